This is an optimization exercise on Yosys and OpenROAD, whose aim is small area, a short achievable clock period and few clock cycles per item, not a production implementation. Only simulation tests tie the RTL to the original design; equivalence was not proved. Runs are listed by start time; runs that overlapped did not see each other's results, and the first one shown may already differ from the original design. Not every run is shown, and edits may drop behaviour that the tests do not exercise. Power is estimated from default activity; no workload was simulated.

### flow/design.v
`default_nettype none
package qrd_pkg;
    localparam int LINE_BITS        = 512;
    localparam int LINE_OFFSET_BITS = 6;
    localparam int BYTE_ADDR_BITS   = 48;
    localparam int LINE_ADDR_BITS   = BYTE_ADDR_BITS - LINE_OFFSET_BITS;
    localparam int NUM_LANES  = 3;
    localparam int VEC_LEN    = 2;
    localparam int FLOAT_BITS = 32;
    localparam int ROW_BITS   = 3;
    localparam int COL_BITS   = 2;
    localparam int CSR_ADDR_BITS = 3;
    localparam int CSR_DATA_BITS = 64;
    localparam logic [CSR_ADDR_BITS-1:0] CSR_IN_ADDR    = 3'd0;
    localparam logic [CSR_ADDR_BITS-1:0] CSR_START      = 3'd1;
    localparam logic [CSR_ADDR_BITS-1:0] CSR_OUT_ADDR   = 3'd2;
    localparam logic [CSR_ADDR_BITS-1:0] CSR_STATUS     = 3'd3;
    localparam logic [CSR_ADDR_BITS-1:0] CSR_LANE_CLEAR = 3'd5;
    localparam int VEC_BITS = VEC_LEN * FLOAT_BITS;
    localparam int CMD_RD_COL_LSB = 0;
    localparam int CMD_RD_ROW_LSB = CMD_RD_COL_LSB + COL_BITS;
    localparam int CMD_RD_EN_BIT  = CMD_RD_ROW_LSB + ROW_BITS;
    localparam int CMD_WR_VEC_LSB = CMD_RD_EN_BIT + 1;
    localparam int CMD_WR_COL_LSB = CMD_WR_VEC_LSB + VEC_BITS;
    localparam int CMD_WR_ROW_LSB = CMD_WR_COL_LSB + COL_BITS;
    localparam int CMD_WR_EN_BIT  = CMD_WR_ROW_LSB + ROW_BITS;
    localparam int REPLY_VALID_BIT = VEC_BITS;
    localparam int LANE_CMD_BITS   = CMD_WR_EN_BIT + 1;
    localparam int LANE_REPLY_BITS = VEC_BITS + 1;
endpackage
`default_nettype wire
`timescale 1ns/1ps
`default_nettype none
import qrd_pkg::*;
module qrd_csr_regs (
    input  logic                               clk,
    input  logic                               is_reset_signal_written,
    input  logic                               csr_cyc,
    input  logic                               csr_stb,
    input  logic                               csr_we,
    input  logic [qrd_pkg::CSR_ADDR_BITS-1:0]  csr_adr,
    input  logic [qrd_pkg::CSR_DATA_BITS-1:0]  csr_dat_w,
    input  logic                               busy,
    input  logic                               done,
    input  logic [7:0]                         job_count,
    output logic                               csr_ack,
    output logic [qrd_pkg::CSR_DATA_BITS-1:0]  csr_dat_r,
    output logic [qrd_pkg::LINE_ADDR_BITS-1:0] in_line_addr,
    output logic [qrd_pkg::LINE_ADDR_BITS-1:0] out_line_addr,
    output logic                               start,
    output logic                               lane_clear
);
    logic                     access;
    logic                     wr_access;
    logic [CSR_DATA_BITS-1:0] rd_data;
    assign access    = csr_cyc && csr_stb && !csr_ack;
    assign wr_access = access && csr_we;
    always_comb begin
        case (csr_adr)
            CSR_IN_ADDR:  rd_data = CSR_DATA_BITS'({in_line_addr, {LINE_OFFSET_BITS{1'b0}}});
            CSR_OUT_ADDR: rd_data = CSR_DATA_BITS'({out_line_addr, {LINE_OFFSET_BITS{1'b0}}});
            CSR_STATUS:   rd_data = CSR_DATA_BITS'({job_count, 6'b0, done, busy});
            default:      rd_data = '0;
        endcase
    end
    always_ff @(posedge clk) begin
        if (is_reset_signal_written) begin
            csr_ack    <= 1'b0;
            start      <= 1'b0;
            lane_clear <= 1'b0;
        end else begin
            csr_ack    <= access;
            start      <= wr_access && (csr_adr == CSR_START);
            lane_clear <= wr_access && (csr_adr == CSR_LANE_CLEAR) && !busy;
        end
    end
    always_ff @(posedge clk) begin
        if (wr_access && (csr_adr == CSR_IN_ADDR)) begin
            in_line_addr <= csr_dat_w[BYTE_ADDR_BITS-1:LINE_OFFSET_BITS];
        end
        if (wr_access && (csr_adr == CSR_OUT_ADDR)) begin
            out_line_addr <= csr_dat_w[BYTE_ADDR_BITS-1:LINE_OFFSET_BITS];
        end
        if (access && !csr_we) begin
            csr_dat_r <= rd_data;
        end
    end
endmodule
`default_nettype wire
`timescale 1ns/1ps
`default_nettype none
import qrd_pkg::*;
module qrd_job_ctrl #(
    parameter int NUM_LANES = qrd_pkg::NUM_LANES
) (
    input  logic                                  clk,
    input  logic                                  is_reset_signal_written,
    input  logic                                  start,
    input  logic [qrd_pkg::LINE_ADDR_BITS-1:0]    in_line_addr,
    input  logic [qrd_pkg::LINE_ADDR_BITS-1:0]    out_line_addr,
    input  logic                                  mem_ack,
    input  logic [qrd_pkg::LINE_BITS-1:0]         mem_dat_r,
    input  logic [NUM_LANES*qrd_pkg::LANE_REPLY_BITS-1:0] lane_reply,
    output logic                                  mem_cyc,
    output logic                                  mem_stb,
    output logic                                  mem_we,
    output logic [qrd_pkg::LINE_ADDR_BITS-1:0]    mem_adr,
    output logic [qrd_pkg::LINE_BITS-1:0]         mem_dat_w,
    output logic [NUM_LANES*qrd_pkg::LANE_CMD_BITS-1:0]   lane_cmd,
    output logic                                  lane_cmd_valid,
    output logic                                  busy,
    output logic                                  done,
    output logic [7:0]                            job_count
);
    typedef enum logic [2:0] {
        ST_IDLE,
        ST_FETCH,
        ST_APPLY,
        ST_COLLECT,
        ST_STORE
    } state_t;
    state_t               state;
    logic                 bus_phase;
    logic [LINE_BITS-1:0] result_line;
    assign bus_phase = (state == ST_FETCH) || (state == ST_STORE);
    assign mem_cyc   = bus_phase;
    assign mem_stb   = bus_phase;
    assign mem_we    = (state == ST_STORE);
    assign busy      = (state != ST_IDLE);
    always_comb begin
        result_line = '0;
        for (int k = 0; k < NUM_LANES; k++) begin
            result_line[k*LANE_REPLY_BITS +: LANE_REPLY_BITS] = lane_reply[k*LANE_REPLY_BITS +: LANE_REPLY_BITS];
        end
    end
    always_ff @(posedge clk) begin
        if (is_reset_signal_written) begin
            state          <= ST_IDLE;
            lane_cmd_valid <= 1'b0;
            done           <= 1'b0;
            job_count      <= '0;
        end else begin
            lane_cmd_valid <= 1'b0;
            case (state)
                ST_IDLE: begin
                    if (start) begin
                        state <= ST_FETCH;
                        done  <= 1'b0;
                    end
                end
                ST_FETCH: begin
                    if (mem_ack) begin
                        state          <= ST_APPLY;
                        lane_cmd_valid <= 1'b1;
                    end
                end
                ST_APPLY: begin
                    state <= ST_COLLECT;
                end
                ST_COLLECT: begin
                    state <= ST_STORE;
                end
                ST_STORE: begin
                    if (mem_ack) begin
                        state     <= ST_IDLE;
                        done      <= 1'b1;
                        job_count <= job_count + 8'd1;
                    end
                end
                default: begin
                    state <= ST_IDLE;
                end
            endcase
        end
    end
    always_ff @(posedge clk) begin
        if ((state == ST_IDLE) && start) begin
            mem_adr <= in_line_addr;
        end
        if ((state == ST_FETCH) && mem_ack) begin
            for (int k = 0; k < NUM_LANES; k++) begin
                lane_cmd[k*LANE_CMD_BITS +: LANE_CMD_BITS] <= mem_dat_r[k*LANE_CMD_BITS +: LANE_CMD_BITS];
            end
        end
        if (state == ST_COLLECT) begin
            mem_adr   <= out_line_addr;
            mem_dat_w <= result_line;
        end
    end
endmodule
`default_nettype wire
`timescale 1ns/1ps
`default_nettype none
import qrd_pkg::*;
module qrd_lane_store #(
    parameter int ROW_BITS = qrd_pkg::ROW_BITS,
    parameter int COL_BITS = qrd_pkg::COL_BITS
) (
    input  logic                                  clk,
    input  logic                                  is_reset_signal_written,
    input  logic                                  lane_clear,
    input  logic                                  cmd_valid,
    input  logic [qrd_pkg::LANE_CMD_BITS-1:0]     cmd,
    output logic [qrd_pkg::LANE_REPLY_BITS-1:0]   reply
);
    localparam int ROWS    = 1 << ROW_BITS;
    localparam int COLS    = 1 << COL_BITS;
    localparam int ENTRIES = ROWS * COLS;
    logic [VEC_BITS-1:0]       store [0:ENTRIES-1];
    logic [ENTRIES-1:0]        entry_valid;
    logic [ROW_BITS-1:0]       wr_row;
    logic [COL_BITS-1:0]       wr_col;
    logic [ROW_BITS-1:0]       rd_row;
    logic [COL_BITS-1:0]       rd_col;
    logic [VEC_BITS-1:0]       wr_vec;
    logic                      do_write;
    logic                      do_read;
    logic                      rd_valid_q;
    logic [VEC_BITS-1:0]       rd_vec_q;
    assign wr_row   = cmd[CMD_WR_ROW_LSB +: ROW_BITS];
    assign wr_col   = cmd[CMD_WR_COL_LSB +: COL_BITS];
    assign rd_row   = cmd[CMD_RD_ROW_LSB +: ROW_BITS];
    assign rd_col   = cmd[CMD_RD_COL_LSB +: COL_BITS];
    assign wr_vec   = cmd[CMD_WR_VEC_LSB +: VEC_BITS];
    assign do_write = cmd_valid && cmd[CMD_WR_EN_BIT];
    assign do_read  = cmd_valid && cmd[CMD_RD_EN_BIT];
    always_ff @(posedge clk) begin
        if (is_reset_signal_written) begin
            entry_valid <= '0;
            rd_valid_q  <= 1'b0;
        end else begin
            rd_valid_q <= do_read;
            if (lane_clear) begin
                entry_valid <= '0;
            end else if (do_write) begin
                entry_valid[{wr_row, wr_col}] <= 1'b1;
            end
        end
    end
    always_ff @(posedge clk) begin
        if (do_write) begin
            store[{wr_row, wr_col}] <= wr_vec;
        end
        if (cmd_valid) begin
            rd_vec_q <= (do_read && entry_valid[{rd_row, rd_col}]) ? store[{rd_row, rd_col}] : '0;
        end
    end
    assign reply = {rd_valid_q, rd_vec_q};
endmodule
`default_nettype wire
`timescale 1ns/1ps
`default_nettype none
import qrd_pkg::*;
module qrd_top #(
    parameter int NUM_LANES = qrd_pkg::NUM_LANES,
    parameter int ROW_BITS  = qrd_pkg::ROW_BITS,
    parameter int COL_BITS  = qrd_pkg::COL_BITS
) (
    input  logic                               clk,
    input  logic                               is_reset_signal_written,
    input  logic                               csr_cyc,
    input  logic                               csr_stb,
    input  logic                               csr_we,
    input  logic [qrd_pkg::CSR_ADDR_BITS-1:0]  csr_adr,
    input  logic [qrd_pkg::CSR_DATA_BITS-1:0]  csr_dat_w,
    input  logic                               mem_ack,
    input  logic [qrd_pkg::LINE_BITS-1:0]      mem_dat_r,
    output logic                               csr_ack,
    output logic [qrd_pkg::CSR_DATA_BITS-1:0]  csr_dat_r,
    output logic                               mem_cyc,
    output logic                               mem_stb,
    output logic                               mem_we,
    output logic [qrd_pkg::LINE_ADDR_BITS-1:0] mem_adr,
    output logic [qrd_pkg::LINE_BITS-1:0]      mem_dat_w
);
    logic [LINE_ADDR_BITS-1:0]   in_line_addr;
    logic [LINE_ADDR_BITS-1:0]   out_line_addr;
    logic                        start;
    logic                        lane_clear;
    logic                        busy;
    logic                        done;
    logic [7:0]                  job_count;
    logic                        lane_cmd_valid;
    logic [NUM_LANES*LANE_CMD_BITS-1:0]   lane_cmd;
    logic [NUM_LANES*LANE_REPLY_BITS-1:0] lane_reply;
    qrd_csr_regs i_csr_regs (
        .clk                     (clk),
        .is_reset_signal_written (is_reset_signal_written),
        .csr_cyc                 (csr_cyc),
        .csr_stb                 (csr_stb),
        .csr_we                  (csr_we),
        .csr_adr                 (csr_adr),
        .csr_dat_w               (csr_dat_w),
        .busy                    (busy),
        .done                    (done),
        .job_count               (job_count),
        .csr_ack                 (csr_ack),
        .csr_dat_r               (csr_dat_r),
        .in_line_addr            (in_line_addr),
        .out_line_addr           (out_line_addr),
        .start                   (start),
        .lane_clear              (lane_clear)
    );
    qrd_job_ctrl #(
        .NUM_LANES (NUM_LANES)
    ) i_job_ctrl (
        .clk                     (clk),
        .is_reset_signal_written (is_reset_signal_written),
        .start                   (start),
        .in_line_addr            (in_line_addr),
        .out_line_addr           (out_line_addr),
        .mem_ack                 (mem_ack),
        .mem_dat_r               (mem_dat_r),
        .lane_reply              (lane_reply),
        .mem_cyc                 (mem_cyc),
        .mem_stb                 (mem_stb),
        .mem_we                  (mem_we),
        .mem_adr                 (mem_adr),
        .mem_dat_w               (mem_dat_w),
        .lane_cmd                (lane_cmd),
        .lane_cmd_valid          (lane_cmd_valid),
        .busy                    (busy),
        .done                    (done),
        .job_count               (job_count)
    );
    for (genvar k = 0; k < NUM_LANES; k++) begin : g_lane
        qrd_lane_store #(
            .ROW_BITS (ROW_BITS),
            .COL_BITS (COL_BITS)
        ) i_lane_store (
            .clk                     (clk),
            .is_reset_signal_written (is_reset_signal_written),
            .lane_clear              (lane_clear),
            .cmd_valid               (lane_cmd_valid),
            .cmd                     (lane_cmd[k*LANE_CMD_BITS +: LANE_CMD_BITS]),
            .reply                   (lane_reply[k*LANE_REPLY_BITS +: LANE_REPLY_BITS])
        );
    end
endmodule
`default_nettype wire
### flow/run.sh
#!/bin/bash
# synth_recipe.tcl (not shown) runs the flow's synth.tcl, then flattens the netlist and writes it again
# the make line also repeats each setting of config.mk as NAME=value (left out here)
make -C /OpenROAD-flow-scripts/flow DESIGN_CONFIG=/design/flow/config.mk WORK_HOME=/design/flow/orfs CLKGATE_MAP_FILE= SYNTH_SCRIPT=/design/flow/synth_recipe.tcl finish
### flow/config.mk
export PLATFORM = sky130hd
export DESIGN_NAME = qrd_top
export DESIGN_NICKNAME = qrd_top
export VERILOG_FILES = /design/flow/design.v
export SDC_FILE = /design/flow/constraint.sdc
export NUM_CORES = 4
export LEC_CHECK = 0
export CAP_MARGIN = 20
export CORE_MARGIN = 2
export CORE_UTILIZATION = 40
export SLEW_MARGIN = 20
### flow/constraint.sdc
create_clock -name core_clock -period 5.0 [get_ports {clk}]
set_input_delay 1.0000 -clock core_clock [delete_from_list [all_inputs] [get_ports {clk}]]
set_output_delay 1.0000 -clock core_clock [all_outputs]
set_load 0.01 [all_outputs]
==> impl_metrics.ini, run 1 <==
[synth]
synthCells = 12940
ys_ff_latch = 7044
synthesis.area_sq_um = 268700
ys_warn_count = 3
synth_edf_count = 6929
ys_types = 66
ys.flop_type = edfxtp_1
async_reset_ff_share_pct = 0
seq_area_frac_synth_pct = 78.30
syn_avg_cell_area_sq_um = 20.77

[worst_setup_path]
crit_path_frequent_cell = buf_12
path_cells = buf_12 > mux4_1 > mux4_2 > a21oi_4 > buf_12 > a21oi_1
path_buf_inv = 2
crit_fanout = 64
cp.required_ns = 5.74
crit_type = reg -> reg
path_delay_family = flip-flops
slowest_stage = edfxtp_1
r2r-start = i_job_ctrl.lane_cmd[154]
crit_path_end_kind = register
cp.arrival_ns = 4.53
start_kind = register
cp-startpoint = i_job_ctrl.lane_cmd[154]
max_stage_delay_ns = 0.98

[clock_network]
hold_buffers = 0
cts_sinks = 7044
h-tree-depth = 6
cts_made_buffers = 720
clock_latency_ns = 1.17
cts.clk_slew.worst_paths_ns = 0.07
root_buffer = clkbuf_16
post_cts_buffers = 0
cts_resized = 0
cts_tree = built
ctsLongestPathBuffers = 4

[timing]
setup_viol = 0
min_period_over_period_pct = 75.62
worstMarginPinSlew_ns = 1.118
rsz0062_at_grt = false
finClkSkew_ns = 0.1374
final-hold-violation-count = 0
fmax_mhz = 264.5
timing.slew.headroom_pct = 25.45
final_max_slew_viol_count = 0
finalCriticalPeriod_ns = 3.781

[global_routing]
grt_pass1_vias = 131800
grt_max_degree = 108
grt_remaining_overflow = 0
grt_pass1_wl_mm = 1002
antenna_found_initial = 51
grt_usage_pct = 20.46

[detailed_routing]
vias_per_cell = 5.713
drcViolationCount = 0
routed_wl_mm = 718.4
vias = 134200
firstDrtPassIters = 6
wire_per_inst_um = 30.58
postRouteAntennaNets = 0
drt_iter0_markers = 14680

[finish]
final_cell_mix = 6929 x edfxtp_1, 1104 x mux2i_1, 1064 x mux4_2
fin_util_pct = 46.23
layout_commonest_cell = edfxtp_1
final_nets = 14540
area_growth_pct = 15.35
drive_gt1_share_pct = 19.15

[job]
max_cap_violations = 0

[die]
rows = 301
core_sq_um = 670400
dieHeight_um = 823.5
io_pins = 1207
die_w_um = 823.5
start_util_pct = 40.08
dieArea_sq_um = 678200

[placed_design]
place.gp.congestion = 0.7511
dp_hpwl_mm = 376.3
io_buffer_count = 563

[min_path]
hp-class = reg -> reg
hp-start = g_lane[0].i_lane_store.rd_vec_q[33]

[status]
status = timing/DRC/antenna clean
cells by family after synthesis:
kind of cell,after synthesis,share of synthesized area (%)
mux,2304,13.61
other cells,1,0.001396
simple gates,1180,1.997
buf+inv,1085,2.311
fa+ha+maj,13,0.06054
xor+xnor,26,0.08476
compound gates,1283,3.634
flops,7044,78.30
cell usage after synthesis, drive strengths merged, types with 2 or more instances:
library cell	n	area [sq um]
or3b	6	52.55
mux4	1065	23990
a221o	134	1341
a31oi	18	112.6
nor3b	12	90.09
nor4	73	456.7
a32o	4	40.04
and2	7	43.80
xnor2	12	105.1
o22ai	83	519.3
edfxtp	6929	208100
nand2b	90	563.0
a22o	119	1042
a22oi	148	1111
o21ai	103	515.5
nand3b	25	187.7
inv	20	75.07
clkinv	2	7.510
or3	14	87.58
nand4	2	12.51
xor2	14	122.6
or2	4	25.02
a2111oi	40	355.3
nor2b	13	81.33
dfxtp	115	2302
nor3	117	590.6
a21oi	221	1110
mux2i	1104	11050
a21o	8	60.06
a311oi	55	481.7
mux2	135	1520
ha	13	162.7
a32oi	2	17.52
a221oi	300	2628
nand2	189	709.4
and3	10	62.56
nand3	43	220.2
o211ai	2	15.01
clkbuf	341	1280
a311o	11	110.1
o221ai	21	183.9
nor2	571	2143
buf	722	4846
o311ai	8	70.07
worst reg2reg max path, cell delays in order (launching register included):
cell	delay, ns
edfxtp_1	0.98
buf_12	0.36
mux4_1	0.39
mux4_2	0.55
a21oi_4	0.19
buf_12	0.53
a21oi_1	0.36
routing by layer:
layer  wire (um)  track usage [%]
met4       21290            5.647
met3       52640            2.812
met1      300800            29.26
met5          27                0
met2      343600            33.13
through the flow:
step	instance area (sq um)	TNS, ns	worst slack (ns)	std cells	hold WS, ns
2_1_floorplan	270100	-839.89	-2.138	13270	0.3855
3_3_place_gp	286800	0	1.397	22150	0.3912
3_5_place_dp	286800	0	1.346	22150	0.3983
4_1_cts	309700	0	1.278	23470	0.2667
5_1_grt	309900	0	1.098	23480	0.3269
6_report	309900	0	1.219	23490	0.3709
final timing paths:
path	to	slack [ns]	cells past startpoint
min reg2reg	i_job_ctrl.mem_dat_w[33]	0.37	0
max reg2reg	g_lane[2].i_lane_store.rd_vec_q[47]	1.22	6
max	g_lane[2].i_lane_store.rd_vec_q[47]	1.22	6
min	i_job_ctrl.mem_dat_w[33]	0.37	0
cell type report:
| class | count | area (sq um) |
|---|---|---|
| well taps | 8938 | 11180 |
| clock buffers | 871 | 18750 |
| flip-flops and latches | 7044 | 210400 |
| inverters | 22 | 105.1 |
| repair buffers | 1006 | 11030 |
| multi-input cells | 5143 | 54240 |
| fillers | 55680 | 360500 |
| clock inverters | 448 | 4145 |
| diodes | 21 | 52.55 |
sequential cells by signal (all words and copies together) (netlist names), 8 cells and up:
name	count
g_lane.i_lane_store.store	6144
i_job_ctrl.lane_cmd	228
i_job_ctrl.mem_dat_w	195
g_lane.i_lane_store.rd_vec_q	192
g_lane.i_lane_store.entry_valid	96
i_csr_regs.csr_dat_r	44
i_csr_regs.in_line_addr	42
i_csr_regs.out_line_addr	42
i_job_ctrl.mem_adr	42
i_job_ctrl.job_count	8
Testbench counts, summed over its fixed seeds: cycles 31,770, jobs 2,000.
Power of run 1 is not shown: the default activity estimate is doubtful for this run.
==> run 2: changes to the inputs <==
--- a/flow/design.v
+++ b/flow/design.v
@@ -43,2 +43,3 @@
     input  logic                               busy,
+    input  logic                               busy_q,
     input  logic                               done,
@@ -49,2 +50,3 @@
     output logic [qrd_pkg::LINE_ADDR_BITS-1:0] out_line_addr,
+    output logic                               wr_in_addr,
     output logic                               start,
@@ -52,13 +54,14 @@
 );
-    logic                     access;
-    logic                     wr_access;
-    logic [CSR_DATA_BITS-1:0] rd_data;
-    assign access    = csr_cyc && csr_stb && !csr_ack;
-    assign wr_access = access && csr_we;
+    logic wr_access;
+    assign csr_ack    = csr_cyc && csr_stb && !is_reset_signal_written;
+    assign wr_access  = csr_ack && csr_we;
+    assign wr_in_addr = wr_access && (csr_adr == CSR_IN_ADDR);
+    assign start      = wr_access && (csr_adr == CSR_START);
+    assign lane_clear = wr_access && (csr_adr == CSR_LANE_CLEAR) && !busy_q;
     always_comb begin
         case (csr_adr)
-            CSR_IN_ADDR:  rd_data = CSR_DATA_BITS'({in_line_addr, {LINE_OFFSET_BITS{1'b0}}});
-            CSR_OUT_ADDR: rd_data = CSR_DATA_BITS'({out_line_addr, {LINE_OFFSET_BITS{1'b0}}});
-            CSR_STATUS:   rd_data = CSR_DATA_BITS'({job_count, 6'b0, done, busy});
-            default:      rd_data = '0;
+            CSR_IN_ADDR:  csr_dat_r = CSR_DATA_BITS'({in_line_addr, {LINE_OFFSET_BITS{1'b0}}});
+            CSR_OUT_ADDR: csr_dat_r = CSR_DATA_BITS'({out_line_addr, {LINE_OFFSET_BITS{1'b0}}});
+            CSR_STATUS:   csr_dat_r = CSR_DATA_BITS'({job_count, 6'b0, done, busy});
+            default:      csr_dat_r = '0;
         endcase
@@ -66,14 +69,3 @@
     always_ff @(posedge clk) begin
-        if (is_reset_signal_written) begin
-            csr_ack    <= 1'b0;
-            start      <= 1'b0;
-            lane_clear <= 1'b0;
-        end else begin
-            csr_ack    <= access;
-            start      <= wr_access && (csr_adr == CSR_START);
-            lane_clear <= wr_access && (csr_adr == CSR_LANE_CLEAR) && !busy;
-        end
-    end
-    always_ff @(posedge clk) begin
-        if (wr_access && (csr_adr == CSR_IN_ADDR)) begin
+        if (wr_in_addr) begin
             in_line_addr <= csr_dat_w[BYTE_ADDR_BITS-1:LINE_OFFSET_BITS];
@@ -83,5 +75,2 @@
         end
-        if (access && !csr_we) begin
-            csr_dat_r <= rd_data;
-        end
     end
@@ -93,3 +82,4 @@
 module qrd_job_ctrl #(
-    parameter int NUM_LANES = qrd_pkg::NUM_LANES
+    parameter int NUM_LANES = qrd_pkg::NUM_LANES,
+    parameter int IDX_BITS  = qrd_pkg::ROW_BITS + qrd_pkg::COL_BITS
 ) (
@@ -97,3 +87,6 @@
     input  logic                                  is_reset_signal_written,
+    input  logic                                  wr_in_addr,
+    input  logic [qrd_pkg::LINE_ADDR_BITS-1:0]    wr_in_data,
     input  logic                                  start,
+    input  logic                                  lane_clear,
     input  logic [qrd_pkg::LINE_ADDR_BITS-1:0]    in_line_addr,
@@ -108,4 +101,8 @@
     output logic [qrd_pkg::LINE_BITS-1:0]         mem_dat_w,
-    output logic [NUM_LANES*qrd_pkg::LANE_CMD_BITS-1:0]   lane_cmd,
-    output logic                                  lane_cmd_valid,
+    output logic [NUM_LANES-1:0]                  lane_wr_en,
+    output logic [NUM_LANES*IDX_BITS-1:0]         lane_wr_idx,
+    output logic [NUM_LANES*qrd_pkg::VEC_BITS-1:0] lane_wr_vec,
+    output logic [NUM_LANES-1:0]                  lane_rd_en,
+    output logic [NUM_LANES*IDX_BITS-1:0]         lane_rd_idx,
+    output logic                                  busy_q,
     output logic                                  busy,
@@ -114,60 +111,89 @@
 );
-    typedef enum logic [2:0] {
-        ST_IDLE,
-        ST_FETCH,
-        ST_APPLY,
-        ST_COLLECT,
-        ST_STORE
+    localparam int CMD_BITS  = NUM_LANES * LANE_CMD_BITS;
+    localparam int RES_BITS  = NUM_LANES * LANE_REPLY_BITS;
+    typedef enum logic [1:0] {
+        ST_IDLE,    
+        ST_READ,    
+        ST_READY,   
+        ST_WRITE    
     } state_t;
-    state_t               state;
-    logic                 bus_phase;
-    logic [LINE_BITS-1:0] result_line;
-    assign bus_phase = (state == ST_FETCH) || (state == ST_STORE);
-    assign mem_cyc   = bus_phase;
-    assign mem_stb   = bus_phase;
-    assign mem_we    = (state == ST_STORE);
-    assign busy      = (state != ST_IDLE);
-    always_comb begin
-        result_line = '0;
-        for (int k = 0; k < NUM_LANES; k++) begin
-            result_line[k*LANE_REPLY_BITS +: LANE_REPLY_BITS] = lane_reply[k*LANE_REPLY_BITS +: LANE_REPLY_BITS];
-        end
-    end
+    state_t                state;
+    logic                  stale_q;
+    logic                  done_q;
+    logic [7:0]            count_q;
+    logic [LINE_ADDR_BITS-1:0] rd_adr_q;
+    logic [CMD_BITS-1:0]   cmd_q;
+    logic [RES_BITS-1:0]   result_q;
+    logic                  rd_ack;
+    logic                  wr_ack;
+    logic                  go;
+    logic                  apply_q;
+    logic [CMD_BITS-1:0]   rd_src;
+    assign rd_ack = mem_ack && (state == ST_READ);
+    assign wr_ack = mem_ack && (state == ST_WRITE);
+    assign go     = start && !busy_q;
+    assign mem_stb = (state == ST_READ) || (state == ST_WRITE)
+                  || ((state == ST_IDLE) && wr_in_addr)
+                  || ((state == ST_READY) && go);
+    assign mem_cyc = mem_stb;
+    assign mem_we  = (state == ST_READY) || (state == ST_WRITE);
+    assign mem_adr = (state == ST_IDLE) ? wr_in_data :
+                     (state == ST_READ) ? rd_adr_q : out_line_addr;
+    assign mem_dat_w = LINE_BITS'(result_q);
+    assign busy      = busy_q && !wr_ack;
+    assign done      = done_q || wr_ack;
+    assign job_count = wr_ack ? count_q + 8'd1 : count_q;
     always_ff @(posedge clk) begin
         if (is_reset_signal_written) begin
-            state          <= ST_IDLE;
-            lane_cmd_valid <= 1'b0;
-            done           <= 1'b0;
-            job_count      <= '0;
+            state   <= ST_IDLE;
+            stale_q <= 1'b0;
+            busy_q  <= 1'b0;
+            done_q  <= 1'b0;
+            count_q <= '0;
         end else begin
-            lane_cmd_valid <= 1'b0;
+            if (go) begin
+                busy_q <= 1'b1;
+                done_q <= 1'b0;
+            end
             case (state)
                 ST_IDLE: begin
-                    if (start) begin
-                        state <= ST_FETCH;
-                        done  <= 1'b0;
+                    if (wr_in_addr) begin
+                        state    <= ST_READ;
+                        rd_adr_q <= wr_in_data;
+                    end else if (go) begin
+                        state    <= ST_READ;
+                        rd_adr_q <= in_line_addr;
                     end
                 end
-                ST_FETCH: begin
-                    if (mem_ack) begin
-                        state          <= ST_APPLY;
-                        lane_cmd_valid <= 1'b1;
+                ST_READ: begin
+                    if (rd_ack) begin
+                        if (stale_q || wr_in_addr) begin
+                            rd_adr_q <= wr_in_addr ? wr_in_data : in_line_addr;
+                            stale_q  <= 1'b0;
+                        end else if (busy_q || go) begin
+                            state <= ST_WRITE;
+                        end else begin
+                            state <= ST_READY;
+                        end
+                    end else if (wr_in_addr) begin
+                        stale_q <= 1'b1;
                     end
                 end
-                ST_APPLY: begin
-                    state <= ST_COLLECT;
-                end
-                ST_COLLECT: begin
-                    state <= ST_STORE;
-                end
-                ST_STORE: begin
-                    if (mem_ack) begin
-                        state     <= ST_IDLE;
-                        done      <= 1'b1;
-                        job_count <= job_count + 8'd1;
+                ST_READY: begin
+                    if (wr_in_addr) begin
+                        state    <= ST_READ;
+                        rd_adr_q <= wr_in_data;
+                    end else if (go) begin
+                        state <= ST_WRITE;
                     end
                 end
-                default: begin
-                    state <= ST_IDLE;
+                ST_WRITE: begin
+                    if (wr_ack) begin
+                        state   <= ST_IDLE;
+                        busy_q  <= 1'b0;
+                        done_q  <= 1'b1;
+                        count_q <= count_q + 8'd1;
+                    end
                 end
+                default: state <= ST_IDLE;
             endcase
@@ -176,15 +202,24 @@
     always_ff @(posedge clk) begin
-        if ((state == ST_IDLE) && start) begin
-            mem_adr <= in_line_addr;
-        end
-        if ((state == ST_FETCH) && mem_ack) begin
-            for (int k = 0; k < NUM_LANES; k++) begin
-                lane_cmd[k*LANE_CMD_BITS +: LANE_CMD_BITS] <= mem_dat_r[k*LANE_CMD_BITS +: LANE_CMD_BITS];
-            end
+        if (is_reset_signal_written) begin
+            apply_q <= 1'b0;
+        end else begin
+            apply_q <= wr_ack;
         end
-        if (state == ST_COLLECT) begin
-            mem_adr   <= out_line_addr;
-            mem_dat_w <= result_line;
+    end
+    always_ff @(posedge clk) begin
+        if (rd_ack) begin
+            cmd_q <= mem_dat_r[CMD_BITS-1:0];
         end
     end
+    assign rd_src = rd_ack ? mem_dat_r[CMD_BITS-1:0] : cmd_q;
+    always_ff @(posedge clk) begin
+        result_q <= lane_reply;
+    end
+    for (genvar k = 0; k < NUM_LANES; k++) begin : g_lane
+        assign lane_wr_en[k]  = apply_q && cmd_q[k*LANE_CMD_BITS + CMD_WR_EN_BIT];
+        assign lane_wr_idx[k*IDX_BITS +: IDX_BITS] = cmd_q[k*LANE_CMD_BITS + CMD_WR_COL_LSB +: IDX_BITS];
+        assign lane_wr_vec[k*VEC_BITS +: VEC_BITS] = cmd_q[k*LANE_CMD_BITS + CMD_WR_VEC_LSB +: VEC_BITS];
+        assign lane_rd_en[k]  = rd_src[k*LANE_CMD_BITS + CMD_RD_EN_BIT];
+        assign lane_rd_idx[k*IDX_BITS +: IDX_BITS] = rd_src[k*LANE_CMD_BITS + CMD_RD_COL_LSB +: IDX_BITS];
+    end
 endmodule
@@ -201,38 +236,18 @@
     input  logic                                  lane_clear,
-    input  logic                                  cmd_valid,
-    input  logic [qrd_pkg::LANE_CMD_BITS-1:0]     cmd,
+    input  logic                                  wr_en,
+    input  logic [ROW_BITS+COL_BITS-1:0]          wr_idx,
+    input  logic [qrd_pkg::VEC_BITS-1:0]          wr_vec,
+    input  logic                                  rd_en,
+    input  logic [ROW_BITS+COL_BITS-1:0]          rd_idx,
+    input  logic                                  rd_mask,
     output logic [qrd_pkg::LANE_REPLY_BITS-1:0]   reply
 );
-    localparam int ROWS    = 1 << ROW_BITS;
-    localparam int COLS    = 1 << COL_BITS;
-    localparam int ENTRIES = ROWS * COLS;
-    logic [VEC_BITS-1:0]       store [0:ENTRIES-1];
-    logic [ENTRIES-1:0]        entry_valid;
-    logic [ROW_BITS-1:0]       wr_row;
-    logic [COL_BITS-1:0]       wr_col;
-    logic [ROW_BITS-1:0]       rd_row;
-    logic [COL_BITS-1:0]       rd_col;
-    logic [VEC_BITS-1:0]       wr_vec;
-    logic                      do_write;
-    logic                      do_read;
-    logic                      rd_valid_q;
-    logic [VEC_BITS-1:0]       rd_vec_q;
-    assign wr_row   = cmd[CMD_WR_ROW_LSB +: ROW_BITS];
-    assign wr_col   = cmd[CMD_WR_COL_LSB +: COL_BITS];
-    assign rd_row   = cmd[CMD_RD_ROW_LSB +: ROW_BITS];
-    assign rd_col   = cmd[CMD_RD_COL_LSB +: COL_BITS];
-    assign wr_vec   = cmd[CMD_WR_VEC_LSB +: VEC_BITS];
-    assign do_write = cmd_valid && cmd[CMD_WR_EN_BIT];
-    assign do_read  = cmd_valid && cmd[CMD_RD_EN_BIT];
+    localparam int ENTRIES = 1 << (ROW_BITS + COL_BITS);
+    logic [VEC_BITS-1:0] store [0:ENTRIES-1];
+    logic [ENTRIES-1:0]  entry_valid;
     always_ff @(posedge clk) begin
-        if (is_reset_signal_written) begin
+        if (is_reset_signal_written || lane_clear) begin
             entry_valid <= '0;
-            rd_valid_q  <= 1'b0;
-        end else begin
-            rd_valid_q <= do_read;
-            if (lane_clear) begin
-                entry_valid <= '0;
-            end else if (do_write) begin
-                entry_valid[{wr_row, wr_col}] <= 1'b1;
-            end
+        end else if (wr_en) begin
+            entry_valid[wr_idx] <= 1'b1;
         end
@@ -240,10 +255,7 @@
     always_ff @(posedge clk) begin
-        if (do_write) begin
-            store[{wr_row, wr_col}] <= wr_vec;
-        end
-        if (cmd_valid) begin
-            rd_vec_q <= (do_read && entry_valid[{rd_row, rd_col}]) ? store[{rd_row, rd_col}] : '0;
+        if (wr_en) begin
+            store[wr_idx] <= wr_vec;
         end
     end
-    assign reply = {rd_valid_q, rd_vec_q};
+    assign reply = {rd_en, (rd_en && entry_valid[rd_idx] && !rd_mask) ? store[rd_idx] : {VEC_BITS{1'b0}}};
 endmodule
@@ -275,6 +287,9 @@
 );
+    localparam int IDX_BITS = ROW_BITS + COL_BITS;
     logic [LINE_ADDR_BITS-1:0]   in_line_addr;
     logic [LINE_ADDR_BITS-1:0]   out_line_addr;
+    logic                        wr_in_addr;
     logic                        start;
     logic                        lane_clear;
+    logic                        busy_q;
     logic                        busy;
@@ -282,4 +297,7 @@
     logic [7:0]                  job_count;
-    logic                        lane_cmd_valid;
-    logic [NUM_LANES*LANE_CMD_BITS-1:0]   lane_cmd;
+    logic [NUM_LANES-1:0]        lane_wr_en;
+    logic [NUM_LANES*IDX_BITS-1:0] lane_wr_idx;
+    logic [NUM_LANES*VEC_BITS-1:0] lane_wr_vec;
+    logic [NUM_LANES-1:0]        lane_rd_en;
+    logic [NUM_LANES*IDX_BITS-1:0] lane_rd_idx;
     logic [NUM_LANES*LANE_REPLY_BITS-1:0] lane_reply;
@@ -294,2 +312,3 @@
         .busy                    (busy),
+        .busy_q                  (busy_q),
         .done                    (done),
@@ -300,2 +319,3 @@
         .out_line_addr           (out_line_addr),
+        .wr_in_addr              (wr_in_addr),
         .start                   (start),
@@ -304,3 +324,4 @@
     qrd_job_ctrl #(
-        .NUM_LANES (NUM_LANES)
+        .NUM_LANES (NUM_LANES),
+        .IDX_BITS  (IDX_BITS)
     ) i_job_ctrl (
@@ -308,3 +329,6 @@
         .is_reset_signal_written (is_reset_signal_written),
+        .wr_in_addr              (wr_in_addr),
+        .wr_in_data              (csr_dat_w[BYTE_ADDR_BITS-1:LINE_OFFSET_BITS]),
         .start                   (start),
+        .lane_clear              (lane_clear),
         .in_line_addr            (in_line_addr),
@@ -319,4 +343,8 @@
         .mem_dat_w               (mem_dat_w),
-        .lane_cmd                (lane_cmd),
-        .lane_cmd_valid          (lane_cmd_valid),
+        .lane_wr_en              (lane_wr_en),
+        .lane_wr_idx             (lane_wr_idx),
+        .lane_wr_vec             (lane_wr_vec),
+        .lane_rd_en              (lane_rd_en),
+        .lane_rd_idx             (lane_rd_idx),
+        .busy_q                  (busy_q),
         .busy                    (busy),
@@ -333,4 +361,8 @@
             .lane_clear              (lane_clear),
-            .cmd_valid               (lane_cmd_valid),
-            .cmd                     (lane_cmd[k*LANE_CMD_BITS +: LANE_CMD_BITS]),
+            .wr_en                   (lane_wr_en[k]),
+            .wr_idx                  (lane_wr_idx[k*IDX_BITS +: IDX_BITS]),
+            .wr_vec                  (lane_wr_vec[k*VEC_BITS +: VEC_BITS]),
+            .rd_en                   (lane_rd_en[k]),
+            .rd_idx                  (lane_rd_idx[k*IDX_BITS +: IDX_BITS]),
+            .rd_mask                 (lane_clear),
             .reply                   (lane_reply[k*LANE_REPLY_BITS +: LANE_REPLY_BITS])
==> impl_metrics.ini, run 2 <==
[die]
start_util_pct = 40.18
dieArea_sq_um = 655300
rows = 295
io_pins = 1207
dieHeight_um = 809.5
die_w_um = 809.5
core_sq_um = 645900

[detailed_routing]
firstDrtPassIters = 8
postRouteAntennaNets = 0
routed_wl_mm = 740.0
wire_per_inst_um = 29.07
drcViolationCount = 0
vias = 143600
drt_iter0_markers = 15460
vias_per_cell = 5.643

[finish]
nFillCells = 53860
seq_area_sq_um = 200600
final_cell_mix = 6438 x edfxtp_1, 1867 x mux2i_1, 1333 x nand2_1
area_growth_pct = 18.62
largest_register_ffs = 6144
fin_cells = 25450
largest-register = g_lane.i_lane_store.store
multi_input_area_sq_um = 54820
final_nets = 16810
largestRegisters = g_lane.i_lane_store.store x6144, i_job_ctrl.cmd_q x227, i_job_ctrl.result_q x193
layout_commonest_cell = edfxtp_1
drive_gt1_share_pct = 16.21

[global_routing]
grt_remaining_overflow = 0
antenna_found_initial = 53
met1_usage_pct = 29.39
grt_pass1_vias = 140000
grt_max_degree = 88
grt_use_met3_pct = 3.715
grt_pass1_wl_mm = 1039
grt_usage_pct = 21.78
busiest_layer = met2
met2_usage_pct = 36.39

[synth]
ys_types = 71
synthCells = 14680
synth_top_area_share_pct = 74.49
synthesis.area_sq_um = 259500
synth_common_cells = 6438 x edfxtp_1, 1868 x mux2i_1, 1341 x nand2_1
seq_area_frac_synth_pct = 77.29
synth_edf_count = 6438
ys.flop_type = edfxtp_1
yosys.area.top_type = edfxtp_1
ys_ff_latch = 6800
ys_warn_count = 3
async_reset_ff_share_pct = 0
syn_avg_cell_area_sq_um = 17.67
yosys-top-cells-area = edfxtp_1 74%, mux2i_1 7.2%, mux4_2 3.4%
yosysMostFrequentCell = edfxtp_1

[placed_design]
dp_hpwl_mm = 420.7
dp.cells = 24120
place.gp.congestion = 0.8076
io_buffer_count = 563

[worst_setup_path]
crit_type = in -> out
cp.arrival_ns = 3.69
cp-startpoint = mem_ack
crit_path_end_kind = primary output
path_buf_inv = 4
path_cells = clkdlybuf4s50_1 > buf_12 > and3_1 > and3_1 > nand4_1 > nor2_1 > xnor2_1 > o22a_1 > nor2_1 > buf_4 > clkdlybuf4s50_1
cp.depth = 11
slowest_stage = clkdlybuf4s50_1
start_kind = primary input
cp.required_ns = 4.00
max_stage_delay_ns = 0.59
crit_fanout = 5
r2r_setup_slack_ns = 1.29
r2r-start = i_job_ctrl.state[1]
rr_endpoint = i_job_ctrl.result_q[86]
crit_end = csr_dat_r[15]
worst_r2r_path_depth = 13
path_delay_family = buffers and inverters

[power]
p_switching_mw = 31.77
p_int_mw = 98.27
power_frac_seq_pct = 47.6
irDropWorstVdd_mv = 0.4811
power_density_nw_per_um2 = 422.4
power.leakage_nw = 103.5
comb_power_share_pct = 12.6
total_power_mw = 130.0
swShare_pct = 24.43
clkPwrFrac_pct = 39.9

[timing]
timing.slew.headroom_pct = 21.00
fin_setup_tns_ns = 0
finalCriticalPeriod_ns = 4.695
finClkSkew_ns = 0.1094
setup_viol = 0
final-hold-violation-count = 0
final_max_slew_viol_count = 0
worstMarginPinSlew_ns = 1.182
min_period_over_period_pct = 93.89
fmax_mhz = 213.0
rsz0062_at_grt = false
whs_ns = 0.3834

[clock_network]
ctsLongestPathBuffers = 4
cts_made_buffers = 698
post_cts_buffers = 0
cts_tree = built
clock_latency_ns = 1.17
h-tree-depth = 6
root_buffer = clkbuf_16
cts_resized = 0
cts.clk_slew.worst_paths_ns = 0.07
hold_buffers = 0
cts_sinks = 6800

[min_path]
hp-class = in -> reg

[job]
max_cap_violations = 0

[status]
status = timing/DRC/antenna clean
[run 2: cell types whose count changed after synthesis, moves of 258 or more]
cell      previous run  this run
a21oi_1            220       478
nor2_1             571       278
o22ai_1             83       578
nand2_1            189      1341
mux2i_1           1104      1868
mux4_2            1064       390
edfxtp_1          6929      6438
[run 2: routing by layer]
| layer | vias to the layer above | part of all wire, % |
|---|---|---|
| met2 | 5689 | 49 |
| met3 | 1180 | 7.5 |
| li1 | 61000 | - |
| met4 | 22 | 3.1 |
| met1 | 75730 | 41 |
| met5 | - | 0.018 |
[run 2: through the flow]
step           utilization [%]  worst slack, ns  instance area [sq um]
3_5_place_dp             44.07           0.2392                 284700
2_1_floorplan                -           0.4229                 260800
6_report                 47.66           0.3053                 307900
5_1_grt                  47.65           0.1752                 307800
4_1_cts                  47.62           0.2118                 307600
3_3_place_gp             44.07           0.2481                 284700
[run 2: power groups by stage]
| stage | sequential, mW | combinational, mW | clock [mW] |
|---|---|---|---|
| CTS | 61.8 | 16.3 | 52.6 |
| detailed placement | 63.0 | 16.3 | 0 |
| finish | 61.8 | 16.4 | 51.8 |
| floorplan | 62.9 | 9.17 | 0 |
| global placement | 63.0 | 16.2 | 0 |
| global route | 61.8 | 17.3 | 54.7 |
[run 2: worst min path at each step]
stage	cells after the start	from	endpoint
floorplan	2	g_lane[0].i_lane_store.entry_valid[13]	g_lane[0].i_lane_store.entry_valid[13]
global placement	2	g_lane[0].i_lane_store.entry_valid[13]	g_lane[0].i_lane_store.entry_valid[13]
detailed placement	2	g_lane[1].i_lane_store.entry_valid[14]	g_lane[1].i_lane_store.entry_valid[14]
CTS	1	mem_dat_r[194]	i_job_ctrl.cmd_q[194]
global route	1	mem_dat_r[199]	i_job_ctrl.cmd_q[199]
finish	1	mem_dat_r[217]	i_job_ctrl.cmd_q[217]
[run 2: kinds of logic (layout without fill, tap and decap cells)]
group	count (synthesis)	after routing	synth area share, %
AOI/OAI and AO/OA	1903	1903	4.966
xor gates and xnor gates	22	22	0.07425
adders and majority gates	13	13	0.06268
buffers and inverters	1208	2995	2.503
DFF	6800	6800	77.29
muxes	2316	2316	10.85
other	1	369	0.001445
and+or+nand+nor	2421	2421	4.256
[run 2: area by class of cell]
type | instances | area share [%]
Antenna cell | 32 | 0.02601
Clock buffer | 926 | 6.170
Clock inverter | 367 | 1.262
Inverter | 20 | 0.03942
Multi-Input combinational cell | 7012 | 17.81
Sequential cell | 6800 | 65.16
Tap cell | 8613 | 3.501
Timing Repair Buffer | 1682 | 6.041
[run 2: worst register-to-register path: cells and delay by family (launching register included)]
| family | cells | cell delay (ns) |
|---|---|---|
| simple gates | 1 | 0.19 |
| buf+inv | 7 | 1.39 |
| compound gates | 4 | 1.42 |
| mux | 1 | 0.10 |
| flops | 1 | 0.40 |
Testbench counts for the RTL of run 2, summed over its fixed seeds: cycles 11,012, jobs 2,000.
==> run 3: changes to the inputs <==
--- a/flow/design.v
+++ b/flow/design.v
@@ -51,2 +51,3 @@
     output logic                               wr_in_addr,
+    output logic                               wr_out_addr,
     output logic                               start,
@@ -58,2 +59,3 @@
     assign wr_in_addr = wr_access && (csr_adr == CSR_IN_ADDR);
+    assign wr_out_addr = wr_access && (csr_adr == CSR_OUT_ADDR);
     assign start      = wr_access && (csr_adr == CSR_START);
@@ -72,3 +74,3 @@
         end
-        if (wr_access && (csr_adr == CSR_OUT_ADDR)) begin
+        if (wr_out_addr) begin
             out_line_addr <= csr_dat_w[BYTE_ADDR_BITS-1:LINE_OFFSET_BITS];
@@ -88,3 +90,4 @@
     input  logic                                  wr_in_addr,
-    input  logic [qrd_pkg::LINE_ADDR_BITS-1:0]    wr_in_data,
+    input  logic                                  wr_out_addr,
+    input  logic [qrd_pkg::LINE_ADDR_BITS-1:0]    wr_in_data,    
     input  logic                                  start,
@@ -113,9 +116,8 @@
     localparam int RES_BITS  = NUM_LANES * LANE_REPLY_BITS;
-    typedef enum logic [1:0] {
-        ST_IDLE,    
-        ST_READ,    
-        ST_READY,   
-        ST_WRITE    
-    } state_t;
-    state_t                state;
+    localparam int S_IDLE  = 0;    
+    localparam int S_READ  = 1;    
+    localparam int S_READY = 2;    
+    localparam int S_WRITE = 3;    
+    logic [3:0]            st_q;
+    logic [3:0]            st_d;
     logic                  stale_q;
@@ -123,3 +125,4 @@
     logic [7:0]            count_q;
-    logic [LINE_ADDR_BITS-1:0] rd_adr_q;
+    logic [7:0]            count_p1_q;
+    logic [LINE_ADDR_BITS-1:0] mem_adr_q;
     logic [CMD_BITS-1:0]   cmd_q;
@@ -129,72 +132,79 @@
     logic                  go;
-    logic                  apply_q;
+    logic                  start_ok_q;
+    logic                  mem_we_q;
+    logic                  adr_idle_q;
+    logic                  busy_d;
+    logic                  done_d;
+    logic [7:0]            count_d;
+    logic                  ack_busy_q;
+    logic                  ack_done_q;
+    logic [7:0]            ack_count_q;
     logic [CMD_BITS-1:0]   rd_src;
-    assign rd_ack = mem_ack && (state == ST_READ);
-    assign wr_ack = mem_ack && (state == ST_WRITE);
+    assign rd_ack = mem_ack && st_q[S_READ];
+    assign wr_ack = mem_ack && st_q[S_WRITE];
     assign go     = start && !busy_q;
-    assign mem_stb = (state == ST_READ) || (state == ST_WRITE)
-                  || ((state == ST_IDLE) && wr_in_addr)
-                  || ((state == ST_READY) && go);
+    assign mem_stb = st_q[S_READ] || st_q[S_WRITE]
+                  || (st_q[S_IDLE] && wr_in_addr)
+                  || (start_ok_q && start);
     assign mem_cyc = mem_stb;
-    assign mem_we  = (state == ST_READY) || (state == ST_WRITE);
-    assign mem_adr = (state == ST_IDLE) ? wr_in_data :
-                     (state == ST_READ) ? rd_adr_q : out_line_addr;
+    assign mem_we  = mem_we_q;
+    assign mem_adr = adr_idle_q ? wr_in_data : mem_adr_q;
     assign mem_dat_w = LINE_BITS'(result_q);
-    assign busy      = busy_q && !wr_ack;
-    assign done      = done_q || wr_ack;
-    assign job_count = wr_ack ? count_q + 8'd1 : count_q;
+    assign busy      = mem_ack ? ack_busy_q  : busy_q;
+    assign done      = mem_ack ? ack_done_q  : done_q;
+    assign job_count = mem_ack ? ack_count_q : count_q;
+    assign busy_d  = go || (busy_q && !wr_ack);
+    assign done_d  = wr_ack || (done_q && !go);
+    assign count_d = wr_ack ? count_p1_q : count_q;
+    always_comb begin
+        st_d = st_q;
+        if (st_q[S_IDLE] && (wr_in_addr || go)) begin
+            st_d = 4'b0001 << S_READ;
+        end
+        if (st_q[S_READ] && rd_ack && !(stale_q || wr_in_addr)) begin
+            st_d = (busy_q || go) ? (4'b0001 << S_WRITE) : (4'b0001 << S_READY);
+        end
+        if (st_q[S_READY] && wr_in_addr) begin
+            st_d = 4'b0001 << S_READ;
+        end else if (st_q[S_READY] && go) begin
+            st_d = 4'b0001 << S_WRITE;
+        end
+        if (wr_ack) begin
+            st_d = 4'b0001 << S_IDLE;
+        end
+    end
     always_ff @(posedge clk) begin
         if (is_reset_signal_written) begin
-            state   <= ST_IDLE;
-            stale_q <= 1'b0;
-            busy_q  <= 1'b0;
-            done_q  <= 1'b0;
-            count_q <= '0;
+            st_q       <= 4'b0001 << S_IDLE;
+            stale_q    <= 1'b0;
+            busy_q     <= 1'b0;
+            done_q     <= 1'b0;
+            count_q    <= 8'd0;
+            count_p1_q <= 8'd1;
         end else begin
-            if (go) begin
-                busy_q <= 1'b1;
-                done_q <= 1'b0;
-            end
-            case (state)
-                ST_IDLE: begin
-                    if (wr_in_addr) begin
-                        state    <= ST_READ;
-                        rd_adr_q <= wr_in_data;
-                    end else if (go) begin
-                        state    <= ST_READ;
-                        rd_adr_q <= in_line_addr;
-                    end
+            st_q   <= st_d;
+            busy_q <= busy_d;
+            done_q <= done_d;
+            if (st_q[S_READ]) begin
+                if (rd_ack) begin
+                    stale_q <= 1'b0;
+                end else if (wr_in_addr) begin
+                    stale_q <= 1'b1;
                 end
-                ST_READ: begin
-                    if (rd_ack) begin
-                        if (stale_q || wr_in_addr) begin
-                            rd_adr_q <= wr_in_addr ? wr_in_data : in_line_addr;
-                            stale_q  <= 1'b0;
-                        end else if (busy_q || go) begin
-                            state <= ST_WRITE;
-                        end else begin
-                            state <= ST_READY;
-                        end
-                    end else if (wr_in_addr) begin
-                        stale_q <= 1'b1;
-                    end
-                end
-                ST_READY: begin
-                    if (wr_in_addr) begin
-                        state    <= ST_READ;
-                        rd_adr_q <= wr_in_data;
-                    end else if (go) begin
-                        state <= ST_WRITE;
-                    end
-                end
-                ST_WRITE: begin
-                    if (wr_ack) begin
-                        state   <= ST_IDLE;
-                        busy_q  <= 1'b0;
-                        done_q  <= 1'b1;
-                        count_q <= count_q + 8'd1;
-                    end
-                end
-                default: state <= ST_IDLE;
-            endcase
+            end
+            if (wr_ack) begin
+                count_q    <= count_p1_q;
+                count_p1_q <= count_p1_q + 8'd1;
+            end
+        end
+    end
+    always_ff @(posedge clk) begin
+        if ((st_q[S_IDLE] || st_q[S_READY]) && wr_in_addr) begin
+            mem_adr_q <= wr_in_data;
+        end else if (st_q[S_IDLE] && go) begin
+            mem_adr_q <= in_line_addr;
+        end else if (rd_ack && (stale_q || wr_in_addr)) begin
+            mem_adr_q <= wr_in_addr ? wr_in_data : in_line_addr;
+        end else if (rd_ack || st_q[S_READY]) begin
+            mem_adr_q <= wr_out_addr ? wr_in_data : out_line_addr;
         end
@@ -203,5 +213,15 @@
         if (is_reset_signal_written) begin
-            apply_q <= 1'b0;
+            start_ok_q  <= 1'b0;
+            mem_we_q    <= 1'b0;
+            adr_idle_q  <= 1'b1;
+            ack_busy_q  <= 1'b0;
+            ack_done_q  <= 1'b0;
+            ack_count_q <= 8'd0;
         end else begin
-            apply_q <= wr_ack;
+            start_ok_q  <= st_d[S_READY] && !lane_clear;
+            mem_we_q    <= st_d[S_READY] || st_d[S_WRITE];
+            adr_idle_q  <= !(st_d[S_READ] || st_d[S_READY] || st_d[S_WRITE]);
+            ack_busy_q  <= busy_d && !st_d[S_WRITE];
+            ack_done_q  <= done_d || st_d[S_WRITE];
+            ack_count_q <= st_d[S_WRITE] ? count_p1_q : count_d;
         end
@@ -209,3 +229,3 @@
     always_ff @(posedge clk) begin
-        if (rd_ack) begin
+        if (st_q[S_READ]) begin
             cmd_q <= mem_dat_r[CMD_BITS-1:0];
@@ -213,3 +233,3 @@
     end
-    assign rd_src = rd_ack ? mem_dat_r[CMD_BITS-1:0] : cmd_q;
+    assign rd_src = mem_ack ? mem_dat_r[CMD_BITS-1:0] : cmd_q;
     always_ff @(posedge clk) begin
@@ -218,3 +238,3 @@
     for (genvar k = 0; k < NUM_LANES; k++) begin : g_lane
-        assign lane_wr_en[k]  = apply_q && cmd_q[k*LANE_CMD_BITS + CMD_WR_EN_BIT];
+        assign lane_wr_en[k]  = wr_ack && cmd_q[k*LANE_CMD_BITS + CMD_WR_EN_BIT];
         assign lane_wr_idx[k*IDX_BITS +: IDX_BITS] = cmd_q[k*LANE_CMD_BITS + CMD_WR_COL_LSB +: IDX_BITS];
@@ -236,3 +256,3 @@
     input  logic                                  lane_clear,
-    input  logic                                  wr_en,
+    input  logic                                  wr_req,
     input  logic [ROW_BITS+COL_BITS-1:0]          wr_idx,
@@ -241,3 +261,2 @@
     input  logic [ROW_BITS+COL_BITS-1:0]          rd_idx,
-    input  logic                                  rd_mask,
     output logic [qrd_pkg::LANE_REPLY_BITS-1:0]   reply
@@ -247,2 +266,12 @@
     logic [ENTRIES-1:0]  entry_valid;
+    logic [ENTRIES-1:0]  wr_sel_q;
+    always_ff @(posedge clk) begin
+        if (is_reset_signal_written) begin
+            wr_sel_q <= '0;
+        end else begin
+            for (int e = 0; e < ENTRIES; e++) begin
+                wr_sel_q[e] <= wr_req && (wr_idx == e);
+            end
+        end
+    end
     always_ff @(posedge clk) begin
@@ -250,4 +279,4 @@
             entry_valid <= '0;
-        end else if (wr_en) begin
-            entry_valid[wr_idx] <= 1'b1;
+        end else begin
+            entry_valid <= entry_valid | wr_sel_q;
         end
@@ -255,7 +284,23 @@
     always_ff @(posedge clk) begin
-        if (wr_en) begin
-            store[wr_idx] <= wr_vec;
+        for (int e = 0; e < ENTRIES; e++) begin
+            if (wr_sel_q[e]) begin
+                store[e] <= wr_vec;
+            end
+        end
+    end
+    logic [ENTRIES-1:0]  rd_sel;
+    logic [VEC_BITS-1:0] rd_vec;
+    logic rd_hit;
+    always_comb begin
+        for (int e = 0; e < ENTRIES; e++) begin
+            rd_sel[e] = (rd_idx == e);
+        end
+        rd_vec = '0;
+        for (int e = 0; e < ENTRIES; e++) begin
+            rd_vec = rd_vec | ({VEC_BITS{rd_sel[e]}} & store[e]);
         end
+        rd_hit = rd_en && entry_valid[rd_idx];
+        rd_vec = rd_vec & {VEC_BITS{rd_hit}};
     end
-    assign reply = {rd_en, (rd_en && entry_valid[rd_idx] && !rd_mask) ? store[rd_idx] : {VEC_BITS{1'b0}}};
+    assign reply = {rd_en, rd_vec};
 endmodule
@@ -291,2 +336,3 @@
     logic                        wr_in_addr;
+    logic                        wr_out_addr;
     logic                        start;
@@ -320,2 +366,3 @@
         .wr_in_addr              (wr_in_addr),
+        .wr_out_addr             (wr_out_addr),
         .start                   (start),
@@ -330,2 +377,3 @@
         .wr_in_addr              (wr_in_addr),
+        .wr_out_addr             (wr_out_addr),
         .wr_in_data              (csr_dat_w[BYTE_ADDR_BITS-1:LINE_OFFSET_BITS]),
@@ -361,3 +409,3 @@
             .lane_clear              (lane_clear),
-            .wr_en                   (lane_wr_en[k]),
+            .wr_req                  (lane_wr_en[k]),
             .wr_idx                  (lane_wr_idx[k*IDX_BITS +: IDX_BITS]),
@@ -366,3 +414,2 @@
             .rd_idx                  (lane_rd_idx[k*IDX_BITS +: IDX_BITS]),
-            .rd_mask                 (lane_clear),
             .reply                   (lane_reply[k*LANE_REPLY_BITS +: LANE_REPLY_BITS])
--- a/flow/config.mk
+++ b/flow/config.mk
@@ -9,3 +9,7 @@
 export CORE_MARGIN = 2
-export CORE_UTILIZATION = 40
+export CORE_UTILIZATION = 45
+export CTS_CLUSTER_DIAMETER = 100
+export CTS_CLUSTER_SIZE = 24
+export SETUP_SLACK_MARGIN = 2.1
 export SLEW_MARGIN = 20
+export TNS_END_PERCENT = 10
==> impl_metrics.ini, run 3 <==
[finish]
final_area_sq_um = 279000
nFillCells = 44060
final_nets = 15260
largestRegisters = g_lane.i_lane_store.store x6144, i_job_ctrl.cmd_q x228, i_job_ctrl.result_q x195
largest-register = g_lane.i_lane_store.store
area_growth_pct = 12.34
final_cell_mix = 6414 x edfxtp_1, 2531 x a22oi_1, 724 x nand2_1
layout_commonest_cell = edfxtp_1
largest_register_ffs = 6144
drive_gt1_share_pct = 11.42

[worst_setup_path]
max_stage_delay_ns = 0.65
rr_endpoint = i_job_ctrl.result_q[145]
crit_fanout = 1
start_kind = register
worst_r2r_path_depth = 9
r2r_setup_slack_ns = 1.83
crit_type = reg -> out
slowest_stage = clkdlybuf4s50_1
cp.arrival_ns = 2.32
path_buf_inv = 1
r2r-start = i_job_ctrl.cmd_q[156]
path_cells = clkdlybuf4s50_1
cp.required_ns = 4.00
path_delay_family = buffers and inverters
crit_path_end_kind = primary output

[die]
core_sq_um = 549300
rows = 272
dieHeight_um = 746.9
start_util_pct = 45.21
dieArea_sq_um = 557800
die_w_um = 746.9
io_pins = 1207

[timing]
min_period_over_period_pct = 66.35
whs_ns = 0.3816
worstMarginPinSlew_ns = 1.190
timing.slew.headroom_pct = 20.65
final_max_slew_viol_count = 0
setup_viol = 0
rsz0062_at_grt = true
fin_setup_tns_ns = 0
final-hold-violation-count = 0
fmax_mhz = 301.4
finalCriticalPeriod_ns = 3.318
setup_ws_ns = 1.682
finClkSkew_ns = 0.09032

[detailed_routing]
drcViolationCount = 0
vias = 146100
firstDrtPassIters = 7
postRouteAntennaNets = 0
vias_per_cell = 6.558
routed_wl_mm = 840.2
wire_per_inst_um = 37.72
drt_iter0_markers = 23170

[global_routing]
grt_remaining_overflow = 0
grt_pass1_vias = 134700
grt_pass1_wl_mm = 1124
antenna_found_initial = 56
grt_max_degree = 66
grt_usage_pct = 28.76

[power]
power.leakage_nw = 87.40
total_power_mw = 97.27
power_density_nw_per_um2 = 348.7
irDropWorstVdd_mv = 0.2882

[placed_design]
dpl_cell_area_sq_um = 266400
post-place-ws_ns = 0.2267
io_buffer_count = 563
place.gp.congestion = 0.7987
dp_hpwl_mm = 445.4

[min_path]
min_to = i_job_ctrl.cmd_q[78]
hold-path-cell-count = 1
hp-class = in -> reg
hp-start = mem_dat_r[78]

[synth]
synth_common_cells = 6414 x edfxtp_1, 2534 x a22oi_1, 728 x nand2_1
yosysMostFrequentCell = edfxtp_1
ys.flop_type = edfxtp_1
synthesis.area_sq_um = 248300
ys_warn_count = 4
ys_types = 73
synthCells = 13730
yosys-top-cells-area = edfxtp_1 78%, a22oi_1 7.7%, dfxtp_1 4.1%
ys_ff_latch = 6921
yosys.area.top_type = edfxtp_1
seq_area_frac_synth_pct = 81.65
synth_edf_count = 6414
syn_avg_cell_area_sq_um = 18.08
synth_top_area_share_pct = 77.56
async_reset_ff_share_pct = 0

[clock_network]
hold_buffers = 0
cts.clk_slew.worst_paths_ns = 0.10
cts_made_buffers = 334
ctsLongestPathBuffers = 4
cts_tree = built
h-tree-depth = 5
root_buffer = clkbuf_16
cts_sinks = 6921
clock_latency_ns = 1.10

[job]
max_cap_violations = 0

[status]
status = timing/DRC/antenna clean
-- run 3: cell count changes in the layout (fill, tap and decap cells not counted), moves of 191 or more --
cell       change
o22ai_1      -573
nand3_1      -191
buf_4        -230
mux4_2       -379
mux2i_1     -1827
a22oi_1     +2528
nand2_1      -609
a21oi_1      -371
clkbuf_16    -357
nor2_1       +217
-- run 3: worst max-delay path by stage --
stage	from	endpoint	cells after the start
CTS	i_job_ctrl.adr_idle_q	mem_adr[32]	4
floorplan	i_job_ctrl.st_q[1]	i_job_ctrl.mem_adr_q[0]	2
global placement	mem_dat_r[79]	i_job_ctrl.result_q[98]	9
detailed placement	mem_dat_r[79]	i_job_ctrl.result_q[98]	9
finish	i_job_ctrl.result_q[111]	mem_dat_w[111]	1
global route	i_job_ctrl.adr_idle_q	mem_adr[22]	5
-- run 3: per-stage QoR --
| step | instances | util, % |
|---|---|---|
| final | 22280 | 50.79 |
| after global routing | 22220 | 50.76 |
| after CTS | 22090 | 50.45 |
| after detailed placement | 21440 | 48.49 |
| after global placement | 21440 | 48.48 |
| after floorplan | 14070 | - |
-- run 3: layout make-up --
class	count	area, sq um	area share [%]
diodes	69	172.7	0.06189
inverters	5	18.77	0.006728
flip-flops and latches	6921	203200	72.82
well taps	7261	9085	3.257
repair buffers	1358	14920	5.349
clock buffers	564	9316	3.340
multi-input cells	6057	41620	14.92
clock inverters	40	683.2	0.2449
-- run 3: per-layer routing --
layer	up-vias	track usage (%)	share of wire (%)
li1	57500	-	-
met1	76890	40.84	38
met2	10230	45.46	46
met3	1439	4.947	12
met4	20	9.393	4.1
met5	-	0	0.016
-- run 3: where the power goes --
part | switching [mW] | leakage (nW) | internal (mW)
Combinational | 1.73 | 20.8 | 1.22
Sequential | 0.276 | 61.8 | 62.5
Clock | 18.5 | 4.73 | 13.1
Total | 20.5 | 87.4 | 76.8
-- run 3: timing repair --
action	CTS	global route
gates resized for setup	435	182
pin swaps	31	30
endpoints found under the setup margin	515	477
setup buffers	38	99
gates cloned	9	16
endpoints found under the hold margin	0	0
-- run 3: logic make-up after synthesis --
family	after synthesis	synth area share [%]
AND/OR/NAND/NOR	2009	3.957
XOR/XNOR	4	0.01411
AO/OA/AOI/OAI	3509	11.07
multiplexers	195	0.9316
buffers and inverters	1092	2.374
flip-flops	6921	81.65
other	1	0.001510
adder cells (fa/ha/maj)	1	0.005038
Testbench counts for the RTL of run 3, summed over its fixed seeds: cycles 11,012, jobs 2,000.
==> run 4: changes to the inputs <==
--- a/flow/design.v
+++ b/flow/design.v
@@ -125,3 +125,2 @@
     logic [7:0]            count_q;
-    logic [7:0]            count_p1_q;
     logic [LINE_ADDR_BITS-1:0] mem_adr_q;
@@ -138,5 +137,2 @@
     logic [7:0]            count_d;
-    logic                  ack_busy_q;
-    logic                  ack_done_q;
-    logic [7:0]            ack_count_q;
     logic [CMD_BITS-1:0]   rd_src;
@@ -152,8 +148,8 @@
     assign mem_dat_w = LINE_BITS'(result_q);
-    assign busy      = mem_ack ? ack_busy_q  : busy_q;
-    assign done      = mem_ack ? ack_done_q  : done_q;
-    assign job_count = mem_ack ? ack_count_q : count_q;
+    assign busy      = busy_q;
+    assign done      = done_q;
+    assign job_count = count_q;
     assign busy_d  = go || (busy_q && !wr_ack);
     assign done_d  = wr_ack || (done_q && !go);
-    assign count_d = wr_ack ? count_p1_q : count_q;
+    assign count_d = wr_ack ? count_q + 8'd1 : count_q;
     always_comb begin
@@ -182,3 +178,2 @@
             count_q    <= 8'd0;
-            count_p1_q <= 8'd1;
         end else begin
@@ -194,6 +189,3 @@
             end
-            if (wr_ack) begin
-                count_q    <= count_p1_q;
-                count_p1_q <= count_p1_q + 8'd1;
-            end
+            count_q <= count_d;
         end
@@ -216,5 +208,2 @@
             adr_idle_q  <= 1'b1;
-            ack_busy_q  <= 1'b0;
-            ack_done_q  <= 1'b0;
-            ack_count_q <= 8'd0;
         end else begin
@@ -223,5 +212,2 @@
             adr_idle_q  <= !(st_d[S_READ] || st_d[S_READY] || st_d[S_WRITE]);
-            ack_busy_q  <= busy_d && !st_d[S_WRITE];
-            ack_done_q  <= done_d || st_d[S_WRITE];
-            ack_count_q <= st_d[S_WRITE] ? count_p1_q : count_d;
         end
==> impl_metrics.ini, run 4 <==
[worst_setup_path]
crit_path_end_kind = primary output
crit_type = in -> out
r2r-start = i_job_ctrl.cmd_q[0]
cp-startpoint = csr_adr[0]
cp.required_ns = 4.00
cp.arrival_ns = 2.30
crit_fanout = 5
start_kind = primary input

[finish]
multi_input_area_sq_um = 41450
largest-register = g_lane.i_lane_store.store
final_area_sq_um = 278900
fin_util_pct = 50.78
layout_commonest_cell = edfxtp_1
area_growth_pct = 12.34
final_nets = 15100
largest_register_ffs = 6144
seq_area_sq_um = 202800
drive_gt1_share_pct = 11.75
final_cell_mix = 6414 x edfxtp_1, 2425 x a22oi_1, 538 x buf_4
largestRegisters = g_lane.i_lane_store.store x6144, i_job_ctrl.cmd_q x228, i_job_ctrl.result_q x195
fin_cells = 22090
nFillCells = 44170

[global_routing]
antenna_found_initial = 39
grt_pass1_wl_mm = 1132
grt_pass1_vias = 133600
grt_remaining_overflow = 0
grt_max_degree = 73
grt_usage_pct = 29.07

[placed_design]
dpl_cell_area_sq_um = 266200
post-place-ws_ns = 0.3132
dp.cells = 21260
place.gp.congestion = 0.7941
dp_hpwl_mm = 445.8
io_buffer_count = 563

[timing]
min_period_over_period_pct = 66.06
rsz0062_at_grt = true
fmax_mhz = 302.7
fin_setup_tns_ns = 0
final_max_slew_viol_count = 0
whs_ns = 0.4562
setup_ws_ns = 1.697
setup_viol = 0
final-hold-violation-count = 0
worstMarginPinSlew_ns = 1.153
finalCriticalPeriod_ns = 3.303
timing.slew.headroom_pct = 23.15
finClkSkew_ns = 0.1097

[detailed_routing]
postRouteAntennaNets = 0
firstDrtPassIters = 6
m1WireLength_mm = 320.5
top_layer = met5
vias_per_cell = 6.603
vias = 145800
wl_met3_mm = 99.75
routed_wl_mm = 846.1
drt_iter0_markers = 22810
drcViolationCount = 0
routed-wl-met2_mm = 393.8
wire_per_inst_um = 38.31

[clock_network]
cts_sinks = 6903
clock_latency_ns = 1.06
h-tree-depth = 5
cts_tree = built
cts.clk_slew.worst_paths_ns = 0.07
cts_made_buffers = 333
root_buffer = clkbuf_16
ctsLongestPathBuffers = 4

[synth]
ys_warn_count = 4
seq_area_frac_synth_pct = 81.51
ys_ff_latch = 6903
async_reset_ff_share_pct = 0
syn_avg_cell_area_sq_um = 18.36
synth_top_area_share_pct = 77.57
yosys-top-cells-area = edfxtp_1 78%, a22oi_1 7.3%, dfxtp_1 3.9%
yosys.area.top_type = edfxtp_1
synthesis.area_sq_um = 248300
synthCells = 13520
yosysMostFrequentCell = edfxtp_1
synth_edf_count = 6414
ys_types = 74
synth_common_cells = 6414 x edfxtp_1, 2425 x a22oi_1, 538 x nand2_1
ys.flop_type = edfxtp_1

[min_path]
hp-start = g_lane[0].i_lane_store.entry_valid[23]
hp-class = reg -> reg

[job]
max_cap_violations = 0

[die]
dieArea_sq_um = 557700
start_util_pct = 45.20
rows = 272
io_pins = 1207
core_sq_um = 549300
die_w_um = 746.8
dieHeight_um = 746.8

[power]
irDropWorstVdd_mv = 0.2876
power_density_nw_per_um2 = 347.1
total_power_mw = 96.81
power.leakage_nw = 86.36

[status]
status = timing/DRC/antenna clean
[run 4: cell count changes in the layout (fill, tap and decap cells not counted), sizes merged, moves of 57 or more]
cell    before   now
a22o       212   358
a221oi     201   326
nor2       400   236
nand2      728   538
a222oi      84     0
a22oi     2612  2522
and3       141   331
o21a         1    96
nor4       106    49
nand3       98    19
[run 4: path summary, 6_finish.rpt]
path	end	slack (ns)	depth (start not counted)
hold / removal	g_lane[0].i_lane_store.entry_valid[23]	0.46	1
setup / recovery	csr_dat_r[17]	1.70	10
hold reg to reg	g_lane[0].i_lane_store.entry_valid[23]	0.46	1
setup reg to reg	i_job_ctrl.result_q[22]	1.88	7
[run 4: power by group]
part	switching, mW	internal, mW	total, mW
logic	1.66	1.20	2.86
registers	0.265	62.4	62.6
clock network	18.3	13.1	31.3
[run 4: repair_timing]
action,in CTS,in global routing
hold buffers,0,0
setup endpoints to repair,521,502
resized for setup,491,83
pin swaps,18,38
setup buffers,53,100
gates cloned,11,8
[run 4: per-layer routing]
| metal | track usage (%) | up-vias |
|---|---|---|
| li1 | - | 57100 |
| met4 | 8.748 | 22 |
| met3 | 4.752 | 1419 |
| met2 | 46.64 | 10300 |
| met5 | 0 | - |
| met1 | 41.13 | 76980 |
[run 4: layout make-up]
class                           instances  share of cell area (%)
Sequential cell                      6903                   72.70
Multi-Input combinational cell       5874                   14.86
Antenna cell                           46                 0.04127
Clock inverter                         39                  0.2328
Tap cell                             7261                   3.257
Timing Repair Buffer                 1401                   5.582
Clock buffer                          557                   3.319
Inverter                                5                0.006728
[run 4: worst max-delay path: stages]
cell     delay [ns]
buf_12         0.11
buf_12         0.12
nor3b_4        0.22
buf_12         0.15
buf_6          0.10
buf_12         0.10
buf_6          0.10
buf_16         0.11
a22o_1         0.16
buf_6          0.12
[run 4: kinds of logic (layout without fill, tap and decap cells)]
group                    Yosys count  in the layout  synth area share (%)
adder cells (fa/ha/maj)            1              1              0.005038
XOR/XNOR                           5              5               0.01764
buffers and inverters           1080           2002                 2.444
flip-flops                      6903           6903                 81.51
AO/OA/AOI/OAI                   3636           3636                 11.58
other                              1            383              0.001510
AND/OR/NAND/NOR                 1711           1711                 3.593
multiplexers                     184            184                0.8461
Testbench counts for the RTL of run 4, summed over its fixed seeds: cycles 12,932, jobs 2,000.

-- re-timing with driven ports --
The results above use ideal ports. As a check the final layouts listed here were re-extracted and re-timed, cells and wires unchanged. Step 1 sets driving cells, clkbuf_16 on the clock port and buf_2 on the other inputs (assumed; they add their load-dependent delay and slew). Step 2 moves the port delays by t, midway between the first and last clock arrival at a register: inputs arrive t later, outputs are due t later. That takes back most of the time a late clock gives input paths. Three values: ideal, step 1, step 2; two values: the first two.
run	t (ns)	setup slack, ns	slew at the worst register clock pin (ns)	pins driven straight from the clock port
run 1	1.228	1.219 / 1.219 / 1.219	0.07 / 0.07	1
run 2	1.220	0.305 / 0.281 / 0.028	0.07 / 0.07	1
run 3	1.167	1.682 / 1.507 / 0.448	0.11 / 0.11	1
run 4	1.121	1.697 / 1.600 / 0.700	0.10 / 0.10	1
After both steps every run listed still meets setup and hold. For run 3, which loses most, drivers alone change the setup slack by -0.175 ns; drivers and shift together by -1.234 ns.
